What follows belongs to an exercise in optimizing a design on an open flow for small area and a short achievable clock period; a production flow would make more cautious choices.
At most, simulation tests tie the RTL to the original design; equivalence was not proved.
The runs stand in the order in which they began. Some may have run side by side, so a run need not build on the results above it, and the first need not be the original design.
The series may have gaps, and a smaller design here may also do less where the tests do not look.
For run 2, only the layout was checked, not whether the RTL still works.
Power is estimated from default activity; no workload was simulated.

==> design.v <==
`default_nettype none
package spi_burst_pkg;
    localparam logic [1:0] CMD_WR_ADDR = 2'b00;
    localparam logic [1:0] CMD_WR_DATA = 2'b01;
    localparam logic [1:0] CMD_RD_ADDR = 2'b10;
    localparam logic [1:0] CMD_RD_DATA = 2'b11;
    typedef enum logic [2:0] {
        IDLE    = 3'd0,
        CMD     = 3'd1,
        WR_ADDR = 3'd2,
        WR_DATA = 3'd3,
        RD_ADDR = 3'd4,
        RD_WAIT = 3'd5,
        RD_DATA = 3'd6
    } state_t;
endpackage
`default_nettype wire
`default_nettype none
module spi_burst_ram #(
    parameter int DATA_W = 8,
    parameter int ADDR_W = 8
) (
    input  logic              clk,
    input  logic              we,
    input  logic [ADDR_W-1:0] addr,
    input  logic [DATA_W-1:0] din,
    output logic [DATA_W-1:0] dout
);
    logic [DATA_W-1:0] r_mem [2**ADDR_W];
    always_ff @(posedge clk) begin
        if (we) begin
            r_mem[addr] <= din;
        end
        dout <= r_mem[addr];
    end
endmodule
`default_nettype wire
`default_nettype none
module spi_burst_ram_slave #(
    parameter int DATA_W   = 8,
    parameter int ADDR_W   = 8,
    parameter bit AUTO_INC = 1'b1
) (
    input  logic clk,
    input  logic rst,
    input  logic MOSI,
    input  logic SS_n,
    output logic MISO,
    output logic frame_err
);
    localparam int SH_W  = (DATA_W > ADDR_W) ? DATA_W : ADDR_W;
    localparam int CNT_W = $clog2(SH_W) + 1;
    localparam logic [CNT_W-1:0] c_data_last = CNT_W'(DATA_W - 1);
    localparam logic [CNT_W-1:0] c_addr_last = CNT_W'(ADDR_W - 1);
    spi_burst_pkg::state_t            r_state;
    spi_burst_pkg::state_t            w_next_state;
    logic [CNT_W-1:0]  r_cnt;
    logic [SH_W-2:0]   r_shift;
    logic [SH_W-1:0]   w_shift_next;
    logic [DATA_W-1:0] r_tx;
    logic [ADDR_W-1:0] r_wr_ptr;
    logic [ADDR_W-1:0] r_rd_ptr;
    logic              r_cmd_hi;
    logic              r_addr_done;
    logic              r_first;
    logic              w_we;
    logic [ADDR_W-1:0] w_ram_addr;
    logic [DATA_W-1:0] w_ram_dout;
    logic              w_addr_last;
    logic              w_data_last;
    logic              w_abort_err;
    assign w_shift_next = {r_shift, MOSI};
    assign w_addr_last  = (r_cnt == c_addr_last) && !r_addr_done;
    assign w_data_last  = (r_cnt == c_data_last);
    assign w_abort_err = (r_state == spi_burst_pkg::CMD) ||
                         (((r_state == spi_burst_pkg::WR_ADDR) || (r_state == spi_burst_pkg::RD_ADDR)) && !r_addr_done && (r_cnt != '0)) ||
                         ((r_state == spi_burst_pkg::WR_DATA) && (r_cnt != '0));
    assign w_we = !rst && !SS_n && (r_state == spi_burst_pkg::WR_DATA) && w_data_last;
    always_comb begin
        w_ram_addr = r_rd_ptr;
        if (r_state == spi_burst_pkg::WR_DATA) begin
            w_ram_addr = r_wr_ptr;
        end else if ((r_state == spi_burst_pkg::RD_DATA) && AUTO_INC) begin
            w_ram_addr = r_rd_ptr + 1'b1;
        end
    end
    assign MISO = (r_state == spi_burst_pkg::RD_DATA) ? r_tx[DATA_W-1] : 1'b0;
    spi_burst_ram #(
        .DATA_W (DATA_W),
        .ADDR_W (ADDR_W)
    ) u_ram (
        .clk  (clk),
        .we   (w_we),
        .addr (w_ram_addr),
        .din  (w_shift_next[DATA_W-1:0]),
        .dout (w_ram_dout)
    );
    always_ff @(posedge clk) begin
        if (rst) begin
            r_state <= spi_burst_pkg::IDLE;
        end else begin
            r_state <= w_next_state;
        end
    end
    always_comb begin
        w_next_state = r_state;
        if (SS_n) begin
            w_next_state = spi_burst_pkg::IDLE;
        end else begin
            case (r_state)
                spi_burst_pkg::IDLE: w_next_state = spi_burst_pkg::CMD;
                spi_burst_pkg::CMD: begin
                    case ({r_cmd_hi, MOSI})
                        spi_burst_pkg::CMD_WR_ADDR: w_next_state = spi_burst_pkg::WR_ADDR;
                        spi_burst_pkg::CMD_WR_DATA: w_next_state = spi_burst_pkg::WR_DATA;
                        spi_burst_pkg::CMD_RD_ADDR: w_next_state = spi_burst_pkg::RD_ADDR;
                        default:     w_next_state = spi_burst_pkg::RD_WAIT;
                    endcase
                end
                spi_burst_pkg::RD_WAIT: w_next_state = spi_burst_pkg::RD_DATA;
                default: w_next_state = r_state;
            endcase
        end
    end
    always_ff @(posedge clk) begin
        if (rst) begin
            r_cnt       <= '0;
            r_shift     <= '0;
            r_tx        <= '0;
            r_wr_ptr    <= '0;
            r_rd_ptr    <= '0;
            r_cmd_hi    <= 1'b0;
            r_addr_done <= 1'b0;
            r_first     <= 1'b0;
            frame_err   <= 1'b0;
        end else begin
            frame_err <= SS_n && w_abort_err;
            if (SS_n) begin
                r_cnt       <= '0;
                r_shift     <= '0;
                r_tx        <= '0;
                r_addr_done <= 1'b0;
                r_first     <= 1'b0;
            end else begin
                case (r_state)
                    spi_burst_pkg::IDLE: begin
                        r_cmd_hi    <= MOSI;
                        r_cnt       <= '0;
                        r_addr_done <= 1'b0;
                    end
                    spi_burst_pkg::CMD: begin
                        r_cnt   <= '0;
                        r_shift <= '0;
                        r_tx    <= '0;
                    end
                    spi_burst_pkg::WR_ADDR, spi_burst_pkg::RD_ADDR: begin
                        if (!r_addr_done) begin
                            if (w_addr_last) begin
                                if (r_state == spi_burst_pkg::WR_ADDR) begin
                                    r_wr_ptr <= w_shift_next[ADDR_W-1:0];
                                end else begin
                                    r_rd_ptr <= w_shift_next[ADDR_W-1:0];
                                end
                                r_addr_done <= 1'b1;
                                r_cnt       <= '0;
                            end else begin
                                r_shift <= w_shift_next[SH_W-2:0];
                                r_cnt   <= r_cnt + 1'b1;
                            end
                        end
                    end
                    spi_burst_pkg::WR_DATA: begin
                        r_shift <= w_shift_next[SH_W-2:0];
                        if (w_data_last) begin
                            r_cnt <= '0;
                            if (AUTO_INC) begin
                                r_wr_ptr <= r_wr_ptr + 1'b1;
                            end
                        end else begin
                            r_cnt <= r_cnt + 1'b1;
                        end
                    end
                    spi_burst_pkg::RD_WAIT: begin
                        r_first <= 1'b1;
                        r_cnt   <= '0;
                    end
                    spi_burst_pkg::RD_DATA: begin
                        if (r_first) begin
                            r_tx    <= w_ram_dout;
                            r_cnt   <= '0;
                            r_first <= 1'b0;
                        end else if (w_data_last) begin
                            r_tx  <= w_ram_dout;
                            r_cnt <= '0;
                            if (AUTO_INC) begin
                                r_rd_ptr <= r_rd_ptr + 1'b1;
                            end
                        end else begin
                            r_tx  <= {r_tx[DATA_W-2:0], 1'b0};
                            r_cnt <= r_cnt + 1'b1;
                        end
                    end
                    default: begin
                        r_cnt <= '0;
                    end
                endcase
            end
        end
    end
endmodule
`default_nettype wire
==> run.sh <==
#!/bin/bash
# synth_recipe.tcl (not shown) runs the flow's synth.tcl, then flattens the netlist and writes it again
# the make line also repeats each setting of config.mk as NAME=value (left out here)
make -C /OpenROAD-flow-scripts/flow DESIGN_CONFIG=/design/flow/config.mk WORK_HOME=/design/flow/orfs CLKGATE_MAP_FILE= SYNTH_SCRIPT=/design/flow/synth_recipe.tcl finish
==> config.mk <==
export PLATFORM = sky130hd
export DESIGN_NAME = spi_burst_ram_slave
export DESIGN_NICKNAME = spi_burst_ram_slave
export VERILOG_FILES = /design/flow/design.v
export SDC_FILE = /design/flow/constraint.sdc
export NUM_CORES = 4
export LEC_CHECK = 0
export CAP_MARGIN = 20
export CORE_MARGIN = 2
export CORE_UTILIZATION = 40
export SLEW_MARGIN = 20
==> constraint.sdc <==
create_clock -name core_clock -period 5.5 [get_ports {clk}]
set_input_delay 1.1000 -clock core_clock [delete_from_list [all_inputs] [get_ports {clk}]]
set_output_delay 1.1000 -clock core_clock [all_outputs]
set_load 0.01 [all_outputs]
==> impl_metrics.json, run 1 <==
{
  "end_kind": "flip-flop",
  "critPathMostFrequentCell": "buf_4",
  "final_cell_mix": "2048 x edfxtp_1, 1443 x nand2_1, 475 x nand3_1",
  "core-area_um2": 212000,
  "post_cts_resized": 0,
  "fp-row-count": 169,
  "rsz0062_at_grt": "false",
  "antenna_found_initial": 9,
  "min_path_type": "reg2reg",
  "crit_chain": "nand2_1 > o221a_4 > nand2_8 > buf_4 > buf_4 > a311oi_1 > a311oi_1 > nor4_1 > buf_4 > nor4_1 > buf_4 > nand4_1",
  "synth_cell_types": 73,
  "area.sequential_um2": 62500,
  "cp_data_required_time_ns": 6.24,
  "drv_slew": 0,
  "cpMaxStageDelayCell": "dfxtp_1",
  "status": "complete, no violations",
  "post-route-min-period_ns": 5.32,
  "path_class": "reg2reg",
  "r2r_slack_ns": 0.18,
  "die_h_um": 466,
  "dieWidth_um": 466,
  "gp_congestion": 0.897,
  "num_io_pins": 6,
  "hpwl_um": 149000,
  "synthFlopType": "edfxtp_1",
  "port_buffers": 5,
  "cts_setup_buffers": 0,
  "yosysWarnings": 2,
  "avgSynthCellArea_um2": 13.2,
  "initial_core_util": 0.402,
  "timing.final.crit_share": 0.967,
  "vias": 55800,
  "skew_ns": 0.0515,
  "area_growth_pct": 13.0,
  "cts-root-buf": "clkbuf_16",
  "routed_wl_um": 252000,
  "final_net_count": 6470,
  "drive_gt1_frac": 0.0957,
  "n_fill_cell": 18700,
  "crit_fanout": 56,
  "netlist.area_leader.share": 0.721,
  "synth_area_leaders": "edfxtp_1 72%, nand2_1 6.4%, nand3_1 2.8%",
  "clk_latency_ns": 0.88,
  "async_flop_share": 0,
  "grt_pass1_vias": 53200,
  "cts_sinks": 2098,
  "clk_pin_slew_ns": 0.06,
  "ant_nets": 0,
  "slew_headroom": 0.253,
  "tightest_slew_ns": 1.12,
  "drc_errors": 0,
  "multi_input_area_um2": 20400,
  "syn-num-nets": 6462,
  "fp.dieArea_um2": 217000,
  "cp-start-kind": "flip-flop",
  "setup_viol": 0,
  "finalHoldViolCount": 0,
  "gr-total-overflow": 0,
  "grt_use_total": 0.227,
  "ys_ff_latch": 2098,
  "max_freq_mhz": 188,
  "cts.path.max_buffers": 3,
  "grt_max_degree": 146,
  "viasPerCell": 5.89,
  "drtIter0Drc": 7709,
  "synth_edf_count": 2048,
  "h-tree-depth": 4,
  "dr.pass1.iters": 8,
  "grt_pass1_wl_um": 368000,
  "seq_area_frac_synth": 0.733,
  "cts_hold_buf": 0,
  "yosysTopAreaCell": "edfxtp_1",
  "layout_commonest_cell": "edfxtp_1",
  "avgRoutedWirePerCell_um": 26.6,
  "cpPeakStageDelay_ns": 0.82,
  "synth_area_um2": 85300,
  "numCtsBuffers": 210,
  "synth_cells": 6454,
  "cts_tree": "done",
  "finalSetupTns_ns": 0,
  "maxCapViolations": 0,
  "worst_ep_arrival_time_ns": 6.06
}
-- logic make-up after synthesis --
family / count (synthesis) / share of synthesized area
AND/OR/NAND/NOR: 2602 / 0.132
flip-flops: 2098 / 0.733
AO/OA/AOI/OAI: 1014 / 0.0903
buffers and inverters: 616 / 0.0302
multiplexers: 118 / 0.0139
adder cells (fa/ha/maj): 4 / 0.000587
XOR/XNOR: 2 / 0.000205
-- layer usage --
| layer | vias to the layer above | part of all wire | track usage |
|---|---|---|---|
| met1 | 28200 | 0.42 | 0.324 |
| met3 | 459 | 0.089 | 0.0420 |
| li1 | 24400 | - | - |
| met4 | 4 | 0.034 | 0.0774 |
| met5 | - | 0.000091 | 0 |
| met2 | 2721 | 0.46 | 0.351 |
-- area by class of cell --
cell class              count  share of cell area
clock buffers             257              0.0571
repair buffers            295              0.0285
well taps                2821              0.0366
flip-flops and latches   2098               0.649
multi-input cells        3740               0.211
inverters                 117             0.00456
diodes                      1           0.0000260
clock inverters           136              0.0129
-- critical path, delay by kind of cell, from the launching register on --
| family | cells | cell delay, ns |
|---|---|---|
| AOI/OAI and AO/OA | 3 | 1.23 |
| buffers and inverters | 4 | 1.39 |
| DFF | 1 | 0.82 |
| and+or+nand+nor | 5 | 1.69 |
-- synth_stat cells, drive strengths merged (29+ instances only) --
library cell and instances:
dfxtp 50, a211oi 313, clkbuf 263, o211ai 41
o21ai 41, buf 236, mux2i 114, a31oi 59
a311oi 242, and3 146, nand2 1454, nor2 346
nor3 29, a2111oi 64, edfxtp 2048, nand3 475
a21oi 126, inv 117, nor4 75
-- through the flow --
stage / utilization / hold slack [ns] / instances / worst slack (ns) / instance area, um2
6_report: 0.454 / 0.492 / 9465 / 0.180 / 96400
5_1_grt: 0.454 / 0.544 / 9465 / 0.0825 / 96400
3_5_place_dp: 0.423 / 0.477 / 9071 / 0.253 / 89600
4_1_cts: 0.454 / 0.486 / 9464 / 0.241 / 96400
3_3_place_gp: 0.422 / 0.469 / 9070 / 0.251 / 89600
2_1_floorplan: - / 0.449 / 6454 / 1.20 / 85300
-- state kept, by name, summed over array words and instances (netlist names) --
signal       count
r_rd_ptr         8
r_wr_ptr         8
frame_err        1
u_ram.r_mem   2048
r_cmd_hi         1
r_shift          7
r_first          1
r_state          3
u_ram.dout       8
r_cnt            4
r_addr_done      1
r_tx             8
-- worst paths after layout --
| path | start | endpoint | cells past startpoint |
|---|---|---|---|
| setup reg to reg | r_state[0] | u_ram.dout[4] | 12 |
| setup / recovery | r_state[0] | u_ram.dout[4] | 12 |
| hold / removal | r_first | r_first | 2 |
| hold reg to reg | r_first | r_first | 2 |
Power of run 1 is not shown: the default activity estimate is doubtful for this run.
==> inputs of run 2 (changes only) <==
==> design.v (replaced) <==
`default_nettype none
package spi_burst_pkg;
    localparam logic [1:0] CMD_WR_ADDR = 2'b00;
    localparam logic [1:0] CMD_WR_DATA = 2'b01;
    localparam logic [1:0] CMD_RD_ADDR = 2'b10;
    localparam logic [1:0] CMD_RD_DATA = 2'b11;
    typedef enum logic [3:0] {
        IDLE    = 4'd0,
        CMD     = 4'd1,
        WR_ADDR = 4'd2,
        RD_ADDR = 4'd3,
        ADDR_OK = 4'd4,    
        WR_DATA = 4'd5,
        RD_WAIT = 4'd6,
        RD_FRST = 4'd7,    
        RD_DATA = 4'd8
    } state_t;
endpackage
`default_nettype wire
`default_nettype none
module spi_burst_ram (
    input  logic        clk,
    input  logic [15:0] wsel_lo,    
    input  logic [15:0] wsel_hi,    
    input  logic        inj,        
    input  logic [15:0] rsel_lo,    
    input  logic [15:0] rsel_hi,    
    output logic        port0,
    output logic        port4
);
    logic [7:0]  r_ring [1:255];
    logic [15:0] w_col0 [16];
    logic [15:0] w_col4 [16];
    logic [15:0] w_grp0;
    logic [15:0] w_grp4;
    for (genvar a = 1; a < 256; a++) begin : g_ring
        always_ff @(posedge clk) begin
            r_ring[a] <= {r_ring[a][6:0], (wsel_hi[a/16] && wsel_lo[a%16]) ? inj : r_ring[a][7]};
        end
        assign w_col0[a/16][a%16] = r_ring[a][0];
        assign w_col4[a/16][a%16] = r_ring[a][4];
    end
    assign w_col0[0][0] = 1'b0;
    assign w_col4[0][0] = 1'b0;
    for (genvar g = 0; g < 16; g++) begin : g_grp
        assign w_grp0[g] = |(rsel_lo & w_col0[g]);
        assign w_grp4[g] = |(rsel_lo & w_col4[g]);
    end
    assign port0 = |(rsel_hi & w_grp0);
    assign port4 = |(rsel_hi & w_grp4);
endmodule
`default_nettype wire
`default_nettype none
module spi_burst_ram_slave #(
    parameter int DATA_W   = 8,
    parameter int ADDR_W   = 8,
    parameter bit AUTO_INC = 1'b1
) (
    input  logic clk,
    input  logic rst,
    input  logic MOSI,
    input  logic SS_n,
    output logic MISO,
    output logic frame_err
);
    spi_burst_pkg::state_t r_state;
    spi_burst_pkg::state_t w_next_state;
    logic [2:0]  r_ph;           
    logic [2:0]  r_cnt;
    logic [6:0]  r_shift;
    logic [7:0]  r_wr_ptr;
    logic [7:0]  r_rd_ptr;
    logic [7:0]  r_waddr;        
    logic [7:0]  r_wdata;
    logic [7:0]  r_byte0;        
    logic [15:0] r_na_lo;        
    logic [15:0] r_na_hi;
    logic [7:0]  r_nb;           
    logic [7:0]  r_cur;          
    logic        r_cur_ok;       
    logic        r_miso;
    logic        r_ferr;
    logic        w_run;
    logic [7:0]  w_rx;
    logic        w_wr_addr_ld;
    logic        w_rd_addr_ld;
    logic        w_wr_done;
    logic        w_first_ld;
    logic        w_inc_ld;
    logic        w_load;
    logic        w_abort;
    logic        w_byp;
    logic        w_na0;
    logic [7:0]  w_byte;
    logic [15:0] w_wsel_lo;
    logic [15:0] w_wsel_hi;
    logic [15:0] w_rp_lo;
    logic [15:0] w_rp_hi;
    logic [15:0] w_rx_lo;
    logic [15:0] w_rx_hi;
    logic        w_inj;
    logic        w_port0;
    logic        w_port4;
    logic        w_miso_d;
    function automatic logic [15:0] dec4(input logic [3:0] v);
        dec4 = 16'd1 << v;
    endfunction
    assign w_run = !rst && !SS_n;
    assign w_rx  = {r_shift, MOSI};
    assign w_wr_addr_ld = w_run && (r_state == spi_burst_pkg::WR_ADDR) && (r_cnt == 3'd7);
    assign w_rd_addr_ld = w_run && (r_state == spi_burst_pkg::RD_ADDR) && (r_cnt == 3'd7);
    assign w_wr_done    = w_run && (r_state == spi_burst_pkg::WR_DATA) && (r_cnt == 3'd7);
    assign w_first_ld   = w_run && (r_state == spi_burst_pkg::RD_FRST);
    assign w_inc_ld     = w_run && (r_state == spi_burst_pkg::RD_DATA) && (r_cnt == 3'd7);
    assign w_load       = w_first_ld || w_inc_ld;
    assign w_abort = (r_state == spi_burst_pkg::CMD) ||
                     (((r_state == spi_burst_pkg::WR_ADDR) || (r_state == spi_burst_pkg::RD_ADDR) ||
                       (r_state == spi_burst_pkg::WR_DATA)) && (r_cnt != 3'd0));
    assign w_wsel_lo = dec4(r_waddr[3:0]);
    assign w_wsel_hi = dec4(r_waddr[7:4]);
    assign w_inj     = r_wdata[~r_ph];
    spi_burst_ram u_ram (
        .clk     (clk),
        .wsel_lo (w_wsel_lo),
        .wsel_hi (w_wsel_hi),
        .inj     (w_inj),
        .rsel_lo (r_na_lo),
        .rsel_hi (r_na_hi),
        .port0   (w_port0),
        .port4   (w_port4)
    );
    assign w_byp = |(r_na_lo & w_wsel_lo) && |(r_na_hi & w_wsel_hi);
    assign w_na0 = r_na_lo[0] && r_na_hi[0];
    always_comb begin
        if ((r_state == spi_burst_pkg::RD_FRST) && r_cur_ok) w_byte = r_cur;
        else if (w_byp)                                   w_byte = r_wdata;
        else if (w_na0)                                   w_byte = r_byte0;
        else                                              w_byte = r_nb;
    end
    assign w_rp_lo = dec4(r_rd_ptr[3:0]);
    assign w_rp_hi = dec4(r_rd_ptr[7:4]);
    assign w_rx_lo = dec4(w_rx[3:0]);
    assign w_rx_hi = dec4(w_rx[7:4]);
    always_comb begin
        w_miso_d = 1'b0;
        if (r_state == spi_burst_pkg::RD_FRST) w_miso_d = w_byte[7];
        else if (r_state == spi_burst_pkg::RD_DATA) begin
            w_miso_d = (r_cnt == 3'd7) ? w_byte[7] : r_cur[3'd6 - r_cnt];
        end
    end
    always_comb begin
        w_next_state = r_state;
        if (rst || SS_n) begin
            w_next_state = spi_burst_pkg::IDLE;
        end else begin
            case (r_state)
                spi_burst_pkg::IDLE: w_next_state = spi_burst_pkg::CMD;
                spi_burst_pkg::CMD: begin
                    case ({r_shift[0], MOSI})
                        spi_burst_pkg::CMD_WR_ADDR: w_next_state = spi_burst_pkg::WR_ADDR;
                        spi_burst_pkg::CMD_WR_DATA: w_next_state = spi_burst_pkg::WR_DATA;
                        spi_burst_pkg::CMD_RD_ADDR: w_next_state = spi_burst_pkg::RD_ADDR;
                        default:                    w_next_state = spi_burst_pkg::RD_WAIT;
                    endcase
                end
                spi_burst_pkg::WR_ADDR, spi_burst_pkg::RD_ADDR:
                    if (r_cnt == 3'd7) w_next_state = spi_burst_pkg::ADDR_OK;
                spi_burst_pkg::RD_WAIT: w_next_state = spi_burst_pkg::RD_FRST;
                spi_burst_pkg::RD_FRST: w_next_state = spi_burst_pkg::RD_DATA;
                default: w_next_state = r_state;
            endcase
        end
    end
    always_ff @(posedge clk) begin
        r_ph    <= r_ph + 3'd1;
        r_shift <= w_rx[6:0];
        r_state <= w_next_state;
        r_miso  <= w_run && w_miso_d;
        r_ferr  <= !rst && SS_n && w_abort;
        if (!w_run) begin
            r_cnt <= 3'd0;
        end else begin
            case (r_state)
                spi_burst_pkg::WR_ADDR, spi_burst_pkg::RD_ADDR,
                spi_burst_pkg::WR_DATA, spi_burst_pkg::RD_DATA: r_cnt <= r_cnt + 3'd1;
                default: r_cnt <= 3'd0;
            endcase
        end
        if (rst)               r_wr_ptr <= '0;
        else if (w_wr_addr_ld) r_wr_ptr <= w_rx;
        else if (w_wr_done)    r_wr_ptr <= r_wr_ptr + 8'd1;
        if (rst)               r_rd_ptr <= '0;
        else if (w_rd_addr_ld) r_rd_ptr <= w_rx;
        else if (w_inc_ld)     r_rd_ptr <= r_rd_ptr + 8'd1;
        if (w_wr_done) begin
            r_waddr <= r_wr_ptr;
            r_wdata <= w_rx;
            if (r_wr_ptr == 8'd0) r_byte0 <= w_rx;
        end
        if (rst) begin
            r_na_lo <= 16'd1;
            r_na_hi <= 16'd1;
        end else if (SS_n) begin
            r_na_lo <= w_rp_lo;
            r_na_hi <= w_rp_hi;
        end else if (w_rd_addr_ld) begin
            r_na_lo <= w_rx_lo;
            r_na_hi <= w_rx_hi;
        end else if (w_load) begin
            r_na_lo <= {r_na_lo[14:0], r_na_lo[15]};
            if (r_na_lo[15]) r_na_hi <= {r_na_hi[14:0], r_na_hi[15]};
        end
        for (int b = 0; b < 8; b++) begin
            if (3'(b + r_ph) == 3'd0) r_nb[b] <= w_port0;
            if (3'(b + r_ph) == 3'd4) r_nb[b] <= w_port4;
        end
        if (w_load) r_cur <= w_byte;
        if (rst || w_rd_addr_ld || w_wr_done) r_cur_ok <= 1'b0;
        else if (w_load)                      r_cur_ok <= 1'b1;
    end
    assign MISO      = r_miso;
    assign frame_err = r_ferr;
endmodule
`default_nettype wire
==> impl_metrics.json, run 2 <==
{
  "status": "complete, no violations",
  "numCtsBuffers": 188,
  "cts_sinks": 2148,
  "ys_ff_latch": 2148,
  "setup_viol": 0,
  "cp_data_required_time_ns": 6.04,
  "largest_reg_flops": 2040,
  "setup_slack_ns": 1.69,
  "num_io_pins": 6,
  "vias": 27900,
  "grt_pass1_vias": 27000,
  "gr-total-overflow": 0,
  "synth_cell_types": 65,
  "netlist.area_leader.share": 0.794,
  "dr.pass1.iters": 7,
  "p_int_mw": 23.3,
  "dieWidth_um": 368,
  "synthFlopType": "dfxtp_1",
  "drtIter0Drc": 2527,
  "antenna_found_initial": 1,
  "grt_use_total": 0.173,
  "final_cell_mix": "2092 x dfxtp_1, 276 x a21oi_1, 258 x a31oi_1",
  "power_mw": 29.3,
  "regMostFlops": "u_ram.r_ring",
  "pwr-share-seq": 0.537,
  "clk_latency_ns": 0.79,
  "rsz0062_at_grt": "false",
  "synth_cells": 3684,
  "finalSetupTns_ns": 0,
  "cp-start-kind": "flip-flop",
  "grt_max_degree": 155,
  "core-area_um2": 132000,
  "h-tree-depth": 4,
  "ant_nets": 0,
  "area_growth_pct": 15.6,
  "cts.path.max_buffers": 3,
  "drv_slew": 0,
  "fp-row-count": 133,
  "clkPwrFrac": 0.457,
  "cpPeakStageDelay_ns": 0.83,
  "cts_setup_buffers": 0,
  "final_cell_count_no_fill": 5619,
  "maxCapViolations": 0,
  "placed_cells": 5270,
  "crit_family": "simple AND/OR/NAND/NOR gates",
  "crit_fanout": 20,
  "p_leak_nw": 23.4,
  "hpwl_um": 69500,
  "port_buffers": 5,
  "initial_core_util": 0.404,
  "layout_commonest_cell": "dfxtp_1",
  "drc_errors": 0,
  "cts_tree": "done",
  "p_per_area_nw_per_um2": 476,
  "switching_share": 0.202,
  "p_comb_frac": 0.006,
  "yosysMostFrequentCell": "dfxtp_1",
  "avgSynthCellArea_um2": 14.4,
  "clk_pin_slew_ns": 0.07,
  "die_h_um": 368,
  "seq_area_frac_synth": 0.817,
  "peakVddDrop_uv": 334,
  "yosysWarnings": 5,
  "grt_pass1_wl_um": 176000,
  "yosysTopAreaCell": "dfxtp_1",
  "crit_chain": "buf_4 > a22o_1 > a221oi_2 > nand3_1 > o21ai_1 > nand4_1 > or4b_1 > mux2_2",
  "final_core_util": 0.467,
  "synth_edf_count": 40,
  "fp.dieArea_um2": 136000,
  "path_class": "reg2reg",
  "timing.final.crit_share": 0.693,
  "max_freq_mhz": 263,
  "reg_top3": "u_ram.r_ring x2040, r_na_hi x16, r_na_lo x16",
  "pre_cts_ws_ns": 1.42,
  "end_kind": "flip-flop",
  "worst_ep_arrival_time_ns": 4.35,
  "routed_wl_um": 120000,
  "avgRoutedWirePerCell_um": 21.3,
  "p_sw_mw": 5.91,
  "slew_headroom": 0.336,
  "synth_area_leaders": "dfxtp_1 79%, a31oi_1 3.0%, a21oi_1 2.6%",
  "cts_hold_buf": 0,
  "skew_ns": 0.0339,
  "gp_congestion": 0.843,
  "async_flop_share": 0,
  "tightest_slew_ns": 0.996,
  "synth_area_um2": 53100,
  "synth_common_cells": "2108 x dfxtp_1, 276 x a21oi_1, 258 x a31oi_1",
  "critical_path_buf_inv_count": 1,
  "syn-num-nets": 3712,
  "drive_gt1_frac": 0.120,
  "cpMaxStageDelayCell": "or4b_1",
  "min_path_type": "reg2reg",
  "finalHoldViolCount": 0,
  "post_cts_resized": 0,
  "post-route-min-period_ns": 3.81,
  "viasPerCell": 4.97,
  "final_net_count": 3733,
  "cts-root-buf": "clkbuf_16"
}
==> run 2: cell types whose count changed after synthesis, moves of 237 or more <==
| cell | previous run | this run |
|---|---|---|
| a211oi_1 | 313 | 29 |
| a311oi_1 | 241 | 4 |
| dfxtp_1 | 50 | 2108 |
| edfxtp_1 | 2048 | 40 |
| nand2_1 | 1451 | 40 |
| nand3_1 | 475 | 33 |
| nor2_1 | 346 | 83 |
==> run 2: kinds of logic (layout without fill, tap and decap cells) <==
| logic type | count (synthesis) | in the layout | share of synthesized area |
|---|---|---|---|
| flip-flops | 2148 | 2148 | 0.817 |
| other | 0 | 2 | 0 |
| adder cells (fa/ha/maj) | 24 | 24 | 0.00565 |
| AO/OA/AOI/OAI | 926 | 926 | 0.118 |
| multiplexers | 32 | 32 | 0.00725 |
| buffers and inverters | 258 | 436 | 0.0230 |
| XOR/XNOR | 8 | 8 | 0.00132 |
| AND/OR/NAND/NOR | 288 | 288 | 0.0285 |
==> run 2: cell type report <==
class / instances / area [um2]
sequential: 2148 / 43400
clock buffer: 276 / 5530
timing repair buffer: 64 / 513
inverter: 25 / 93.8
tap: 1755 / 2200
fill: 11400 / 70200
clock inverter: 71 / 943
antenna: 2 / 5.00
multi-input combinational: 1278 / 8760
==> run 2: worst paths after layout <==
kind	startpoint	end	slack (ns)	depth (start not counted)
worst max-delay path	r_na_lo[7]	r_nb[7]	1.69	8
worst min register to register	u_ram.r_ring[214][1]	u_ram.r_ring[214][2]	0.31	0
worst max register to register	r_na_lo[7]	r_nb[7]	1.69	8
worst min-delay path	u_ram.r_ring[214][1]	u_ram.r_ring[214][2]	0.31	0
==> run 2: power groups by stage <==
stage,sequential (mW),clock [mW],combinational (mW)
floorplan,16.0,0,0.140
global placement,16.1,0,0.160
detailed placement,16.1,0,0.161
CTS,15.7,13.6,0.161
global route,15.7,14.2,0.171
finish,15.7,13.4,0.162
==> run 2: layer usage <==
metal | vias up | part of all wire | wire length [um] | global-route usage
li1 | 13100 | - | - | -
met1 | 13800 | 0.48 | 57700 | 0.250
met2 | 812 | 0.45 | 53200 | 0.265
met3 | 189 | 0.050 | 5960 | 0.0275
met4 | 0 | 0.022 | 2660 | 0.0571
met5 | - | 0 | 0 | 0
==> run 2: through the flow <==
step / cell area, um2 / hold WS (ns)
floorplan: 53100 / 0.310
global placement: 55000 / 0.310
detailed placement: 55000 / 0.312
CTS: 61500 / 0.315
global route: 61500 / 0.316
finish: 61500 / 0.313
==> run 2: worst reg2reg max path, stage by stage, from the launching register on <==
cell and delay (ns):
dfxtp_2 0.51, buf_4 0.38, a22o_1 0.29, a221oi_2 0.16, nand3_1 0.09, o21ai_1 0.53
nand4_1 0.38, or4b_1 0.83, mux2_2 0.38
==> inputs of run 3 (changes only) <==
--- a/design.v
+++ b/design.v
@@ -76,6 +76,9 @@
     logic [15:0] r_na_lo;        
     logic [15:0] r_na_hi;
     logic [7:0]  r_nb;           
+    logic        r_pq0;          
+    logic        r_pq4;
+    logic [7:0]  w_nb;           
     logic [7:0]  r_cur;          
     logic        r_cur_ok;       
     logic        r_miso;
@@ -135,7 +138,14 @@
         if ((r_state == spi_burst_pkg::RD_FRST) && r_cur_ok) w_byte = r_cur;
         else if (w_byp)                                   w_byte = r_wdata;
         else if (w_na0)                                   w_byte = r_byte0;
-        else                                              w_byte = r_nb;
+        else                                              w_byte = w_nb;
+    end
+    always_comb begin
+        for (int b = 0; b < 8; b++) begin
+            if (3'(b + r_ph) == 3'd1)      w_nb[b] = r_pq0;
+            else if (3'(b + r_ph) == 3'd5) w_nb[b] = r_pq4;
+            else                           w_nb[b] = r_nb[b];
+        end
     end
     assign w_rp_lo = dec4(r_rd_ptr[3:0]);
     assign w_rp_hi = dec4(r_rd_ptr[7:4]);
@@ -210,10 +220,9 @@
             r_na_lo <= {r_na_lo[14:0], r_na_lo[15]};
             if (r_na_lo[15]) r_na_hi <= {r_na_hi[14:0], r_na_hi[15]};
         end
-        for (int b = 0; b < 8; b++) begin
-            if (3'(b + r_ph) == 3'd0) r_nb[b] <= w_port0;
-            if (3'(b + r_ph) == 3'd4) r_nb[b] <= w_port4;
-        end
+        r_pq0 <= w_port0;
+        r_pq4 <= w_port4;
+        r_nb  <= w_nb;
         if (w_load) r_cur <= w_byte;
         if (rst || w_rd_addr_ld || w_wr_done) r_cur_ok <= 1'b0;
         else if (w_load)                      r_cur_ok <= 1'b1;
--- a/config.mk
+++ b/config.mk
@@ -7,5 +7,7 @@
 export LEC_CHECK = 0
 export CAP_MARGIN = 20
 export CORE_MARGIN = 2
-export CORE_UTILIZATION = 40
+export CORE_UTILIZATION = 60
+export SETUP_SLACK_MARGIN = 3.3
 export SLEW_MARGIN = 20
+export TNS_END_PERCENT = 100
==> impl_metrics.json, run 3 <==
{
  "status": "complete, no violations",
  "cpPeakStageDelay_ns": 0.74,
  "final_net_count": 3876,
  "dieWidth_um": 301,
  "post-route-min-period_ns": 2.31,
  "setup_viol": 0,
  "synth_comb_area_leader": "compound AO/OA/AOI/OAI gates",
  "synth-simple-area-share": 0.0301,
  "synthXorXnorAreaFrac": 0.000830,
  "p_per_area_nw_per_um2": 473,
  "num_io_pins": 6,
  "synthAdderAreaFrac": 0.00498,
  "timing.final.crit_share": 0.421,
  "grt_pass1_wl_um": 192000,
  "rr_endpoint": "u_ram.r_ring[190][0]",
  "yosysWarnings": 5,
  "whs_path_depth": 0,
  "reg2reg_from": "r_waddr[5]",
  "cp_data_required_time_ns": 6.17,
  "layout_commonest_cell": "dfxtp_1",
  "clk_latency_ns": 0.77,
  "crit_fanout": 32,
  "synthFlopType": "dfxtp_1",
  "cts-root-buf": "clkbuf_16",
  "min_path_type": "reg2reg",
  "synth_area_leaders": "dfxtp_1 80%, a31oi_1 3.1%, a21oi_1 2.8%",
  "ant_nets": 0,
  "tightest_slew_ns": 0.924,
  "port_buffers": 5,
  "worst_ep_arrival_time_ns": 2.99,
  "async_flop_share": 0,
  "fp-row-count": 108,
  "final_cell_count_no_fill": 5157,
  "grt_pass1_vias": 29600,
  "synth_area_um2": 52800,
  "slew_headroom": 0.383,
  "synth_edf_count": 32,
  "core-area_um2": 87000,
  "grt_use_total": 0.288,
  "path_class": "reg2reg",
  "power_mw": 29.8,
  "ys_ff_latch": 2150,
  "drive_gt1_frac": 0.168,
  "avgRoutedWirePerCell_um": 25.7,
  "synth_cell_types": 65,
  "p_leak_nw": 24.6,
  "cp-start-kind": "flip-flop",
  "hpwl_um": 71800,
  "crit_chain": "buf_6 > buf_4 > nand2_1 > nor2_4 > a21oi_1 > a31oi_1",
  "numCtsBuffers": 187,
  "cts_sinks": 2150,
  "yosysMostFrequentCell": "dfxtp_1",
  "synth_common_cells": "2118 x dfxtp_1, 296 x a21oi_1, 262 x a31oi_1",
  "hold_slack_ns": 0.308,
  "vias": 29200,
  "initial_core_util": 0.606,
  "gr-total-overflow": 0,
  "rsz0062_at_grt": "true",
  "area_growth_pct": 19.2,
  "gp_congestion": 0.830,
  "drv_slew": 0,
  "drc_errors": 0,
  "netlist.area_leader.share": 0.804,
  "peakVddDrop_uv": 429,
  "rr_worst_depth": 6,
  "grt_max_degree": 74,
  "maxCapViolations": 0,
  "finalSetupTns_ns": 0,
  "viasPerCell": 5.66,
  "routed_wl_um": 132000,
  "die_h_um": 301,
  "placed_cells": 4697,
  "worstHoldEndpoint": "u_ram.r_ring[84][3]",
  "skew_ns": 0.0286,
  "cpMaxStageDelayCell": "nor2_4",
  "syn-num-nets": 3727,
  "max_freq_mhz": 432,
  "synth_mux_area_frac": 0.00550,
  "cts_tree": "done",
  "seq_area_frac_synth": 0.822,
  "largest_reg_flops": 2040,
  "n_antenna_cell": 0,
  "final_cell_mix": "2092 x dfxtp_1, 292 x a21oi_1, 262 x a31oi_1",
  "finalHoldViolCount": 0,
  "synth_compound_area_frac": 0.118,
  "reg_top3": "u_ram.r_ring x2040, r_na_hi x16, r_na_lo x16",
  "avgSynthCellArea_um2": 14.3,
  "clk_pin_slew_ns": 0.07,
  "h-tree-depth": 4,
  "hold_start": "u_ram.r_ring[84][2]",
  "cts_hold_buf": 0,
  "r2r_slack_ns": 3.19,
  "end_kind": "flip-flop",
  "regMostFlops": "u_ram.r_ring",
  "antenna_found_initial": 0,
  "synth_cells": 3702,
  "cp-startpoint": "r_waddr[5]",
  "cts.path.max_buffers": 3,
  "yosysTopAreaCell": "dfxtp_1",
  "fp.dieArea_um2": 90300,
  "drtIter0Drc": 2469,
  "dr.pass1.iters": 8
}
## run 3: final cells by class
class	count	area [um2]
Sequential cell	2150	43400
Fill cell	5695	24100
Multi-Input combinational cell	1299	9200
Clock buffer	264	5510
Timing Repair Buffer	188	2100
Tap cell	1155	1450
Clock inverter	76	1090
Inverter	25	101
## run 3: worst max path at each step
stage / end / depth (start not counted)
after floorplan: r_na_lo[10] / 7
after global placement: r_na_hi[0] / 8
after detailed placement: r_na_lo[15] / 7
after CTS: frame_err / 1
after global routing: u_ram.r_ring[180][0] / 6
final: u_ram.r_ring[190][0] / 6
## run 3: critical path, delay by kind of cell (launching register included)
kind / cells / cell delay, ns
DFF: 1 / 0.55
buffers and inverters: 2 / 0.31
and+or+nand+nor: 2 / 0.94
AOI/OAI and AO/OA: 2 / 0.41
## run 3: where the power goes
part | internal (mW) | switching (mW)
clock network | 8.17 | 5.59
logic | 0.109 | 0.218
registers | 15.6 | 0.0583
## run 3: cell families after synthesis
family,Yosys count
flops,2150
compound gates,940
simple gates,308
buf+inv,254
mux,24
fa+ha+maj,21
xor+xnor,5
## run 3: metal layers
layer	share of wire	track usage	wire length (um)
met1	0.46	0.412	61300
met2	0.46	0.453	60700
met3	0.053	0.0448	7020
met4	0.025	0.0903	3370
met5	0	0	0
## run 3: what timing repair did
| item | in CTS | in global routing |
|---|---|---|
| setup endpoints to repair | 348 | 157 |
| endpoints found under the hold margin | 0 | 0 |
| resized for setup | 159 | 87 |
| pin swaps | 48 | 53 |
| gates cloned | 7 | 6 |
| setup buffers | 87 | 20 |
## run 3: through the flow
stage	cell area, um2	setup WS, ns	utilization
floorplan	52800	2.84	-
global placement	54100	1.33	0.622
detailed placement	54100	1.34	0.622
CTS	62200	3.17	0.715
global route	62900	3.12	0.723
finish	62900	3.19	0.723
==> inputs of run 4 (changes only) <==
--- a/config.mk
+++ b/config.mk
@@ -8,6 +8,8 @@
 export CAP_MARGIN = 20
 export CORE_MARGIN = 2
 export CORE_UTILIZATION = 60
+export CTS_CLUSTER_DIAMETER = 60
+export CTS_CLUSTER_SIZE = 30
 export SETUP_SLACK_MARGIN = 3.3
 export SLEW_MARGIN = 20
 export TNS_END_PERCENT = 100
==> impl_metrics.json, run 4 <==
{
  "end_kind": "flip-flop",
  "h-tree-depth": 3,
  "final_cell_mix": "2093 x dfxtp_1, 294 x a21oi_1, 262 x a31oi_1",
  "slew_headroom": 0.385,
  "synth_cells": 3702,
  "avgSynthCellArea_um2": 14.3,
  "min_path_type": "reg2reg",
  "post-route-min-period_ns": 2.32,
  "antenna_found_initial": 1,
  "fp.dieArea_um2": 90300,
  "maxCapViolations": 0,
  "peakVddDrop_uv": 431,
  "yosysWarnings": 5,
  "finalSetupTns_ns": 0,
  "synth_cell_types": 65,
  "grt_pass1_wl_um": 186000,
  "numCtsBuffers": 107,
  "synth_edf_count": 32,
  "p_leak_nw": 23.0,
  "drc_errors": 0,
  "dr.pass1.iters": 6,
  "cp_data_required_time_ns": 5.97,
  "worst_ep_arrival_time_ns": 2.79,
  "pwr-share-seq": 0.609,
  "p_per_area_nw_per_um2": 429,
  "n_fill_cell": 6023,
  "routed_wl_um": 127000,
  "hold_start": "u_ram.r_ring[114][3]",
  "area_growth_pct": 13.4,
  "cts_sinks": 2150,
  "die_h_um": 301,
  "drv_slew": 0,
  "yosysMostFrequentCell": "dfxtp_1",
  "clkPwrFrac": 0.379,
  "finalHoldViolCount": 0,
  "multi_input_area_um2": 9090,
  "cts.path.max_buffers": 3,
  "synth_common_cells": "2118 x dfxtp_1, 296 x a21oi_1, 262 x a31oi_1",
  "reg2reg_from": "r_waddr[1]",
  "reg_top3": "u_ram.r_ring x2040, r_na_hi x16, r_na_lo x16",
  "async_flop_share": 0,
  "tightest_slew_ns": 0.920,
  "switching_share": 0.221,
  "drive_gt1_frac": 0.133,
  "n_antenna_cell": 0,
  "final_core_util": 0.688,
  "vias": 28400,
  "initial_core_util": 0.606,
  "viasPerCell": 5.68,
  "dieWidth_um": 301,
  "num_io_pins": 6,
  "synth_area_um2": 52800,
  "path_class": "reg2reg",
  "area.sequential_um2": 43400,
  "place_area_um2": 54100,
  "hpwl_um": 71800,
  "skew_ns": 0.0303,
  "seq_area_frac_synth": 0.822,
  "yosysTopAreaCell": "dfxtp_1",
  "rsz0062_at_grt": "true",
  "core-area_um2": 87000,
  "grt_use_total": 0.278,
  "cp-startpoint": "r_waddr[1]",
  "netlist.area_leader.share": 0.804,
  "ys_ff_latch": 2150,
  "gp_congestion": 0.830,
  "regMostFlops": "u_ram.r_ring",
  "grt_pass1_vias": 28200,
  "timing.final.crit_share": 0.422,
  "syn-num-nets": 3727,
  "crit_fanout": 16,
  "ant_nets": 0,
  "cts_tree": "done",
  "largest_reg_flops": 2040,
  "p_int_mw": 20.0,
  "fp-row-count": 108,
  "avgRoutedWirePerCell_um": 25.4,
  "p_sw_mw": 5.69,
  "clk_pin_slew_ns": 0.10,
  "clk_latency_ns": 0.72,
  "p_comb_frac": 0.012,
  "gr-total-overflow": 0,
  "setup_viol": 0,
  "drtIter0Drc": 2502,
  "max_freq_mhz": 431,
  "port_buffers": 5,
  "fin_area_um2": 59900,
  "status": "complete, no violations",
  "power_mw": 25.7,
  "cts-root-buf": "clkbuf_16",
  "synthFlopType": "dfxtp_1",
  "layout_commonest_cell": "dfxtp_1",
  "grt_max_degree": 74,
  "synth_area_leaders": "dfxtp_1 80%, a31oi_1 3.1%, a21oi_1 2.8%",
  "cp-start-kind": "flip-flop",
  "final_net_count": 3780
}
run 4: area by class of cell:
class	instances	share of cell area
clock buffers	115	0.0465
clock inverters	79	0.0200
multi-input cells	1299	0.152
well taps	1155	0.0241
flip-flops and latches	2150	0.726
repair buffers	172	0.0301
inverters	25	0.00178
run 4: stage by stage:
stage	setup slack, ns	hold WS (ns)	instances
2_1_floorplan	2.84	0.310	3702
3_3_place_gp	1.33	0.310	4696
3_5_place_dp	1.34	0.312	4697
4_1_cts	3.19	0.317	4978
5_1_grt	3.11	0.317	4995
6_report	3.18	0.312	4995
run 4: routing by layer:
layer	part of all wire	vias up	track usage
met3	0.045	177	0.0348
met4	0.025	0	0.0745
met5	0	-	0
met1	0.48	14300	0.412
met2	0.45	740	0.436
li1	-	13200	-
run 4: what timing repair did:
item	4_1_cts	5_1_grt
setup buffers	83	14
pin swaps	38	73
endpoints found under the setup margin	349	135
gates cloned	4	3
hold buffers	0	0
gates resized for setup	151	56
run 4: kinds of logic (layout without fill, tap and decap cells):
family | after synthesis | after routing | share of synthesized area
AND/OR/NAND/NOR | 308 | 309 | 0.0301
buffers and inverters | 254 | 391 | 0.0187
flip-flops | 2150 | 2150 | 0.822
XOR/XNOR | 5 | 5 | 0.000830
AO/OA/AOI/OAI | 940 | 940 | 0.118
adder cells (fa/ha/maj) | 21 | 21 | 0.00498
multiplexers | 24 | 24 | 0.00550
run 4: critical path: stages (launching register included):
cell and delay [ns]:
edfxtp_1 0.45, buf_12 0.18, nand2b_1 0.24, o211ai_1 0.17, a21oi_2 0.29, nand2_2 0.12, a221o_1 0.42, a21oi_2 0.16
inv_1 0.05
run 4: worst paths after layout:
check	end	slack (ns)	cells after the start
hold reg to reg	u_ram.r_ring[114][4]	0.31	0
setup / recovery	r_cur[7]	3.18	8
setup reg to reg	r_cur[7]	3.18	8
hold / removal	u_ram.r_ring[114][4]	0.31	0
run 4: power by group through the flow:
stage                     sequential, mW  clock, mW  combinational [mW]
after floorplan                     16.0          0               0.124
after global placement              16.1          0               0.195
after detailed placement            16.1          0               0.195
after CTS                           15.7       9.85               0.277
after global routing                15.7       10.4               0.308
final                               15.7       9.74               0.301
==> inputs of run 5 (changes only) <==
--- a/config.mk
+++ b/config.mk
@@ -7,9 +7,8 @@
 export LEC_CHECK = 0
 export CAP_MARGIN = 20
 export CORE_MARGIN = 2
-export CORE_UTILIZATION = 60
-export CTS_CLUSTER_DIAMETER = 60
+export CORE_UTILIZATION = 75
+export CTS_CLUSTER_DIAMETER = 80
 export CTS_CLUSTER_SIZE = 30
-export SETUP_SLACK_MARGIN = 3.3
+export SETUP_SLACK_MARGIN = 3.2
 export SLEW_MARGIN = 20
-export TNS_END_PERCENT = 100
==> impl_metrics.json, run 5 <==
{
  "hpwl_um": 69900,
  "netlist.area_leader.share": 0.804,
  "ys_ff_latch": 2150,
  "drtIter0Drc": 3098,
  "reg_top3": "u_ram.r_ring x2040, r_na_hi x16, r_na_lo x16",
  "finalHoldViolCount": 0,
  "finalSetupTns_ns": 0,
  "yosysWarnings": 5,
  "final_cell_count_no_fill": 4670,
  "crit_chain": "buf_8 > nand3b_1 > a211oi_1 > nor4_4 > a21oi_2 > a21oi_1 > a211oi_2 > o22ai_1",
  "end_kind": "flip-flop",
  "crit_family": "compound AO/OA/AOI/OAI gates",
  "port_buffers": 5,
  "pre_cts_ws_ns": 1.18,
  "cpMaxStageDelayCell": "a211oi_1",
  "path_class": "reg2reg",
  "hold_start": "u_ram.r_ring[103][3]",
  "clk_latency_ns": 0.68,
  "synth_area_leaders": "dfxtp_1 80%, a31oi_1 3.1%, a21oi_1 2.8%",
  "synth_cell_types": 65,
  "layout_commonest_cell": "dfxtp_1",
  "cp_data_required_time_ns": 6.07,
  "drv_slew": 0,
  "grt_pass1_wl_um": 185000,
  "antenna_found_initial": 3,
  "crit_fanout": 19,
  "dieWidth_um": 269,
  "vias": 29000,
  "cpPeakStageDelay_ns": 0.57,
  "tightest_slew_ns": 0.767,
  "final_net_count": 3743,
  "grt_max_degree": 115,
  "fp.dieArea_um2": 72500,
  "worst_ep_arrival_time_ns": 3.05,
  "skew_ns": 0.0309,
  "core-area_um2": 69800,
  "gr-total-overflow": 0,
  "synth_area_um2": 52800,
  "post-route-min-period_ns": 2.49,
  "ant_nets": 0,
  "largest_reg_flops": 2040,
  "numCtsBuffers": 82,
  "synth_common_cells": "2118 x dfxtp_1, 296 x a21oi_1, 262 x a31oi_1",
  "clk_pin_slew_ns": 0.11,
  "cts_tree": "done",
  "synthFlopType": "dfxtp_1",
  "cts_hold_buf": 0,
  "die_h_um": 269,
  "timing.final.crit_share": 0.452,
  "grt_pass1_vias": 29000,
  "avgSynthCellArea_um2": 14.3,
  "status": "complete, no violations",
  "drive_gt1_frac": 0.103,
  "gp_congestion": 0.883,
  "slew_headroom": 0.488,
  "reg2reg_from": "r_na_lo[8]",
  "min_path_type": "reg2reg",
  "async_flop_share": 0,
  "power_mw": 23.2,
  "n_fill_cell": 3511,
  "h-tree-depth": 3,
  "grt_use_total": 0.340,
  "p_per_area_nw_per_um2": 404,
  "drc_errors": 0,
  "num_io_pins": 6,
  "cts-root-buf": "clkbuf_16",
  "cts_sinks": 2150,
  "synth_cells": 3702,
  "final_cell_mix": "2095 x dfxtp_1, 291 x a21oi_1, 262 x a31oi_1",
  "fp-row-count": 97,
  "cts.path.max_buffers": 3,
  "max_freq_mhz": 402,
  "synth_edf_count": 32,
  "p_leak_nw": 22.1,
  "yosysMostFrequentCell": "dfxtp_1",
  "routed_wl_um": 125000,
  "dr.pass1.iters": 6,
  "cp-start-kind": "flip-flop",
  "placed_cells": 4482,
  "seq_area_frac_synth": 0.822,
  "yosysTopAreaCell": "dfxtp_1",
  "cp-startpoint": "r_na_lo[8]",
  "peakVddDrop_uv": 323,
  "viasPerCell": 6.21,
  "setup_viol": 0,
  "initial_core_util": 0.756,
  "avgRoutedWirePerCell_um": 26.8,
  "area_growth_pct": 8.90,
  "syn-num-nets": 3727,
  "critical_path_buf_inv_count": 1,
  "setup_slack_ns": 3.01,
  "regMostFlops": "u_ram.r_ring",
  "maxCapViolations": 0,
  "rsz0062_at_grt": "true"
}
[run 5: cell count changes in the layout (fill, tap and decap cells not counted), moves of 11 or more]
| cell | change |
|---|---|
| inv_6 | -13 |
| a221oi_2 | -16 |
| inv_8 | -11 |
| clkbuf_16 | -27 |
| clkinv_8 | -20 |
| a221oi_1 | +16 |
[run 5: where the power goes]
group / switching [mW] / total, mW / internal [mW]
Clock: 4.43 / 7.29 / 2.85
Sequential: 0.0662 / 15.7 / 15.6
Combinational: 0.187 / 0.269 / 0.0826
Total: 4.68 / 23.2 / 18.5
[run 5: worst paths after layout]
kind / cells past startpoint / slack [ns] / endpoint
hold reg to reg: 0 / 0.31 / u_ram.r_ring[103][4]
hold / removal: 0 / 0.31 / u_ram.r_ring[103][4]
setup reg to reg: 8 / 3.01 / r_miso
setup / recovery: 8 / 3.01 / r_miso
[run 5: cell families (layout without fill, tap and decap cells)]
logic type,Yosys count,in the layout,synth area share
AO/OA/AOI/OAI,940,941,0.118
XOR/XNOR,5,5,0.000830
adder cells (fa/ha/maj),21,21,0.00498
buffers and inverters,254,279,0.0187
flip-flops,2150,2150,0.822
multiplexers,24,24,0.00550
other,0,1,0
AND/OR/NAND/NOR,308,309,0.0301
[run 5: final cells by class]
| class | count | area, um2 | share of cell area |
|---|---|---|---|
| antenna | 1 | 2.50 | 0.0000436 |
| clock buffer | 87 | 2140 | 0.0373 |
| clock inverter | 8 | 108 | 0.00187 |
| inverter | 25 | 101 | 0.00176 |
| multi-input combinational | 1300 | 8950 | 0.156 |
| sequential | 2150 | 43400 | 0.756 |
| tap | 940 | 1180 | 0.0205 |
| timing repair buffer | 159 | 1540 | 0.0268 |
[run 5: routing by layer]
metal | GRT usage | share of wire | vias to the layer above
met3 | 0.0617 | 0.072 | 247
met2 | 0.532 | 0.46 | 1172
met5 | 0 | 0.00022 | -
met4 | 0.117 | 0.036 | 4
li1 | - | - | 13000
met1 | 0.483 | 0.43 | 14600
[run 5: per-stage QoR]
step	instance area, um2	util	hold WS, ns
2_1_floorplan	52800	-	0.310
3_3_place_gp	53800	0.771	0.310
3_5_place_dp	53800	0.771	0.312
4_1_cts	57000	0.817	0.319
5_1_grt	57500	0.823	0.324
6_report	57500	0.823	0.315
[run 5: timing repair]
| action | 4_1_cts | 5_1_grt |
|---|---|---|
| setup endpoints to repair | 337 | 78 |
| setup buffers | 67 | 22 |
| pin swaps | 29 | 41 |
| cloned | 3 | 0 |
| resized for setup | 104 | 62 |
==> inputs of run 6 (changes only) <==
--- a/design.v
+++ b/design.v
@@ -25,8 +25,8 @@
     input  logic        inj,        
     input  logic [15:0] rsel_lo,    
     input  logic [15:0] rsel_hi,    
-    output logic        port0,
-    output logic        port4
+    output logic [3:0]  port0,
+    output logic [3:0]  port4
 );
     logic [7:0]  r_ring [1:255];
     logic [15:0] w_col0 [16];
@@ -46,8 +46,10 @@
         assign w_grp0[g] = |(rsel_lo & w_col0[g]);
         assign w_grp4[g] = |(rsel_lo & w_col4[g]);
     end
-    assign port0 = |(rsel_hi & w_grp0);
-    assign port4 = |(rsel_hi & w_grp4);
+    for (genvar q = 0; q < 4; q++) begin : g_quarter
+        assign port0[q] = |(rsel_hi[4*q +: 4] & w_grp0[4*q +: 4]);
+        assign port4[q] = |(rsel_hi[4*q +: 4] & w_grp4[4*q +: 4]);
+    end
 endmodule
 `default_nettype wire
 `default_nettype none
@@ -76,8 +78,10 @@
     logic [15:0] r_na_lo;        
     logic [15:0] r_na_hi;
     logic [7:0]  r_nb;           
-    logic        r_pq0;          
-    logic        r_pq4;
+    logic [3:0]  r_pq0;          
+    logic [3:0]  r_pq4;
+    logic        r_na0;          
+    logic        r_byp;
     logic [7:0]  w_nb;           
     logic [7:0]  r_cur;          
     logic        r_cur_ok;       
@@ -102,8 +106,10 @@
     logic [15:0] w_rx_lo;
     logic [15:0] w_rx_hi;
     logic        w_inj;
-    logic        w_port0;
-    logic        w_port4;
+    logic [3:0]  w_port0;
+    logic [3:0]  w_port4;
+    logic [15:0] w_na_lo_n;      
+    logic [15:0] w_na_hi_n;
     logic        w_miso_d;
     function automatic logic [15:0] dec4(input logic [3:0] v);
         dec4 = 16'd1 << v;
@@ -136,15 +142,27 @@
     assign w_na0 = r_na_lo[0] && r_na_hi[0];
     always_comb begin
         if ((r_state == spi_burst_pkg::RD_FRST) && r_cur_ok) w_byte = r_cur;
-        else if (w_byp)                                   w_byte = r_wdata;
-        else if (w_na0)                                   w_byte = r_byte0;
+        else if (r_byp)                                   w_byte = r_wdata;
+        else if (r_na0)                                   w_byte = r_byte0;
         else                                              w_byte = w_nb;
     end
     always_comb begin
         for (int b = 0; b < 8; b++) begin
-            if (3'(b + r_ph) == 3'd1)      w_nb[b] = r_pq0;
-            else if (3'(b + r_ph) == 3'd5) w_nb[b] = r_pq4;
+            if (3'(b + r_ph) == 3'd1)      w_nb[b] = |r_pq0;
+            else if (3'(b + r_ph) == 3'd5) w_nb[b] = |r_pq4;
             else                           w_nb[b] = r_nb[b];
+        end
+    end
+    always_comb begin
+        w_na_lo_n = r_na_lo;
+        w_na_hi_n = r_na_hi;
+        if ((r_state == spi_burst_pkg::RD_ADDR) && (r_cnt == 3'd7)) begin
+            w_na_lo_n = w_rx_lo;
+            w_na_hi_n = w_rx_hi;
+        end else if ((r_state == spi_burst_pkg::RD_FRST) ||
+                     ((r_state == spi_burst_pkg::RD_DATA) && (r_cnt == 3'd7))) begin
+            w_na_lo_n = {r_na_lo[14:0], r_na_lo[15]};
+            if (r_na_lo[15]) w_na_hi_n = {r_na_hi[14:0], r_na_hi[15]};
         end
     end
     assign w_rp_lo = dec4(r_rd_ptr[3:0]);
@@ -213,13 +231,12 @@
         end else if (SS_n) begin
             r_na_lo <= w_rp_lo;
             r_na_hi <= w_rp_hi;
-        end else if (w_rd_addr_ld) begin
-            r_na_lo <= w_rx_lo;
-            r_na_hi <= w_rx_hi;
-        end else if (w_load) begin
-            r_na_lo <= {r_na_lo[14:0], r_na_lo[15]};
-            if (r_na_lo[15]) r_na_hi <= {r_na_hi[14:0], r_na_hi[15]};
-        end
+        end else begin
+            r_na_lo <= w_na_lo_n;
+            r_na_hi <= w_na_hi_n;
+        end
+        r_na0 <= w_na0;
+        r_byp <= w_byp;
         r_pq0 <= w_port0;
         r_pq4 <= w_port4;
         r_nb  <= w_nb;
--- a/config.mk
+++ b/config.mk
@@ -10,5 +10,5 @@
 export CORE_UTILIZATION = 75
 export CTS_CLUSTER_DIAMETER = 80
 export CTS_CLUSTER_SIZE = 30
-export SETUP_SLACK_MARGIN = 3.2
+export SETUP_SLACK_MARGIN = 3.25
 export SLEW_MARGIN = 20
==> impl_metrics.json, run 6 <==
{
  "p_leak_nw": 21.7,
  "max_freq_mhz": 446,
  "num_io_pins": 6,
  "core-area_um2": 70000,
  "synth_edf_count": 32,
  "timing.final.crit_share": 0.407,
  "crit_fanout": 1,
  "p_per_area_nw_per_um2": 407,
  "port_buffers": 5,
  "rsz0062_at_grt": "true",
  "netlist.area_leader.share": 0.802,
  "cpMaxStageDelayCell": "dfxtp_2",
  "crit_chain": "buf_6",
  "cts_hold_buf": 0,
  "viasPerCell": 6.29,
  "crit_family": "flip-flops",
  "path_class": "reg2out",
  "cp_data_required_time_ns": 4.40,
  "vias": 29100,
  "gr-total-overflow": 0,
  "synthFlopType": "dfxtp_1",
  "setup_viol": 0,
  "finalSetupTns_ns": 0,
  "min_path_type": "reg2reg",
  "power_mw": 23.2,
  "synth_common_cells": "2126 x dfxtp_1, 275 x a21oi_1, 262 x a31oi_1",
  "fp-row-count": 97,
  "ys_ff_latch": 2158,
  "clk_pin_slew_ns": 0.12,
  "tightest_slew_ns": 0.811,
  "h-tree-depth": 3,
  "synth_area_um2": 53100,
  "pwr-share-seq": 0.680,
  "drive_gt1_frac": 0.0800,
  "seq_area_frac_synth": 0.820,
  "drtIter0Drc": 3254,
  "numCtsBuffers": 81,
  "p_comb_frac": 0.010,
  "yosysTopAreaCell": "dfxtp_1",
  "peakVddDrop_uv": 414,
  "cts-root-buf": "clkbuf_16",
  "area.sequential_um2": 43600,
  "yosysMostFrequentCell": "dfxtp_1",
  "cp-start-kind": "flip-flop",
  "gp_congestion": 0.836,
  "ant_nets": 0,
  "final_net_count": 3701,
  "clkPwrFrac": 0.311,
  "grt_pass1_vias": 29100,
  "clk_latency_ns": 0.68,
  "multi_input_area_um2": 8910,
  "routed_wl_um": 124000,
  "avgSynthCellArea_um2": 14.3,
  "post-route-min-period_ns": 2.24,
  "die_h_um": 270,
  "r2r_slack_ns": 3.27,
  "regMostFlops": "u_ram.r_ring",
  "async_flop_share": 0,
  "critical_path_buf_inv_count": 1,
  "maxCapViolations": 0,
  "worst_ep_arrival_time_ns": 1.14,
  "final_cell_mix": "2102 x dfxtp_1, 274 x a21oi_1, 262 x a31oi_1",
  "synth_cells": 3719,
  "yosysWarnings": 5,
  "switching_share": 0.200,
  "cts.path.max_buffers": 3,
  "finalHoldViolCount": 0,
  "cpPeakStageDelay_ns": 0.35,
  "dieWidth_um": 270,
  "reg_top3": "u_ram.r_ring x2040, r_na_hi x16, r_na_lo x16",
  "synth_area_leaders": "dfxtp_1 80%, a31oi_1 3.1%, a21oi_1 2.6%",
  "syn-num-nets": 3744,
  "slew_headroom": 0.459,
  "area_growth_pct": 7.38,
  "cts_sinks": 2158,
  "n_fill_cell": 3669,
  "end_kind": "output pin",
  "avgRoutedWirePerCell_um": 26.7,
  "dr.pass1.iters": 6,
  "p_sw_mw": 4.64,
  "cts_tree": "done",
  "drc_errors": 0,
  "initial_core_util": 0.758,
  "layout_commonest_cell": "dfxtp_1",
  "antenna_found_initial": 2,
  "p_int_mw": 18.5,
  "grt_max_degree": 79,
  "grt_pass1_wl_um": 184000,
  "skew_ns": 0.0175,
  "hpwl_um": 68200,
  "grt_use_total": 0.336,
  "fp.dieArea_um2": 72900,
  "synth_cell_types": 60,
  "largest_reg_flops": 2040,
  "status": "complete, no violations",
  "n_antenna_cell": 0,
  "drv_slew": 0
}
## run 6: changes by cell type after synthesis, moves of 15 or more
cell / previous run / this run
a21oi_1: 296 / 275
a221oi_1: 103 / 81
a222oi_1: 20 / 5
a22o_1: 98 / 78
a22oi_1: 73 / 132
buf_2: 18 / 51
clkbuf_1: 192 / 167
nand2_1: 57 / 32
nand3_1: 23 / 55
nor2_1: 99 / 84
o21ai_0: 29 / 50
## run 6: cell families (layout without fill, tap and decap cells)
logic type / count (synthesis) / count (layout) / share of synthesized area
adder cells (fa/ha/maj): 21 / 21 / 0.00495
multiplexers: 32 / 32 / 0.00717
flip-flops: 2158 / 2158 / 0.820
buffers and inverters: 257 / 224 / 0.0194
AND/OR/NAND/NOR: 296 / 296 / 0.0302
AO/OA/AOI/OAI: 948 / 948 / 0.117
XOR/XNOR: 7 / 7 / 0.00116
## run 6: final cells by class
cell class,count,share of cell area
Sequential cell,2158,0.764
Timing Repair Buffer,106,0.0182
Tap cell,940,0.0206
Inverter,25,0.00173
Multi-Input combinational cell,1304,0.156
Clock inverter,4,0.00119
Clock buffer,89,0.0374
## run 6: metal layers
| metal | vias up | share of wire | GRT usage |
|---|---|---|---|
| met5 | - | 0 | 0 |
| met4 | 0 | 0.036 | 0.130 |
| met3 | 252 | 0.068 | 0.0500 |
| met2 | 1192 | 0.46 | 0.523 |
| met1 | 14700 | 0.44 | 0.483 |
| li1 | 12900 | - | - |
## run 6: worst paths after layout
check | from | end | cells after the start
setup / recovery | r_ferr | frame_err | 1
hold reg to reg | u_ram.r_ring[204][2] | u_ram.r_ring[204][3] | 0
setup reg to reg | r_na_lo[10] | r_pq0[0] | 5
hold / removal | u_ram.r_ring[204][2] | u_ram.r_ring[204][3] | 0
## run 6: power groups by stage
stage / Combinational [mW] / Clock, mW / Sequential [mW]
after floorplan: 0.127 / 0 / 16.0
after global placement: 0.190 / 0 / 16.1
after detailed placement: 0.195 / 0 / 16.1
after CTS: 0.215 / 7.21 / 15.7
after global routing: 0.232 / 7.72 / 15.8
final: 0.228 / 7.20 / 15.7
## run 6: timing repair
action / in CTS / in global routing
hold endpoints to repair: 0 / 0
gates resized for setup: 61 / 24
pin swaps: 13 / 6
cloned: 2 / 0
endpoints found under the setup margin: 346 / 193
setup buffers: 30 / 10
## run 6: through the flow
stage	worst slack [ns]	cells	utilization	hold slack [ns]	area [um2]
2_1_floorplan	3.02	3719	-	0.310	53100
3_3_place_gp	1.73	4491	0.773	0.310	54100
3_5_place_dp	1.53	4491	0.773	0.312	54100
4_1_cts	3.23	4616	0.812	0.319	56900
5_1_grt	3.19	4626	0.814	0.322	57000
6_report	3.26	4626	0.814	0.324	57000
==> inputs of run 7 (changes only) <==
--- a/design.v
+++ b/design.v
@@ -25,8 +25,8 @@
     input  logic        inj,        
     input  logic [15:0] rsel_lo,    
     input  logic [15:0] rsel_hi,    
-    output logic [3:0]  port0,
-    output logic [3:0]  port4
+    output logic [7:0]  port0,
+    output logic [7:0]  port4
 );
     logic [7:0]  r_ring [1:255];
     logic [15:0] w_col0 [16];
@@ -46,9 +46,9 @@
         assign w_grp0[g] = |(rsel_lo & w_col0[g]);
         assign w_grp4[g] = |(rsel_lo & w_col4[g]);
     end
-    for (genvar q = 0; q < 4; q++) begin : g_quarter
-        assign port0[q] = |(rsel_hi[4*q +: 4] & w_grp0[4*q +: 4]);
-        assign port4[q] = |(rsel_hi[4*q +: 4] & w_grp4[4*q +: 4]);
+    for (genvar q = 0; q < 8; q++) begin : g_eighth
+        assign port0[q] = |(rsel_hi[2*q +: 2] & w_grp0[2*q +: 2]);
+        assign port4[q] = |(rsel_hi[2*q +: 2] & w_grp4[2*q +: 2]);
     end
 endmodule
 `default_nettype wire
@@ -78,10 +78,11 @@
     logic [15:0] r_na_lo;        
     logic [15:0] r_na_hi;
     logic [7:0]  r_nb;           
-    logic [3:0]  r_pq0;          
-    logic [3:0]  r_pq4;
+    logic [7:0]  r_pq0;          
+    logic [7:0]  r_pq4;
     logic        r_na0;          
-    logic        r_byp;
+    logic        r_byp_lo;       
+    logic        r_byp_hi;
     logic [7:0]  w_nb;           
     logic [7:0]  r_cur;          
     logic        r_cur_ok;       
@@ -106,8 +107,8 @@
     logic [15:0] w_rx_lo;
     logic [15:0] w_rx_hi;
     logic        w_inj;
-    logic [3:0]  w_port0;
-    logic [3:0]  w_port4;
+    logic [7:0]  w_port0;
+    logic [7:0]  w_port4;
     logic [15:0] w_na_lo_n;      
     logic [15:0] w_na_hi_n;
     logic        w_miso_d;
@@ -138,11 +139,11 @@
         .port0   (w_port0),
         .port4   (w_port4)
     );
-    assign w_byp = |(r_na_lo & w_wsel_lo) && |(r_na_hi & w_wsel_hi);
+    assign w_byp = r_byp_lo && r_byp_hi;
     assign w_na0 = r_na_lo[0] && r_na_hi[0];
     always_comb begin
         if ((r_state == spi_burst_pkg::RD_FRST) && r_cur_ok) w_byte = r_cur;
-        else if (r_byp)                                   w_byte = r_wdata;
+        else if (w_byp)                                   w_byte = r_wdata;
         else if (r_na0)                                   w_byte = r_byte0;
         else                                              w_byte = w_nb;
     end
@@ -235,8 +236,9 @@
             r_na_lo <= w_na_lo_n;
             r_na_hi <= w_na_hi_n;
         end
-        r_na0 <= w_na0;
-        r_byp <= w_byp;
+        r_na0    <= w_na0;
+        r_byp_lo <= |(r_na_lo & w_wsel_lo);
+        r_byp_hi <= |(r_na_hi & w_wsel_hi);
         r_pq0 <= w_port0;
         r_pq4 <= w_port4;
         r_nb  <= w_nb;
--- a/config.mk
+++ b/config.mk
@@ -10,5 +10,5 @@
 export CORE_UTILIZATION = 75
 export CTS_CLUSTER_DIAMETER = 80
 export CTS_CLUSTER_SIZE = 30
-export SETUP_SLACK_MARGIN = 3.25
+export SETUP_SLACK_MARGIN = 3.3
 export SLEW_MARGIN = 20
==> impl_metrics.json, run 7 <==
{
  "cp-start-kind": "flip-flop",
  "synth_cell_types": 79,
  "async_flop_share": 0,
  "synthXorXnorAreaFrac": 0.00147,
  "ys_ff_latch": 2167,
  "seq_area_frac_synth": 0.815,
  "cts-root-buf": "clkbuf_16",
  "grt_max_degree": 71,
  "cpMaxStageDelayCell": "dfxtp_2",
  "drtIter0Drc": 3163,
  "hpwl_um": 68000,
  "h-tree-depth": 3,
  "dr.pass1.iters": 7,
  "p_comb_frac": 0.009,
  "n_fill_cell": 3788,
  "p_per_area_nw_per_um2": 406,
  "cts_sinks": 2167,
  "post-route-min-period_ns": 2.24,
  "synth_comb_area_leader": "compound AO/OA/AOI/OAI gates",
  "synth_edf_count": 32,
  "fp-row-count": 98,
  "drc_errors": 0,
  "use_met1": 0.487,
  "synthFlopType": "dfxtp_1",
  "synth_cells": 3749,
  "gp_congestion": 0.894,
  "p_sw_mw": 4.75,
  "p_int_mw": 18.7,
  "fp.dieArea_um2": 73700,
  "crit_fanout": 1,
  "grt_util_met2": 0.517,
  "worst_ep_arrival_time_ns": 1.14,
  "synth_common_cells": "2135 x dfxtp_1, 273 x a21oi_1, 268 x a31oi_1",
  "n_antenna_cell": 0,
  "clk_latency_ns": 0.68,
  "layout_commonest_cell": "dfxtp_1",
  "critical_path_buf_inv_count": 1,
  "end_kind": "output pin",
  "syn-num-nets": 3774,
  "final_net_count": 3730,
  "synth_area_um2": 53700,
  "cp_data_required_time_ns": 4.40,
  "grt_use_total": 0.333,
  "area_growth_pct": 7.59,
  "clk_pin_slew_ns": 0.11,
  "final_cell_mix": "2110 x dfxtp_1, 273 x a21oi_1, 268 x a31oi_1",
  "synthAdderAreaFrac": 0.00490,
  "cts_tree": "done",
  "skew_ns": 0.0235,
  "antenna_found_initial": 1,
  "max_freq_mhz": 447,
  "yosysTopAreaCell": "dfxtp_1",
  "numCtsBuffers": 83,
  "path_class": "reg2out",
  "yosysMostFrequentCell": "dfxtp_1",
  "timing.final.crit_share": 0.406,
  "grt_pass1_wl_um": 184000,
  "min_path_type": "reg2reg",
  "vias": 29300,
  "drive_gt1_frac": 0.0823,
  "ant_nets": 0,
  "slew_headroom": 0.469,
  "maxCapViolations": 0,
  "core-area_um2": 71100,
  "finalHoldViolCount": 0,
  "yosysWarnings": 5,
  "viasPerCell": 6.28,
  "setup_viol": 0,
  "avgRoutedWirePerCell_um": 26.7,
  "reg_top3": "u_ram.r_ring x2040, r_na_hi x16, r_na_lo x16",
  "synth-simple-area-share": 0.0318,
  "netlist.area_leader.share": 0.797,
  "finalSetupTns_ns": 0,
  "largest_reg_flops": 2040,
  "crit_chain": "buf_6",
  "synth_mux_area_frac": 0.00415,
  "port_buffers": 5,
  "drv_slew": 0,
  "pwr-share-seq": 0.676,
  "initial_core_util": 0.754,
  "dieWidth_um": 271,
  "power_mw": 23.4,
  "num_io_pins": 6,
  "cts.path.max_buffers": 3,
  "crit_family": "flip-flops",
  "clkPwrFrac": 0.315,
  "synth_area_leaders": "dfxtp_1 80%, a31oi_1 3.1%, a21oi_1 2.5%",
  "regMostFlops": "u_ram.r_ring",
  "grt_pass1_vias": 29000,
  "peakVddDrop_uv": 343,
  "p_leak_nw": 21.9,
  "status": "complete, no violations",
  "avgSynthCellArea_um2": 14.3,
  "switching_share": 0.203,
  "routed_wl_um": 124000,
  "cpPeakStageDelay_ns": 0.35,
  "grt.busiest_layer": "met2",
  "die_h_um": 271,
  "rsz0062_at_grt": "true",
  "tightest_slew_ns": 0.790,
  "gr-total-overflow": 0,
  "synth_compound_area_frac": 0.122,
  "use_met3": 0.0457
}
[run 7: cell types whose count changed after synthesis, sizes merged, moves of 12 or more]
| cell | previous run | this run |
|---|---|---|
| a221oi | 81 | 146 |
| a22o | 78 | 139 |
| a22oi | 132 | 28 |
| buf | 65 | 48 |
| clkbuf | 167 | 186 |
| inv | 24 | 47 |
| nand3 | 55 | 20 |
| nor2 | 85 | 73 |
| o21ai | 52 | 23 |
[run 7: final cells by class]
type / instances / area [um2] / share of cell area
clock inverters: 8 / 119 / 0.00206
well taps: 950 / 1190 / 0.0206
inverters: 47 / 184 / 0.00319
repair buffers: 103 / 1050 / 0.0182
multi-input cells: 1303 / 9260 / 0.160
flip-flops and latches: 2167 / 43800 / 0.758
clock buffers: 88 / 2160 / 0.0374
[run 7: stage by stage]
step	util	hold WS, ns	cell area, um2	setup WS (ns)	cells
2_1_floorplan	-	0.310	53800	2.95	3749
3_3_place_gp	0.769	0.310	54700	1.78	4525
3_5_place_dp	0.769	0.312	54700	1.73	4526
4_1_cts	0.808	0.316	57500	3.23	4650
5_1_grt	0.812	0.324	57700	3.22	4666
6_report	0.812	0.321	57700	3.26	4666
[run 7: final timing paths]
kind | startpoint | end | slack, ns | cells past startpoint
max | r_miso | MISO | 3.26 | 1
min | u_ram.r_ring[122][5] | u_ram.r_ring[122][6] | 0.32 | 0
max reg2reg | r_na_lo[14] | r_pq4[1] | 3.27 | 5
min reg2reg | u_ram.r_ring[122][5] | u_ram.r_ring[122][6] | 0.32 | 0
[run 7: what timing repair did]
action	in CTS	in global routing
gates cloned	5	2
endpoints found under the setup margin	349	111
resized for setup	73	24
pin swaps	10	8
hold buffers	0	0
setup buffers	23	14
[run 7: cells by family (layout without fill, tap and decap cells)]
logic type,count (synthesis),after routing
compound gates,957,958
xor+xnor,9,9
fa+ha+maj,21,21
buf+inv,281,246
flops,2167,2167
mux,16,16
simple gates,298,299
[run 7: layer usage]
| layer | vias to the layer above | share of wire | wire length [um] |
|---|---|---|---|
| met5 | - | 0.00010 | 13 |
| met2 | 1140 | 0.45 | 56300 |
| met3 | 257 | 0.063 | 7900 |
| li1 | 13100 | - | - |
| met4 | 2 | 0.036 | 4510 |
| met1 | 14800 | 0.45 | 55700 |
[run 7: power by group through the flow]
stage / Combinational (mW) / Clock [mW] / Sequential, mW
after floorplan: 0.144 / 0 / 16.1
after global placement: 0.201 / 0 / 16.2
after detailed placement: 0.205 / 0 / 16.2
after CTS: 0.211 / 7.38 / 15.8
after global routing: 0.228 / 7.90 / 15.8
final: 0.222 / 7.37 / 15.8
==> inputs of run 8 (changes only) <==
==> design.v: back to that of run 6 <==
==> impl_metrics.json, run 8 <==
{
  "grt_use_total": 0.333,
  "final_net_count": 3712,
  "grt_pass1_wl_um": 182000,
  "use_met1": 0.486,
  "core-area_um2": 70000,
  "grt.busiest_layer": "met2",
  "vias": 28900,
  "port_buffers": 5,
  "synth_comb_area_leader": "compound AO/OA/AOI/OAI gates",
  "yosysMostFrequentCell": "dfxtp_1",
  "synth_area_leaders": "dfxtp_1 80%, a31oi_1 3.1%, a21oi_1 2.6%",
  "fp-row-count": 97,
  "synthFlopType": "dfxtp_1",
  "synthAdderAreaFrac": 0.00495,
  "synth_common_cells": "2126 x dfxtp_1, 275 x a21oi_1, 262 x a31oi_1",
  "routed_wl_um": 123000,
  "grt_pass1_vias": 28600,
  "max_freq_mhz": 446,
  "finalSetupTns_ns": 0,
  "path_class": "reg2reg",
  "drtIter0Drc": 3061,
  "grt_util_met2": 0.506,
  "synth_compound_area_frac": 0.117,
  "synth-simple-area-share": 0.0302,
  "drive_gt1_frac": 0.0853,
  "synth_mux_area_frac": 0.00717,
  "fp.dieArea_um2": 72900,
  "synth_area_um2": 53100,
  "ys_ff_latch": 2158,
  "yosysWarnings": 5,
  "status": "complete, no violations",
  "cts.path.max_buffers": 3,
  "reg_top3": "u_ram.r_ring x2040, r_na_hi x16, r_na_lo x16",
  "final_cell_mix": "2102 x dfxtp_1, 274 x a21oi_1, 262 x a31oi_1",
  "p_leak_nw": 21.7,
  "hold_start": "u_ram.r_ring[18][5]",
  "synth_cells": 3719,
  "avgRoutedWirePerCell_um": 26.5,
  "initial_core_util": 0.758,
  "dr.pass1.iters": 6,
  "cts_tree": "done",
  "finalHoldViolCount": 0,
  "seq_area_frac_synth": 0.820,
  "clk_pin_slew_ns": 0.11,
  "cts_hold_buf": 0,
  "pre_cts_ws_ns": 1.67,
  "regMostFlops": "u_ram.r_ring",
  "syn-num-nets": 3744,
  "final_core_util": 0.815,
  "antenna_found_initial": 3,
  "synth_edf_count": 32,
  "setup_slack_ns": 3.26,
  "synth_cell_types": 60,
  "grt_max_degree": 58,
  "area_growth_pct": 7.56,
  "cts_sinks": 2158,
  "slew_headroom": 0.476,
  "gp_congestion": 0.829,
  "layout_commonest_cell": "dfxtp_1",
  "setup_viol": 0,
  "num_io_pins": 6,
  "die_h_um": 270,
  "skew_ns": 0.0306,
  "timing.final.crit_share": 0.408,
  "dieWidth_um": 270,
  "crit_fanout": 18,
  "h-tree-depth": 3,
  "reg2reg_from": "r_na_lo[8]",
  "tightest_slew_ns": 0.785,
  "numCtsBuffers": 82,
  "synthXorXnorAreaFrac": 0.00116,
  "drc_errors": 0,
  "cp_data_required_time_ns": 6.04,
  "use_met3": 0.0522,
  "p_per_area_nw_per_um2": 405,
  "gr-total-overflow": 0,
  "worst_ep_arrival_time_ns": 2.78,
  "ant_nets": 0,
  "clk_latency_ns": 0.67,
  "drv_slew": 0,
  "viasPerCell": 6.24,
  "hpwl_um": 67400,
  "peakVddDrop_uv": 361,
  "async_flop_share": 0,
  "end_kind": "flip-flop",
  "cp-start-kind": "flip-flop",
  "cp-startpoint": "r_na_lo[8]",
  "post-route-min-period_ns": 2.24,
  "yosysTopAreaCell": "dfxtp_1",
  "netlist.area_leader.share": 0.802,
  "maxCapViolations": 0,
  "avgSynthCellArea_um2": 14.3,
  "largest_reg_flops": 2040,
  "cts-root-buf": "clkbuf_16",
  "min_path_type": "reg2reg",
  "rsz0062_at_grt": "true"
}
run 8: changes by cell type in the layout (fill, tap and decap cells not counted), moves of 10 or more:
cell / delta
nor2_1: +15
buf_4: +14
nand2_1: -12
nand2b_1: -10
o21ai_0: +21
a221oi_1: -66
mux2i_1: +10
nand3_1: +34
inv_1: -22
a22oi_1: +100
a22o_1: -61
run 8: cell type report:
type	count	area [um2]
antenna	1	2.50
clock buffer	86	2100
clock inverter	5	65.1
fill	3665	12900
inverter	25	98.8
multi-input combinational	1306	8990
sequential	2158	43600
tap	940	1180
timing repair buffer	114	1080
run 8: cells by family (layout without fill, tap and decap cells):
logic type	after synthesis	in the layout
compound gates	948	949
xor+xnor	7	7
fa+ha+maj	21	21
buf+inv	257	230
flops	2158	2158
mux	32	32
other cells	0	1
simple gates	296	297
run 8: timing repair:
item | in CTS | in global routing
pin swaps | 15 | 10
setup endpoints to repair | 354 | 139
gates cloned | 4 | 1
endpoints found under the hold margin | 0 | 0
resized for setup | 75 | 35
setup buffers | 31 | 23
run 8: final timing paths:
path	end	slack [ns]	cells after the start
max	r_pq4[2]	3.26	6
min	u_ram.r_ring[18][6]	0.32	0
max reg2reg	r_pq4[2]	3.26	6
min reg2reg	u_ram.r_ring[18][6]	0.32	0
run 8: through the flow:
step	power [mW]	instances	hold slack, ns	instance area (um2)
finish	23.1	4635	0.317	57100
global route	23.7	4634	0.333	57100
CTS	23.1	4610	0.329	56800
detailed placement	16.3	4484	0.312	54100
global placement	16.3	4484	0.310	54100
floorplan	16.2	3719	0.310	53100
run 8: critical path, cell delays in order, from the launching register on:
cell,delay (ns)
dfxtp_4,0.50
buf_4,0.32
a22o_1,0.26
a221oi_1,0.24
nand4_1,0.24
a22oi_2,0.39
nand3_1,0.14
run 8: routing by layer:
layer	vias to the layer above	wire length, um
met4	0	4850
li1	12900	-
met1	14500	54000
met3	261	8850
met2	1219	55000
met5	-	0
run 8: report_power, final:
group          switching [mW]  internal, mW  leakage, nW
clock                    4.39          2.78         1.06
combinational           0.150        0.0481         3.23
sequential              0.101          15.7         17.4
==> inputs of run 9 (changes only) <==
--- a/config.mk
+++ b/config.mk
@@ -7,7 +7,7 @@
 export LEC_CHECK = 0
 export CAP_MARGIN = 20
 export CORE_MARGIN = 2
-export CORE_UTILIZATION = 75
+export CORE_UTILIZATION = 70
 export CTS_CLUSTER_DIAMETER = 80
 export CTS_CLUSTER_SIZE = 30
 export SETUP_SLACK_MARGIN = 3.3
==> impl_metrics.json, run 9 <==
{
  "ant_nets": 0,
  "async_flop_share": 0,
  "yosysMostFrequentCell": "dfxtp_1",
  "h-tree-depth": 3,
  "crit_path_end": "frame_err",
  "status": "complete, no violations",
  "cpMaxStageDelayCell": "dfxtp_4",
  "cp_data_required_time_ns": 4.40,
  "maxCapViolations": 0,
  "regMostFlops": "u_ram.r_ring",
  "clk_latency_ns": 0.69,
  "yosysWarnings": 5,
  "synth_area_um2": 53100,
  "cts_sinks": 2158,
  "p_leak_nw": 21.9,
  "max_freq_mhz": 440,
  "synth_cell_types": 60,
  "synth_cells": 3719,
  "drv_slew": 0,
  "avgSynthCellArea_um2": 14.3,
  "cts.path.max_buffers": 3,
  "grt_use_total": 0.310,
  "synth_common_cells": "2126 x dfxtp_1, 275 x a21oi_1, 262 x a31oi_1",
  "crit_family": "flip-flops",
  "min_path_type": "reg2reg",
  "initial_core_util": 0.711,
  "setup_viol": 0,
  "p_per_area_nw_per_um2": 405,
  "yosysTopAreaCell": "dfxtp_1",
  "cts_tree": "done",
  "crit_chain": "buf_6",
  "antenna_found_initial": 2,
  "clk_pin_slew_ns": 0.11,
  "r2r_slack_ns": 3.30,
  "placed_cells": 4522,
  "reg2reg_from": "r_cnt[0]",
  "worst_ep_arrival_time_ns": 1.17,
  "syn-num-nets": 3744,
  "synthFlopType": "dfxtp_1",
  "skew_ns": 0.0314,
  "tightest_slew_ns": 0.753,
  "area_growth_pct": 8.08,
  "rr_worst_depth": 7,
  "final_cell_mix": "2101 x dfxtp_1, 274 x a21oi_1, 262 x a31oi_1",
  "avgRoutedWirePerCell_um": 26.1,
  "viasPerCell": 6.13,
  "drtIter0Drc": 2767,
  "numCtsBuffers": 82,
  "setup_slack_ns": 3.23,
  "gp_congestion": 0.873,
  "n_fill_cell": 4503,
  "drive_gt1_frac": 0.0861,
  "largest_reg_flops": 2040,
  "switching_share": 0.201,
  "final_cell_count_no_fill": 4676,
  "die_h_um": 279,
  "path_class": "reg2out",
  "fp.dieArea_um2": 78000,
  "vias": 28600,
  "ys_ff_latch": 2158,
  "reg_top3": "u_ram.r_ring x2040, r_na_hi x16, r_na_lo x16",
  "layout_commonest_cell": "dfxtp_1",
  "whs_path_depth": 0,
  "dr.pass1.iters": 8,
  "end_kind": "output pin",
  "grt_max_degree": 55,
  "hpwl_um": 68500,
  "cts-root-buf": "clkbuf_16",
  "port_buffers": 5,
  "crit_fanout": 1,
  "pwr-share-seq": 0.677,
  "final_net_count": 3719,
  "finalSetupTns_ns": 0,
  "peakVddDrop_uv": 415,
  "timing.final.crit_share": 0.413,
  "clkPwrFrac": 0.312,
  "slew_headroom": 0.498,
  "rr_endpoint": "r_wr_ptr[0]",
  "hold_start": "u_ram.r_ring[164][5]",
  "num_io_pins": 6,
  "gr-total-overflow": 0,
  "p_int_mw": 18.6,
  "routed_wl_um": 122000,
  "pre_cts_ws_ns": 1.67,
  "cts_hold_buf": 0,
  "netlist.area_leader.share": 0.802,
  "p_comb_frac": 0.010,
  "synth_area_leaders": "dfxtp_1 80%, a31oi_1 3.1%, a21oi_1 2.6%",
  "cp.depth": 1,
  "p_sw_mw": 4.66,
  "cp-start-kind": "flip-flop",
  "seq_area_frac_synth": 0.820,
  "critical_path_buf_inv_count": 1,
  "fp-row-count": 100,
  "cp-startpoint": "r_ferr",
  "grt_pass1_vias": 28100,
  "core-area_um2": 74700,
  "finalHoldViolCount": 0,
  "synth_edf_count": 32,
  "grt_pass1_wl_um": 180000,
  "cpPeakStageDelay_ns": 0.38,
  "rsz0062_at_grt": "true",
  "drc_errors": 0,
  "post-route-min-period_ns": 2.27,
  "dieWidth_um": 279
}
-- run 9: layer usage --
layer	share of wire	vias to the layer above	wire length (um)	global-route usage
met1	0.46	14400	55600	0.462
met5	0	-	0	0
met4	0.032	0	3850	0.0947
met2	0.45	1077	55200	0.481
met3	0.060	228	7290	0.0374
li1	-	13000	-	-
-- run 9: cells by family (layout without fill, tap and decap cells) --
kind of cell             after synthesis  in the layout  synth area share
adder cells (fa/ha/maj)               21             21           0.00495
AO/OA/AOI/OAI                        948            948             0.117
multiplexers                          32             32           0.00717
buffers and inverters                257            244            0.0194
AND/OR/NAND/NOR                      296            296            0.0302
XOR/XNOR                               7              7           0.00116
flip-flops                          2158           2158             0.820
other                                  0              1                 0
-- run 9: cell type report --
| type | count | area (um2) | area share |
|---|---|---|---|
| Antenna cell | 1 | 2.50 | 0.0000436 |
| Clock buffer | 89 | 2150 | 0.0374 |
| Clock inverter | 7 | 91.3 | 0.00159 |
| Inverter | 25 | 98.8 | 0.00172 |
| Multi-Input combinational cell | 1304 | 8950 | 0.156 |
| Sequential cell | 2158 | 43600 | 0.760 |
| Tap cell | 969 | 1210 | 0.0211 |
| Timing Repair Buffer | 123 | 1280 | 0.0222 |
-- run 9: what timing repair did --
action	CTS	global route
gates cloned	2	0
pin swaps	12	9
setup buffers	38	17
resized for setup	78	37
endpoints found under the setup margin	354	84
-- run 9: power by group through the flow --
stage                     Sequential (mW)  Combinational, mW  Clock [mW]
after global placement               16.1              0.186           0
after CTS                            15.7              0.222        7.30
after floorplan                      16.0              0.127           0
final                                15.7              0.242        7.26
after detailed placement             16.1              0.188           0
after global routing                 15.7              0.247        7.84
-- run 9: metrics by stage --
| stage | instance area (um2) | hold WS, ns | util | total power, mW |
|---|---|---|---|---|
| finish | 57400 | 0.320 | 0.768 | 23.2 |
| global route | 57400 | 0.329 | 0.768 | 23.8 |
| CTS | 57100 | 0.318 | 0.764 | 23.3 |
| detailed placement | 54200 | 0.312 | 0.725 | 16.3 |
| global placement | 54200 | 0.310 | 0.725 | 16.3 |
| floorplan | 53100 | 0.310 | - | 16.2 |
-- run 9: worst min path at each step --
stage,end,slack (ns)
after floorplan,u_ram.r_ring[100][2],0.31
after global placement,u_ram.r_ring[237][4],0.31
final,u_ram.r_ring[164][6],0.32
after CTS,u_ram.r_ring[22][7],0.32
after global routing,u_ram.r_ring[63][7],0.33
after detailed placement,u_ram.r_ring[150][3],0.31
==> inputs of run 10 (changes only) <==
--- a/config.mk
+++ b/config.mk
@@ -7,8 +7,8 @@
 export LEC_CHECK = 0
 export CAP_MARGIN = 20
 export CORE_MARGIN = 2
-export CORE_UTILIZATION = 70
-export CTS_CLUSTER_DIAMETER = 80
+export CORE_UTILIZATION = 80
+export CTS_CLUSTER_DIAMETER = 70
 export CTS_CLUSTER_SIZE = 30
 export SETUP_SLACK_MARGIN = 3.3
 export SLEW_MARGIN = 20
==> impl_metrics.json, run 10 <==
{
  "status": "complete, no violations",
  "netlist.area_leader.share": 0.802,
  "finalHoldViolCount": 0,
  "ant_nets": 0,
  "worst_ep_arrival_time_ns": 2.80,
  "n_fill_cell": 2614,
  "slew_headroom": 0.551,
  "min_path_type": "reg2reg",
  "async_flop_share": 0,
  "gr-total-overflow": 0,
  "reg_top3": "u_ram.r_ring x2040, r_na_hi x16, r_na_lo x16",
  "power_mw": 23.6,
  "rr_worst_depth": 5,
  "hold_start": "u_ram.r_ring[63][1]",
  "synth_edf_count": 32,
  "max_freq_mhz": 444,
  "post-route-min-period_ns": 2.25,
  "drv_slew": 0,
  "cts_tree": "done",
  "grt_pass1_wl_um": 201000,
  "numCtsBuffers": 83,
  "fp.dieArea_um2": 68400,
  "synth_area_um2": 53100,
  "vias": 30900,
  "skew_ns": 0.0380,
  "rsz0062_at_grt": "true",
  "cp-start-kind": "flip-flop",
  "final_net_count": 3720,
  "yosysMostFrequentCell": "dfxtp_1",
  "finalSetupTns_ns": 0,
  "seq_area_frac_synth": 0.820,
  "syn-num-nets": 3744,
  "num_io_pins": 6,
  "cts_hold_buf": 0,
  "timing.final.crit_share": 0.409,
  "core-area_um2": 65700,
  "grt_use_total": 0.402,
  "maxCapViolations": 0,
  "drtIter0Drc": 3633,
  "area_growth_pct": 8.08,
  "end_kind": "flip-flop",
  "clk_latency_ns": 0.69,
  "dieWidth_um": 262,
  "layout_commonest_cell": "dfxtp_1",
  "clk_pin_slew_ns": 0.12,
  "port_buffers": 5,
  "setup_viol": 0,
  "routed_wl_um": 142000,
  "cts.path.max_buffers": 3,
  "rr_endpoint": "r_pq0[2]",
  "avgRoutedWirePerCell_um": 31.1,
  "yosysTopAreaCell": "dfxtp_1",
  "avgSynthCellArea_um2": 14.3,
  "synth_cells": 3719,
  "grt_max_degree": 75,
  "grt_pass1_vias": 31200,
  "synth_cell_types": 60,
  "whs_path_depth": 0,
  "die_h_um": 262,
  "crit_fanout": 20,
  "yosysWarnings": 5,
  "largest_reg_flops": 2040,
  "regMostFlops": "u_ram.r_ring",
  "cts-root-buf": "clkbuf_16",
  "reg2reg_from": "r_na_lo[4]",
  "cp_data_required_time_ns": 6.05,
  "synth_common_cells": "2126 x dfxtp_1, 275 x a21oi_1, 262 x a31oi_1",
  "p_leak_nw": 21.9,
  "h-tree-depth": 3,
  "synthFlopType": "dfxtp_1",
  "gp_congestion": 0.847,
  "antenna_found_initial": 3,
  "r2r_slack_ns": 3.25,
  "worstHoldEndpoint": "u_ram.r_ring[63][2]",
  "final_cell_mix": "2102 x dfxtp_1, 274 x a21oi_1, 262 x a31oi_1",
  "fp-row-count": 94,
  "drive_gt1_frac": 0.0904,
  "p_per_area_nw_per_um2": 411,
  "ys_ff_latch": 2158,
  "path_class": "reg2reg",
  "initial_core_util": 0.807,
  "drc_errors": 0,
  "peakVddDrop_uv": 346,
  "cts_sinks": 2158,
  "viasPerCell": 6.75,
  "tightest_slew_ns": 0.673,
  "hpwl_um": 71000,
  "dr.pass1.iters": 6,
  "synth_area_leaders": "dfxtp_1 80%, a31oi_1 3.1%, a21oi_1 2.6%"
}
[run 10: cell counts after synthesis]
No cell type changed its count.
[run 10: metal layers]
layer	vias to the layer above	share of wire	track usage
met3	592	0.091	0.0899
met2	1953	0.47	0.646
met1	15400	0.38	0.520
met5	-	0	0
li1	13000	-	-
met4	0	0.060	0.199
[run 10: through the flow]
step | setup WS [ns] | utilization | cells | cell area, um2 | hold WS, ns
detailed placement | 1.55 | 0.821 | 4411 | 54000 | 0.312
CTS | 3.26 | 0.868 | 4560 | 57100 | 0.323
floorplan | 3.03 | - | 3719 | 53100 | 0.310
finish | 3.25 | 0.873 | 4577 | 57400 | 0.323
global route | 3.26 | 0.872 | 4571 | 57400 | 0.329
global placement | 1.67 | 0.821 | 4411 | 54000 | 0.310
[run 10: cell type report]
cell class / count / area, um2 / area share
clock buffers: 89 / 2190 / 0.0383
diodes: 7 / 17.5 / 0.000305
repair buffers: 123 / 1200 / 0.0210
multi-input cells: 1304 / 9060 / 0.158
clock inverters: 7 / 124 / 0.00216
inverters: 25 / 98.8 / 0.00172
well taps: 864 / 1080 / 0.0188
flip-flops and latches: 2158 / 43600 / 0.760
[run 10: cell families after synthesis]
logic type	after synthesis	share of synthesized area
compound gates	948	0.117
flops	2158	0.820
xor+xnor	7	0.00116
mux	32	0.00717
buf+inv	257	0.0194
simple gates	296	0.0302
fa+ha+maj	21	0.00495
[run 10: worst max-delay path by stage]
stage          startpoint     endpoint  slack [ns]  cells after the start
2_1_floorplan         rst  r_wr_ptr[2]        3.03                      6
3_3_place_gp         SS_n  r_na_hi[14]        1.67                      5
3_5_place_dp         SS_n   r_na_hi[0]        1.55                      5
4_1_cts            r_ferr    frame_err        3.26                      1
5_1_grt            r_ferr    frame_err        3.26                      1
6_report       r_na_lo[4]     r_pq0[2]        3.25                      5
[run 10: timing repair]
action | 4_1_cts | 5_1_grt
setup endpoints to repair | 345 | 101
resized for setup | 91 | 44
setup buffers | 51 | 10
gates cloned | 2 | 0
endpoints found under the hold margin | 0 | 0
pin swaps | 23 | 8
[run 10: power breakdown]
group | internal (mW) | switching (mW) | total [mW]
registers | 15.7 | 0.0878 | 15.8
logic | 0.0606 | 0.178 | 0.238
clock network | 2.93 | 4.65 | 7.59
total | 18.7 | 4.92 | 23.6
[run 10: critical path: stages (launching register included)]
cell and delay (ns):
dfxtp_4 0.49, buf_6 0.27, a221oi_1 0.45, nand4_1 0.34, a22oi_2 0.39, nand3_1 0.15
==> inputs of run 11 (changes only) <==
--- a/design.v
+++ b/design.v
@@ -29,26 +29,26 @@
     output logic [3:0]  port4
 );
     logic [7:0]  r_ring [1:255];
-    logic [15:0] w_col0 [16];
-    logic [15:0] w_col4 [16];
+    logic [15:0] w_row0 [16];    
+    logic [15:0] w_col4 [16];    
     logic [15:0] w_grp0;
     logic [15:0] w_grp4;
     for (genvar a = 1; a < 256; a++) begin : g_ring
         always_ff @(posedge clk) begin
             r_ring[a] <= {r_ring[a][6:0], (wsel_hi[a/16] && wsel_lo[a%16]) ? inj : r_ring[a][7]};
         end
-        assign w_col0[a/16][a%16] = r_ring[a][0];
-        assign w_col4[a/16][a%16] = r_ring[a][4];
-    end
-    assign w_col0[0][0] = 1'b0;
+        assign w_row0[a/16][a%16] = r_ring[a][0];
+        assign w_col4[a%16][a/16] = r_ring[a][4];
+    end
+    assign w_row0[0][0] = 1'b0;
     assign w_col4[0][0] = 1'b0;
     for (genvar g = 0; g < 16; g++) begin : g_grp
-        assign w_grp0[g] = |(rsel_lo & w_col0[g]);
-        assign w_grp4[g] = |(rsel_lo & w_col4[g]);
+        assign w_grp0[g] = |(rsel_lo & w_row0[g]);
+        assign w_grp4[g] = |(rsel_hi & w_col4[g]);
     end
     for (genvar q = 0; q < 4; q++) begin : g_quarter
         assign port0[q] = |(rsel_hi[4*q +: 4] & w_grp0[4*q +: 4]);
-        assign port4[q] = |(rsel_hi[4*q +: 4] & w_grp4[4*q +: 4]);
+        assign port4[q] = |(rsel_lo[4*q +: 4] & w_grp4[4*q +: 4]);
     end
 endmodule
 `default_nettype wire
@@ -75,6 +75,9 @@
     logic [7:0]  r_waddr;        
     logic [7:0]  r_wdata;
     logic [7:0]  r_byte0;        
+    logic [15:0] r_wsel_lo;      
+    logic [15:0] r_wsel_hi;
+    logic        r_inj;          
     logic [15:0] r_na_lo;        
     logic [15:0] r_na_hi;
     logic [7:0]  r_nb;           
@@ -89,7 +92,6 @@
     logic        r_ferr;
     logic        w_run;
     logic [7:0]  w_rx;
-    logic        w_wr_addr_ld;
     logic        w_rd_addr_ld;
     logic        w_wr_done;
     logic        w_first_ld;
@@ -99,16 +101,18 @@
     logic        w_byp;
     logic        w_na0;
     logic [7:0]  w_byte;
-    logic [15:0] w_wsel_lo;
-    logic [15:0] w_wsel_hi;
+    logic [2:0]  w_ph_n;
+    logic [7:0]  w_waddr_n;
+    logic [7:0]  w_wdata_n;
     logic [15:0] w_rp_lo;
     logic [15:0] w_rp_hi;
     logic [15:0] w_rx_lo;
     logic [15:0] w_rx_hi;
-    logic        w_inj;
     logic [3:0]  w_port0;
     logic [3:0]  w_port4;
-    logic [15:0] w_na_lo_n;      
+    logic [7:0]  w_wr_ptr_n;     
+    logic [7:0]  w_rd_ptr_n;
+    logic [15:0] w_na_lo_n;
     logic [15:0] w_na_hi_n;
     logic        w_miso_d;
     function automatic logic [15:0] dec4(input logic [3:0] v);
@@ -116,7 +120,6 @@
     endfunction
     assign w_run = !rst && !SS_n;
     assign w_rx  = {r_shift, MOSI};
-    assign w_wr_addr_ld = w_run && (r_state == spi_burst_pkg::WR_ADDR) && (r_cnt == 3'd7);
     assign w_rd_addr_ld = w_run && (r_state == spi_burst_pkg::RD_ADDR) && (r_cnt == 3'd7);
     assign w_wr_done    = w_run && (r_state == spi_burst_pkg::WR_DATA) && (r_cnt == 3'd7);
     assign w_first_ld   = w_run && (r_state == spi_burst_pkg::RD_FRST);
@@ -125,20 +128,20 @@
     assign w_abort = (r_state == spi_burst_pkg::CMD) ||
                      (((r_state == spi_burst_pkg::WR_ADDR) || (r_state == spi_burst_pkg::RD_ADDR) ||
                        (r_state == spi_burst_pkg::WR_DATA)) && (r_cnt != 3'd0));
-    assign w_wsel_lo = dec4(r_waddr[3:0]);
-    assign w_wsel_hi = dec4(r_waddr[7:4]);
-    assign w_inj     = r_wdata[~r_ph];
+    assign w_ph_n    = r_ph + 3'd1;
+    assign w_waddr_n = w_wr_done ? r_wr_ptr : r_waddr;
+    assign w_wdata_n = w_wr_done ? w_rx : r_wdata;
     spi_burst_ram u_ram (
         .clk     (clk),
-        .wsel_lo (w_wsel_lo),
-        .wsel_hi (w_wsel_hi),
-        .inj     (w_inj),
+        .wsel_lo (r_wsel_lo),
+        .wsel_hi (r_wsel_hi),
+        .inj     (r_inj),
         .rsel_lo (r_na_lo),
         .rsel_hi (r_na_hi),
         .port0   (w_port0),
         .port4   (w_port4)
     );
-    assign w_byp = |(r_na_lo & w_wsel_lo) && |(r_na_hi & w_wsel_hi);
+    assign w_byp = |(r_na_lo & r_wsel_lo) && |(r_na_hi & r_wsel_hi);
     assign w_na0 = r_na_lo[0] && r_na_hi[0];
     always_comb begin
         if ((r_state == spi_burst_pkg::RD_FRST) && r_cur_ok) w_byte = r_cur;
@@ -152,6 +155,14 @@
             else if (3'(b + r_ph) == 3'd5) w_nb[b] = |r_pq4;
             else                           w_nb[b] = r_nb[b];
         end
+    end
+    always_comb begin
+        w_wr_ptr_n = r_wr_ptr;
+        if ((r_state == spi_burst_pkg::WR_ADDR) && (r_cnt == 3'd7))      w_wr_ptr_n = w_rx;
+        else if ((r_state == spi_burst_pkg::WR_DATA) && (r_cnt == 3'd7)) w_wr_ptr_n = r_wr_ptr + 8'd1;
+        w_rd_ptr_n = r_rd_ptr;
+        if ((r_state == spi_burst_pkg::RD_ADDR) && (r_cnt == 3'd7))      w_rd_ptr_n = w_rx;
+        else if ((r_state == spi_burst_pkg::RD_DATA) && (r_cnt == 3'd7)) w_rd_ptr_n = r_rd_ptr + 8'd1;
     end
     always_comb begin
         w_na_lo_n = r_na_lo;
@@ -200,7 +211,7 @@
         end
     end
     always_ff @(posedge clk) begin
-        r_ph    <= r_ph + 3'd1;
+        r_ph    <= w_ph_n;
         r_shift <= w_rx[6:0];
         r_state <= w_next_state;
         r_miso  <= w_run && w_miso_d;
@@ -214,17 +225,16 @@
                 default: r_cnt <= 3'd0;
             endcase
         end
-        if (rst)               r_wr_ptr <= '0;
-        else if (w_wr_addr_ld) r_wr_ptr <= w_rx;
-        else if (w_wr_done)    r_wr_ptr <= r_wr_ptr + 8'd1;
-        if (rst)               r_rd_ptr <= '0;
-        else if (w_rd_addr_ld) r_rd_ptr <= w_rx;
-        else if (w_inc_ld)     r_rd_ptr <= r_rd_ptr + 8'd1;
-        if (w_wr_done) begin
-            r_waddr <= r_wr_ptr;
-            r_wdata <= w_rx;
-            if (r_wr_ptr == 8'd0) r_byte0 <= w_rx;
-        end
+        if (rst)       r_wr_ptr <= '0;
+        else if (!SS_n) r_wr_ptr <= w_wr_ptr_n;
+        if (rst)       r_rd_ptr <= '0;
+        else if (!SS_n) r_rd_ptr <= w_rd_ptr_n;
+        r_waddr   <= w_waddr_n;
+        r_wdata   <= w_wdata_n;
+        r_wsel_lo <= dec4(w_waddr_n[3:0]);
+        r_wsel_hi <= dec4(w_waddr_n[7:4]);
+        r_inj     <= w_wdata_n[~w_ph_n];
+        if (w_wr_done && (r_wr_ptr == 8'd0)) r_byte0 <= w_rx;
         if (rst) begin
             r_na_lo <= 16'd1;
             r_na_hi <= 16'd1;
--- a/config.mk
+++ b/config.mk
@@ -7,8 +7,8 @@
 export LEC_CHECK = 0
 export CAP_MARGIN = 20
 export CORE_MARGIN = 2
-export CORE_UTILIZATION = 80
-export CTS_CLUSTER_DIAMETER = 70
+export CORE_UTILIZATION = 75
+export CTS_CLUSTER_DIAMETER = 80
 export CTS_CLUSTER_SIZE = 30
-export SETUP_SLACK_MARGIN = 3.3
+export SETUP_SLACK_MARGIN = 3.35
 export SLEW_MARGIN = 20
==> impl_metrics.json, run 11 <==
{
  "status": "complete, no violations",
  "yosysTopAreaCell": "dfxtp_1",
  "avgSynthCellArea_um2": 14.4,
  "largest_reg_flops": 2040,
  "rsz0062_at_grt": "true",
  "clk_pin_slew_ns": 0.11,
  "synthFlopType": "dfxtp_1",
  "path_class": "reg2out",
  "grt_pass1_vias": 28700,
  "core-area_um2": 72700,
  "cpPeakStageDelay_ns": 0.37,
  "grt.busiest_layer": "met2",
  "grt_use_total": 0.370,
  "end_kind": "output pin",
  "gr-total-overflow": 0,
  "initial_core_util": 0.756,
  "min_path_type": "reg2reg",
  "cpMaxStageDelayCell": "dfxtp_2",
  "drv_slew": 0,
  "maxCapViolations": 0,
  "drtIter0Drc": 3147,
  "antenna_found_initial": 3,
  "routed_wl_um": 141000,
  "cts_tree": "done",
  "whs_path_depth": 0,
  "yosysWarnings": 5,
  "dr.pass1.iters": 6,
  "worst_ep_arrival_time_ns": 1.15,
  "cts_hold_buf": 0,
  "critical_path_buf_inv_count": 1,
  "regMostFlops": "u_ram.r_ring",
  "use_met3": 0.0746,
  "final_cell_mix": "2143 x dfxtp_1, 322 x nand2_1, 265 x mux2_2",
  "crit_family": "flip-flops",
  "synth_area_um2": 54900,
  "timing.final.crit_share": 0.408,
  "cp-start-kind": "flip-flop",
  "drc_errors": 0,
  "power_mw": 23.6,
  "layout_commonest_cell": "dfxtp_1",
  "clk_latency_ns": 0.68,
  "async_flop_share": 0,
  "skew_ns": 0.0339,
  "num_io_pins": 6,
  "final_net_count": 3813,
  "cts.path.max_buffers": 3,
  "grt_util_met2": 0.574,
  "gp_congestion": 0.904,
  "seq_area_frac_synth": 0.801,
  "cp_data_required_time_ns": 4.40,
  "die_h_um": 275,
  "netlist.area_leader.share": 0.793,
  "avgRoutedWirePerCell_um": 29.5,
  "setup_viol": 0,
  "synth_common_cells": "2175 x dfxtp_1, 322 x nand2_1, 265 x mux2_2",
  "ys_ff_latch": 2191,
  "max_freq_mhz": 445,
  "fp-row-count": 99,
  "fp.dieArea_um2": 75400,
  "drive_gt1_frac": 0.158,
  "yosysMostFrequentCell": "dfxtp_1",
  "crit_fanout": 1,
  "slew_headroom": 0.228,
  "area_growth_pct": 7.62,
  "synth_cell_types": 73,
  "p_leak_nw": 22.9,
  "crit_chain": "buf_6",
  "ant_nets": 0,
  "syn-num-nets": 3830,
  "vias": 29300,
  "p_per_area_nw_per_um2": 399,
  "n_fill_cell": 3749,
  "synth_edf_count": 16,
  "numCtsBuffers": 83,
  "synth_cells": 3805,
  "dieWidth_um": 275,
  "hold_slack_ns": 0.312,
  "cts-root-buf": "clkbuf_16",
  "finalHoldViolCount": 0,
  "synth_area_leaders": "dfxtp_1 79%, mux2_2 5.4%, nand2_1 2.2%",
  "cp.depth": 1,
  "viasPerCell": 6.15,
  "h-tree-depth": 3,
  "grt_max_degree": 69,
  "hpwl_um": 85900,
  "cts_sinks": 2191,
  "tightest_slew_ns": 1.16,
  "grt_pass1_wl_um": 198000,
  "port_buffers": 5,
  "finalSetupTns_ns": 0,
  "use_met1": 0.512,
  "rr_worst_depth": 6,
  "peakVddDrop_uv": 421,
  "post-route-min-period_ns": 2.25
}
[run 11: changes by cell type after synthesis, sizes merged, moves of 16 or more]
cell and change:
a21oi -252, a31oi -248, buf -32, dfxtp +49
edfxtp -16, mux2 +257, nand2 +292, nor2 +18
nor3 +21, o21ai +23
[run 11: logic make-up (layout without fill, tap and decap cells)]
kind of cell,after synthesis,count (layout),share of synthesized area
other cells,0,2,0
compound gates,465,466,0.0660
flops,2191,2191,0.801
buf+inv,231,218,0.0171
simple gates,603,607,0.0498
fa+ha+maj,21,21,0.00478
xor+xnor,3,3,0.000478
mux,291,291,0.0604
[run 11: area by class of cell]
| type | instances | area, um2 | share of cell area |
|---|---|---|---|
| well taps | 959 | 1200 | 0.0203 |
| inverters | 26 | 97.6 | 0.00165 |
| clock buffers | 86 | 2150 | 0.0364 |
| flip-flops and latches | 2191 | 44100 | 0.745 |
| diodes | 2 | 5.00 | 0.0000847 |
| repair buffers | 98 | 841 | 0.0142 |
| multi-input cells | 1388 | 10700 | 0.180 |
| clock inverters | 8 | 98.8 | 0.00167 |
[run 11: through the flow]
step                      setup slack, ns  cell area [um2]  cells   util
after floorplan                      3.16            55000   3805      -
after global routing                 3.22            59100   4756  0.813
after detailed placement             1.65            55900   4627  0.769
after global placement               1.70            55900   4627  0.769
final                                3.25            59100   4758  0.813
after CTS                            3.22            58700   4742  0.808
[run 11: final timing paths]
| check | slack (ns) | end | start |
|---|---|---|---|
| setup / recovery | 3.25 | frame_err | r_ferr |
| hold / removal | 0.31 | u_ram.r_ring[230][3] | u_ram.r_ring[230][2] |
| setup reg to reg | 3.31 | r_pq4[3] | r_na_hi[14] |
| hold reg to reg | 0.31 | u_ram.r_ring[230][3] | u_ram.r_ring[230][2] |
[run 11: per-layer routing]
layer,share of wire,up-vias
li1,-,12800
met1,0.41,14700
met2,0.45,1494
met3,0.086,345
met4,0.048,2
met5,0.000093,-
[run 11: repair_timing]
item	CTS	global route
resized for setup	90	52
cloned	3	3
pin swaps	11	13
setup endpoints to repair	134	93
setup buffers	18	10
[run 11: report_power, final]
part	total, mW	switching [mW]	internal [mW]
sequential	16.0	0.0607	15.9
clock	7.37	4.52	2.86
combinational	0.289	0.219	0.0705
total	23.6	4.79	18.8

-- static timing again, ports no longer ideal --
The results above use ideal ports. As a check the final layouts listed here were re-extracted and re-timed, cells and wires unchanged.
Step 1: set_driving_cell puts a clkbuf_16 on clk and a buf_2 on each other input, an assumption about the parent block.
Step 2 adds t to the input delays and takes it off the output delays; t is the mean of the earliest and latest rising clock arrival at the registers after step 1. Input paths then give back, and output paths get back, about the clock's delay inside the block.
Three values: ideal ports, drivers, drivers and shift; two values: the first two.
run	t (ns)	slack for setup (ns)	hold slack, ns	pins driven straight from the clock port
run 1	0.948	0.180 / 0.180 / 0.180	0.492 / 0.492 / 0.492	1
run 2	0.858	1.691 / 1.691 / 1.333	0.313 / 0.313 / 0.313	1
run 3	0.823	3.185 / 3.156 / 2.560	0.308 / 0.308 / 0.308	1
run 4	0.780	3.179 / 3.174 / 2.531	0.312 / 0.312 / 0.312	1
run 5	0.738	3.013 / 3.013 / 2.520	0.315 / 0.315 / 0.315	1
run 6	0.740	3.260 / 3.192 / 2.724	0.324 / 0.324 / 0.324	1
run 7	0.736	3.265 / 3.196 / 2.663	0.321 / 0.321 / 0.321	1
run 8	0.724	3.258 / 3.226 / 2.651	0.317 / 0.317 / 0.317	1
run 9	0.740	3.226 / 3.156 / 2.576	0.320 / 0.320 / 0.320	1
run 10	0.740	3.248 / 3.219 / 2.690	0.323 / 0.323 / 0.323	1
run 11	0.736	3.254 / 3.185 / 2.693	0.312 / 0.312 / 0.312	1
After both steps setup and hold are still met in every run listed. For run 9, which loses most, drivers alone change the setup slack by -0.070 ns; drivers and shift together by -0.650 ns.
